Source: an optimization exercise on an open RTL-to-GDS flow (aim: small area). Production flows keep margins and buffers that such runs may drop.
At most, simulation tests tie the RTL to the original design; equivalence was not proved.
Runs are listed by start time; runs that overlapped did not see each other's results, and the first one shown may already differ from the original design.
Not every run is shown, and edits may drop behaviour that the tests do not exercise.
For run 10, only the layout was checked, not whether the RTL still works.

## flow/design.v

```verilog
package cnn_pkg;
  localparam int DATA_W = 16;
  localparam int COLS   = 11;
  localparam int ROWS   = 11;
  typedef enum logic [1:0] {
    IDLE,
    FILL,
    HOLD
  } unflat_state_t;
endpackage
module grid_index_counter #(
  parameter  int COLS = cnn_pkg::COLS,
  parameter  int ROWS = cnn_pkg::ROWS,
  localparam int RW   = (ROWS > 1) ? $clog2(ROWS) : 1,
  localparam int CW   = (COLS > 1) ? $clog2(COLS) : 1
) (
  input  logic          clk,
  input  logic          rst_n,
  input  logic          clear,
  input  logic          advance,
  output logic [RW-1:0] row,
  output logic [CW-1:0] col,
  output logic          last_idx
);
  logic [RW-1:0] base_row;
  logic [CW-1:0] base_col;
  always_comb begin
    base_row = row;
    base_col = col;
    if (clear) begin
      base_row = '0;
      base_col = '0;
    end
  end
  always_ff @(posedge clk or negedge rst_n) begin
    if (!rst_n) begin
      row <= '0;
      col <= '0;
    end else if (advance) begin
      if (base_row == RW'(ROWS - 1)) begin
        row <= '0;
        col <= (base_col == CW'(COLS - 1)) ? '0 : base_col + 1'b1;
      end else begin
        row <= base_row + 1'b1;
        col <= base_col;
      end
    end else if (clear) begin
      row <= '0;
      col <= '0;
    end
  end
  assign last_idx = (row == RW'(ROWS - 1)) && (col == CW'(COLS - 1));
endmodule
module unflatten_stream #(
  parameter int DATA_W = cnn_pkg::DATA_W,
  parameter int COLS   = cnn_pkg::COLS,
  parameter int ROWS   = cnn_pkg::ROWS
) (
  input  logic                     clk,
  input  logic                     rst_n,
  input  logic                     start,
  input  logic                     in_valid,
  output logic                     in_ready,
  input  logic signed [DATA_W-1:0] in_data,
  input  logic                     in_last,
  output logic [COLS*ROWS*DATA_W-1:0] grid_out,
  output logic                     frame_valid,
  input  logic                     frame_ack,
  output logic                     busy,
  output logic                     len_err
);
  localparam int RW = (ROWS > 1) ? $clog2(ROWS) : 1;
  localparam int CW = (COLS > 1) ? $clog2(COLS) : 1;
  cnn_pkg::unflat_state_t state;
  logic          ready_q;
  logic          accept;
  logic          clear;
  logic          final_elem;
  logic          last_idx;
  logic [RW-1:0] row;
  logic [CW-1:0] col;
  logic [RW-1:0] wr_row;
  logic [CW-1:0] wr_col;
  assign in_ready = ready_q;
  assign accept          = in_valid & ready_q;
  assign clear           = start & ((state != cnn_pkg::HOLD) | frame_ack);
  grid_index_counter #(
    .COLS (COLS),
    .ROWS (ROWS)
  ) u_index (
    .clk      (clk),
    .rst_n    (rst_n),
    .clear    (clear),
    .advance  (accept),
    .row      (row),
    .col      (col),
    .last_idx (last_idx)
  );
  always_comb begin
    wr_row     = row;
    wr_col     = col;
    final_elem = last_idx;
    if (start) begin
      wr_row     = '0;
      wr_col     = '0;
      final_elem = (COLS * ROWS == 1);
    end
  end
  always_ff @(posedge clk or negedge rst_n) begin
    if (!rst_n) begin
      state       <= cnn_pkg::IDLE;
      ready_q     <= 1'b0;
      busy        <= 1'b0;
      frame_valid <= 1'b0;
      len_err     <= 1'b0;
    end else begin
      unique case (state)
        cnn_pkg::IDLE: begin
          if (start) begin
            state   <= cnn_pkg::FILL;
            ready_q <= 1'b1;
            busy    <= 1'b1;
            len_err <= 1'b0;
          end
        end
        cnn_pkg::FILL: begin
          if (accept) begin
            if (final_elem) begin
              state       <= cnn_pkg::HOLD;
              ready_q     <= 1'b0;
              busy        <= 1'b0;
              frame_valid <= 1'b1;
              len_err     <= (len_err & ~start) | ~in_last;
            end else if (in_last) begin
              state   <= cnn_pkg::IDLE;
              ready_q <= 1'b0;
              busy    <= 1'b0;
              len_err <= 1'b1;
            end
          end
        end
        cnn_pkg::HOLD: begin
          if (frame_ack) begin
            frame_valid <= 1'b0;
            if (start) begin
              state   <= cnn_pkg::FILL;
              ready_q <= 1'b1;
              busy    <= 1'b1;
              len_err <= 1'b0;
            end else begin
              state <= cnn_pkg::IDLE;
            end
          end
        end
        default: begin
          state   <= cnn_pkg::IDLE;
          ready_q <= 1'b0;
          busy    <= 1'b0;
        end
      endcase
    end
  end
  always_ff @(posedge clk or negedge rst_n) begin
    if (!rst_n) begin
      for (int c = 0; c < COLS; c++) begin
        for (int r = 0; r < ROWS; r++) begin
          grid_out[(c*ROWS+r)*DATA_W +: DATA_W] <= '0;
        end
      end
    end else if (accept) begin
      for (int c = 0; c < COLS; c++) begin
        for (int r = 0; r < ROWS; r++) begin
          if (wr_col == CW'(c) && wr_row == RW'(r)) begin
            grid_out[(c*ROWS+r)*DATA_W +: DATA_W] <= in_data;
          end
        end
      end
    end
  end
endmodule
```

## flow/run.sh

```bash
#!/bin/bash
# synth_recipe.tcl (not shown) runs the flow's synth.tcl, then flattens the netlist and writes it again
# the make line also repeats each setting of config.mk as NAME=value (left out here)
make -C /OpenROAD-flow-scripts/flow DESIGN_CONFIG=/design/flow/config.mk WORK_HOME=/design/flow/orfs CLKGATE_MAP_FILE= SYNTH_SCRIPT=/design/flow/synth_recipe.tcl finish
```

## flow/config.mk

```make
export PLATFORM = sky130hd
export DESIGN_NAME = unflatten_stream
export DESIGN_NICKNAME = unflatten_stream
export VERILOG_FILES = /design/flow/design.v
export SDC_FILE = /design/flow/constraint.sdc
export NUM_CORES = 4
export LEC_CHECK = 0
export CAP_MARGIN = 20
export CORE_AREA = 5 5 715 715
export DIE_AREA = 0 0 720 720
export SLEW_MARGIN = 20
```

## flow/constraint.sdc

```tcl
create_clock -name core_clock -period 5.0 [get_ports {clk}]
set_input_delay 1.0000 -clock core_clock [delete_from_list [all_inputs] [get_ports {clk}]]
set_output_delay 1.0000 -clock core_clock [all_outputs]
set_load 0.01 [all_outputs]
```

==> impl_metrics.ini, run 1 <==
[logic_synthesis]
synthCells = 4504
ys_types = 50
synth_enable_flop_cells = 0
syn_area_sq_um = 73700
synth_async_sr_flop_share_pct = 100
syn_area_per_cell_sq_um = 16.4
ys_warn_count = 2
syn-num-nets = 4526
synth.ff_latch_count = 1950
synth-seq-area-share_pct = 66.2
synth_flop_cell = dfrtp_1

[setup_path]
worstPathArrival_ns = 4.25
path_common_cell = buf_4
cp.required_ns = 5.71
cp_cell_sequence = clkdlybuf4s50_1, buf_4, nor3b_1, nand3_1, nor2_4, buf_4, mux2_2
crit_path_end_kind = register
path_class = in2reg
crit_path_start_kind = input pin
crit_family = simple AND/OR/NAND/NOR gates
cp_max_fo = 12
slowest_delay_ns = 0.73
worst_path_max_delay_cell = clkdlybuf4s50_1
crit_buf_inv = 3

[route]
wl_per_cell_um = 25.0
ant_nets = 0
routed_wl_mm = 335
num_vias = 47082
vias_per_cell = 3.51
firstDrtPassIters = 5
drtIter0Drc = 2239
drc = 0

[layout]
fin_nets = 6548
final_common_cell = dfrtp_1
syn_to_final_growth_pct = 49.3
fin_cells = 13402
drive_gt1_share_pct = 38.9
final_cell_mix = dfrtp_1 (1950), clkdlybuf4s50_1 (1944), mux2_2 (1936)

[global_route]
first_global_vias = 49692
grtUsageMet3_pct = 3.38
gr-total-overflow = 0
use_met2_pct = 22.5
grt_pass1_wl_mm = 449
grt_use_total_pct = 12.4
gr-max-usage-layer = met2
antenna_found_initial = 37
grt_max_degree = 133
gr-usage-met1_pct = 13.9

[floorplanning]
die_x_um = 720
die_area_sq_um = 518000
initial_core_util_pct = 14.7
die_height_um = 720
ios = 1962
num_rows = 260
core_region_area_sq_um = 502000

[place]
dp_hpwl_mm = 241
place_congestion = 0.744
dpl.cell_count = 12983
io_buffers = 1961

[clock_network]
cts_max_path_buffers = 4
clock_latency_ns = 0.90
cts-buffers-inserted = 222
htreeDepth = 4
cts_root_buf = clkbuf_16
cts_resized = 0
cts_tree = done
clock_sinks = 1950
clk_pin_slew_ns = 0.06
holdBufCountCts = 0
cts_setup_buffers = 0

[timing]
maxSlewViolCount = 0
rsz0062_at_grt = false
hold_viol = 0
maxSlewHeadroom_pct = 26.6
worstMarginPinSlew_ns = 1.10
min_period_over_period_pct = 70.8
period_needed_ns = 3.54
tns_ns = 0
max_freq_ghz = 0.283
finalSetupViolations = 0
skew_ns = 0.0890

[outcome]
status = timing/DRC/antenna clean

[flow_run]
maxCapViolations = 0

[worst_hold_path]
hold_class = in2async
[per-stage QoR]
stage | hold WS, ns | utilization, % | area, sq um | worst slack (ns)
2_1_floorplan | 0.511 | - | 73700 | 1.99
3_3_place_gp | 0.475 | 20.4 | 103000 | 0.603
3_5_place_dp | 0.473 | 20.4 | 103000 | 0.548
4_1_cts | 0.0231 | 21.9 | 110000 | 1.34
5_1_grt | 0.0533 | 21.9 | 110000 | 1.40
6_report | 0.123 | 21.9 | 110000 | 1.46
[metal layers]
metal  wire length, um  up-vias
li1                  -    19826
met5                 0        -
met1            127000    25178
met3             23400      440
met4             12800        0
met2            172000     1638
[synth_stat cells (2+ instances only)]
cell type | number | share of area [%]
o311ai_0 | 2 | 0.024
nand2_1 | 34 | 0.17
mux2_2 | 1936 | 30
and2_1 | 4 | 0.034
nor3_2 | 4 | 0.054
clkbuf_1 | 237 | 1.2
buf_4 | 25 | 0.25
o21ai_0 | 9 | 0.061
inv_1 | 6 | 0.031
nor4_2 | 2 | 0.034
or3b_2 | 4 | 0.048
nand2_2 | 28 | 0.24
nor2b_1 | 6 | 0.051
nor4_1 | 2 | 0.017
nor3b_1 | 2 | 0.020
nor2_2 | 23 | 0.20
nor3b_2 | 2 | 0.034
nor3_1 | 7 | 0.048
nor3_4 | 2 | 0.044
nand2b_1 | 10 | 0.085
or4_1 | 2 | 0.020
o31ai_1 | 2 | 0.020
xnor2_1 | 2 | 0.024
buf_6 | 11 | 0.17
a21oi_1 | 4 | 0.027
buf_1 | 7 | 0.036
nand4b_1 | 3 | 0.036
and3_1 | 3 | 0.025
dfrtp_1 | 1950 | 66
or3_1 | 2 | 0.017
nor2_1 | 56 | 0.29
nand3_1 | 18 | 0.12
buf_2 | 81 | 0.55
nand4_1 | 2 | 0.017
[worst register-to-register path, delay by kind of cell, from the launching register on]
family,cells,cell delay [ns]
AO/OA/AOI/OAI,1,0.92
buffers and inverters,1,0.36
flip-flops,1,0.61
multiplexers,1,0.45
AND/OR/NAND/NOR,1,0.73
[path summary, 6_finish.rpt]
path | cells past startpoint | slack [ns] | end | from
min in group core_clock | 2 | 0.49 | len_err | len_err
worst max register to register | 4 | 1.80 | grid_out[169] | u_index.col[1]
max in group asynchronous | 2 | 3.47 | grid_out[914] | rst_n
worst min-delay path | 1 | 0.12 | grid_out[1476] | rst_n
worst max-delay path | 7 | 1.46 | grid_out[1303] | start
worst min register to register | 2 | 0.49 | len_err | len_err
[cells by family (layout without fill, tap and decap cells)]
kind of cell	Yosys count	count (layout)	share of synthesized area (%)
XOR/XNOR	2	2	0.0238
AO/OA/AOI/OAI	28	28	0.251
flip-flops	1950	1950	66.2
buffers and inverters	367	2560	2.25
AND/OR/NAND/NOR	220	220	1.64
multiplexers	1937	1937	29.6
other	0	24	0
[state kept, by name, indices dropped and copies added (netlist names)]
signal       cells
u_index.row      4
len_err          1
busy             1
ready_q          1
grid_out      1936
frame_valid      1
u_index.col      4
state            2
[final cells by class]
type | count | area [sq um]
Clock inverter | 62 | 790
Antenna cell | 24 | 60.1
Sequential cell | 1950 | 48800
Timing Repair Buffer | 2159 | 21900
Inverter | 6 | 22.5
Multi-Input combinational cell | 2187 | 23600
Tap cell | 6681 | 8360
Fill cell | 53191 | 392000
Clock buffer | 333 | 6480
Power of run 1 is not shown: the default activity estimate is doubtful for this run.
==> inputs of run 2 (changes only) <==
==> flow/design.v (replaced) <==
package cnn_pkg;
  localparam int DATA_W = 16;
  localparam int COLS   = 11;
  localparam int ROWS   = 11;
endpackage
module grid_index_counter #(
  parameter  int N  = cnn_pkg::COLS * cnn_pkg::ROWS,
  localparam int IW = (N > 1) ? $clog2(N) : 1
) (
  input  logic          clk,
  input  logic          clear,
  input  logic          advance,
  output logic          last_idx
);
  logic [IW-1:0] idx;
  always_ff @(posedge clk) begin
    if (advance) idx <= clear ? IW'(1) : idx + 1'b1;
    else if (clear) idx <= '0;
  end
  assign last_idx = ((idx & IW'(N - 1)) == IW'(N - 1));
endmodule
module unflatten_stream #(
  parameter int DATA_W = cnn_pkg::DATA_W,
  parameter int COLS   = cnn_pkg::COLS,
  parameter int ROWS   = cnn_pkg::ROWS
) (
  input  logic                     clk,
  input  logic                     rst_n,
  input  logic                     start,
  input  logic                     in_valid,
  output logic                     in_ready,
  input  logic signed [DATA_W-1:0] in_data,
  input  logic                     in_last,
  output logic [COLS*ROWS*DATA_W-1:0] grid_out,
  output logic                     frame_valid,
  input  logic                     frame_ack,
  output logic                     busy,
  output logic                     len_err
);
  localparam int N  = COLS * ROWS;
  localparam int GW = N * DATA_W;
  logic fill_q;    
  logic hold_q;    
  logic accept;
  logic clear;
  logic last_idx;
  logic final_elem;
  assign in_ready    = fill_q;
  assign busy        = fill_q;
  assign frame_valid = hold_q;
  assign accept     = in_valid & fill_q;
  assign clear      = start & (~hold_q | frame_ack);
  assign final_elem = last_idx & ~start & (N != 1);
  grid_index_counter #(
    .N (N)
  ) u_index (
    .clk      (clk),
    .clear    (clear),
    .advance  (accept),
    .last_idx (last_idx)
  );
  always_ff @(posedge clk or negedge rst_n) begin
    if (!rst_n) begin
      fill_q  <= 1'b0;
      hold_q  <= 1'b0;
      len_err <= 1'b0;
    end else if (fill_q) begin
      if (accept) begin
        if (final_elem) begin
          fill_q  <= 1'b0;
          hold_q  <= 1'b1;
          len_err <= len_err | ~in_last;
        end else if (in_last) begin
          fill_q  <= 1'b0;
          len_err <= 1'b1;
        end
      end
    end else if (hold_q) begin
      if (frame_ack) begin
        hold_q <= 1'b0;
        if (start) begin
          fill_q  <= 1'b1;
          len_err <= 1'b0;
        end
      end
    end else if (start) begin
      fill_q  <= 1'b1;
      len_err <= 1'b0;
    end
  end
  always_ff @(posedge clk) begin
    if (accept) grid_out <= {in_data, grid_out[GW-1:DATA_W]};
  end
endmodule
==> impl_metrics.ini, run 2 <==
[outcome]
status = timing/DRC/antenna clean

[floorplanning]
initial_core_util_pct = 11.7
core_region_area_sq_um = 502000
ios = 1962
die_area_sq_um = 518000
die_x_um = 720
die_height_um = 720
num_rows = 260

[layout]
largest_register_ffs = 1936
reg_top3 = grid_out (1936), u_index.idx (7)
final_cell_mix = clkdlybuf4s50_1 (1960), edfxtp_1 (1943), clkbuf_16 (209)
fin_nets = 4229
final_common_cell = clkdlybuf4s50_1
regMostFlops = grid_out
drive_gt1_share_pct = 8.34
final_core_util_pct = 18.7
syn_to_final_growth_pct = 60.3

[global_route]
grt_max_degree = 137
first_global_vias = 31414
antenna_found_initial = 33
grt_use_total_pct = 7.94
gr-total-overflow = 0
grt_pass1_wl_mm = 287

[logic_synthesis]
synth-seq-area-share_pct = 99.6
ys_warn_count = 2
syn-num-nets = 2008
synthCells = 1985
synthTopCellsByArea = edfxtp_1 (99%), dfrtp_1 (0.13%), xor2_1 (0.030%), a21oi_1 (0.026%), nand3_1 (0.026%)
synth_async_sr_flop_share_pct = 0.154
synth_enable_flop_cells = 1943
ys_types = 24
syn_area_sq_um = 58700
syn_area_per_cell_sq_um = 29.5
yosysTopAreaCellShare_pct = 99.5
synthTopCellsByCount = edfxtp_1 (1943), nand2_1 (4)
synth.most_common_cell = edfxtp_1
synth_flop_cell = edfxtp_1
synth.ff_latch_count = 1946
yosys.area.top_type = edfxtp_1

[clock_network]
holdBufCountCts = 0
cts_resized = 0
cts-buffers-inserted = 206
cts_max_path_buffers = 4
htreeDepth = 4
cts_root_buf = clkbuf_16
cts_tree = done
clk_pin_slew_ns = 0.06
cts_setup_buffers = 0
clock_sinks = 1946
clock_latency_ns = 0.88

[timing]
rsz0062_at_grt = false
hold_viol = 0
maxSlewHeadroom_pct = 27.2
final.setup.worst_slack_ns = 1.54
maxSlewViolCount = 0
period_needed_ns = 3.46
min_period_over_period_pct = 69.1
max_freq_ghz = 0.289
finalSetupViolations = 0
tns_ns = 0
skew_ns = 0.0533
hold_slack_ns = 0.326
worstMarginPinSlew_ns = 1.09

[setup_path]
worstPathArrival_ns = 2.46
crit_family = flip-flops
r2r-start = fill_q
crit_path_start_kind = register
cp.required_ns = 4.00
crit_path_end_kind = output pin
path_class = reg2out
slowest_delay_ns = 0.84
cp_cell_sequence = clkdlybuf4s50_1
cp-startpoint = grid_out[1685]
crit_buf_inv = 1
cp_max_fo = 2
worst_path_max_delay_cell = edfxtp_1
reg2reg_setup_slack_ns = 2.39

[flow_run]
maxCapViolations = 0

[route]
vias_per_cell = 2.72
ant_nets = 0
firstDrtPassIters = 5
drtIter0Drc = 2306
drc = 0
routed_wl_mm = 221
wl_per_cell_um = 20.0
num_vias = 30054

[worst_hold_path]
hold_class = in2async

[place]
dp_slack_ns = 1.32
io_buffers = 1961
place_congestion = 0.916
dp_hpwl_mm = 171
==> run 2: cell families after synthesis <==
| kind of cell | synth area share [%] |
|---|---|
| compound gates | 0.124 |
| xor+xnor | 0.0448 |
| fa+ha+maj | 0.0213 |
| buf+inv | 0.0384 |
| flops | 99.6 |
| simple gates | 0.164 |
==> run 2: worst reg2reg max path: stages, from the launching register on <==
cell       delay [ns]
dfrtp_1          0.53
nand2_8          0.13
clkinv_16        0.20
buf_12           0.43
buf_12           0.55
==> run 2: routing by layer <==
metal / GRT usage (%) / wire length [um] / up-vias
li1: - / - / 12645
met1: 7.36 / 69400 / 15374
met2: 15.1 / 120000 / 1711
met3: 3.14 / 21500 / 320
met4: 3.57 / 10800 / 4
met5: 0 / 27 / -
==> run 2: layout make-up <==
class | count | area (sq um)
clock buffer | 233 | 5320
sequential | 1946 | 58400
tap | 6681 | 8360
fill | 53129 | 408000
multi-input combinational | 34 | 224
inverter | 4 | 41.3
timing repair buffer | 2014 | 20200
antenna | 8 | 20.0
clock inverter | 147 | 1480
==> run 2: worst paths after layout <==
kind                                  endpoint  cells after the start
worst max-delay path            grid_out[1685]                      1
worst min-delay path                    hold_q                      1
worst max register to register  grid_out[1646]                      4
worst min register to register  grid_out[1897]                      0
max in group asynchronous               fill_q                      1
min in group core_clock         grid_out[1897]                      0
==> run 2: metrics by stage <==
stage,cell area [sq um],instances
after CTS,94000,11059
after global placement,87200,10678
after floorplan,58700,1985
final,94000,11067
after detailed placement,87200,10679
after global routing,94000,11060
Power of run 2 is not shown: the default activity estimate is doubtful for this run.
==> inputs of run 3 (changes only) <==
==> flow/flow/run.sh (new file) <==
#!/bin/bash
# Standard layout, with the port buffers made from the smallest buffer cell.
set -euo pipefail
bash standard.sh BUFFER_PORTS_ARGS="-buffer_cell sky130_fd_sc_hd__buf_1" finish > standard.log 2>&1
==> flow/standard.sh (new file) <==
#!/bin/bash
# synth_recipe.tcl (not shown) runs the flow's synth.tcl, then flattens the netlist and writes it again
# the make line also repeats each setting of config.mk as NAME=value (left out here)
make -C /OpenROAD-flow-scripts/flow DESIGN_CONFIG=/design/flow/config.mk WORK_HOME=/design/flow/orfs CLKGATE_MAP_FILE= SYNTH_SCRIPT=/design/flow/synth_recipe.tcl "${@:-finish}"
removed: flow/run.sh
==> impl_metrics.ini, run 3 <==
[global_route]
antenna_found_initial = 33
grt_max_degree = 153
grt_use_total_pct = 7.51
gr-total-overflow = 0
grt_pass1_wl_mm = 273
first_global_vias = 30353

[logic_synthesis]
yosys.area.top_type = edfxtp_1
ys_types = 24
synthTopCellsByCount = edfxtp_1 (1943), nand2_1 (4)
syn_area_per_cell_sq_um = 29.5
syn-num-nets = 2008
synth_enable_flop_cells = 1943
synthTopCellsByArea = edfxtp_1 (99%), dfrtp_1 (0.13%), xor2_1 (0.030%), a21oi_1 (0.026%), nand3_1 (0.026%)
synth_flop_cell = edfxtp_1
syn_area_sq_um = 58700
synthCells = 1985
yosysTopAreaCellShare_pct = 99.5
synth-seq-area-share_pct = 99.6
synth.ff_latch_count = 1946
synth_async_sr_flop_share_pct = 0.154
synth.most_common_cell = edfxtp_1
ys_warn_count = 2

[floorplanning]
core_region_area_sq_um = 502000
ios = 1962
initial_core_util_pct = 11.7
die_x_um = 720
die_area_sq_um = 518000
num_rows = 260
die_height_um = 720

[timing]
min_period_over_period_pct = 59.5
rsz0062_at_grt = false
tns_ns = 0
finalSetupViolations = 0
final.setup.worst_slack_ns = 2.03
max_freq_ghz = 0.336
worstMarginPinSlew_ns = 1.04
skew_ns = 0.0854
maxSlewHeadroom_pct = 30.9
maxSlewViolCount = 0
period_needed_ns = 2.97
hold_slack_ns = 0.265
hold_viol = 0

[setup_path]
slowest_delay_ns = 0.92
cp-endpoint = grid_out[1002]
cp.required_ns = 4.00
r2r-start = fill_q
r2r-end = grid_out[772]
crit_buf_inv = 1
crit_family = flip-flops
worstPathArrival_ns = 1.97
crit_path_start_kind = register
ff2ff_path_depth = 3
cp_max_fo = 2
crit_path_end_kind = output pin
cp.depth = 1
reg2reg_setup_slack_ns = 2.60
path_class = reg2out
cp_cell_sequence = buf_1
worst_path_max_delay_cell = edfxtp_1
cp-startpoint = grid_out[1002]

[layout]
fin_cells = 11084
syn_to_final_growth_pct = 39.0
largest_register_ffs = 1936
final_cell_mix = buf_1 (1959), edfxtp_1 (1943), clkbuf_16 (205)
fin_nets = 4231
final_common_cell = buf_1
regMostFlops = grid_out
reg_top3 = grid_out (1936), u_index.idx (7)
drive_gt1_share_pct = 7.72

[worst_hold_path]
hold_class = in2reg

[route]
num_vias = 30628
routed_wl_mm = 210
firstDrtPassIters = 6
vias_per_cell = 2.76
drc = 0
drtIter0Drc = 2592
wl_per_cell_um = 18.9
ant_nets = 0

[clock_network]
clock_latency_ns = 0.90
clk_pin_slew_ns = 0.06
cts_root_buf = clkbuf_16
clock_sinks = 1946
htreeDepth = 4
cts_tree = done
cts-buffers-inserted = 205
cts_setup_buffers = 0
cts_max_path_buffers = 4

[place]
dpl.cell_count = 10681
dp_slack_ns = 1.93
place_congestion = 0.908
dp_hpwl_mm = 162
io_buffers = 1961

[outcome]
status = timing/DRC/antenna clean

[flow_run]
maxCapViolations = 0
==> run 3: cell counts after synthesis <==
No cell type changed its count.
==> run 3: timing repair <==
action	CTS	global route
hold buffers	1	0
endpoints found under the setup margin	0	0
gates resized for setup	0	0
endpoints found under the hold margin	3	0
==> run 3: final cells by class <==
type | instances | area [sq um]
multi-input cells | 34 | 224
clock inverters | 133 | 1140
well taps | 6681 | 8360
inverters | 4 | 41.3
repair buffers | 2017 | 8010
flip-flops and latches | 1946 | 58400
clock buffers | 242 | 5270
fillers | 54684 | 420000
diodes | 27 | 67.6
==> run 3: worst min-delay path by stage <==
stage                         from              to  slack [ns]  cells after the start
floorplan             grid_out[16]     grid_out[0]        0.50                      0
global placement     grid_out[748]   grid_out[732]        0.43                      0
detailed placement  grid_out[1266]  grid_out[1250]        0.43                      0
CTS                     in_data[9]  grid_out[1929]        0.11                      1
global route            in_data[8]  grid_out[1928]        0.16                      1
finish                  in_data[6]  grid_out[1926]        0.26                      1
==> run 3: logic make-up (layout without fill, tap and decap cells) <==
kind of cell / Yosys count / in the layout / share of synthesized area (%)
flops: 1946 / 1946 / 99.6
simple gates: 18 / 18 / 0.164
xor+xnor: 3 / 3 / 0.0448
fa+ha+maj: 1 / 1 / 0.0213
compound gates: 12 / 12 / 0.124
other cells: 0 / 27 / 0
buf+inv: 5 / 2396 / 0.0384
==> run 3: through the flow <==
step / area (sq um) / utilization [%]
final: 81500 / 16.2
after global routing: 81500 / 16.2
after CTS: 81500 / 16.2
after detailed placement: 75000 / 15.0
after global placement: 75000 / 14.9
after floorplan: 58700 / -
==> run 3: routing by layer <==
| layer | global-route usage (%) | share of wire [%] |
|---|---|---|
| met3 | 2.26 | 8.8 |
| met4 | 3.16 | 4.4 |
| met2 | 14.3 | 54 |
| met1 | 7.47 | 32 |
| met5 | 0 | 0 |
Power of run 3 is not shown: the default activity estimate is doubtful for this run.
==> inputs of run 4 (changes only) <==
--- a/flow/config.mk
+++ b/flow/config.mk
@@ -9,3 +9,7 @@
 export CORE_AREA = 5 5 715 715
+export CTS_BUF_LIST = sky130_fd_sc_hd__clkbuf_16
+export CTS_CLUSTER_DIAMETER = 70
+export CTS_CLUSTER_SIZE = 36
 export DIE_AREA = 0 0 720 720
+export PLACE_DENSITY = 0.8
 export SLEW_MARGIN = 20
==> impl_metrics.ini, run 4 <==
[layout]
largest_register_ffs = 1936
reg_top3 = grid_out (1936), u_index.idx (7)
fin_nets = 4127
drive_gt1_share_pct = 6.11
fill_cells = 54446
regMostFlops = grid_out
final_common_cell = buf_1
fin_area_sq_um = 79200
final_cell_mix = buf_1 (1952), edfxtp_1 (1943), clkbuf_16 (110)
syn_to_final_growth_pct = 35.1

[floorplanning]
initial_core_util_pct = 11.7
die_area_sq_um = 518000
ios = 1962
die_height_um = 720
core_region_area_sq_um = 502000
num_rows = 260
die_x_um = 720

[place]
dp_hpwl_mm = 173
dp_slack_ns = 1.99
place_area_sq_um = 74900
io_buffers = 1961
place_congestion = 0.965

[timing]
hold_viol = 0
worstMarginPinSlew_ns = 1.03
rsz0062_at_grt = false
min_period_over_period_pct = 60.3
tns_ns = 0
maxSlewViolCount = 0
max_freq_ghz = 0.332
skew_ns = 0.0590
finalSetupViolations = 0
hold_slack_ns = 0.287
maxSlewHeadroom_pct = 31.6
period_needed_ns = 3.01
final.setup.worst_slack_ns = 1.99

[global_route]
gr-total-overflow = 0
grt_max_degree = 156
grt_pass1_wl_mm = 275
antenna_found_initial = 33
first_global_vias = 29522
grt_use_total_pct = 7.65

[logic_synthesis]
syn_area_sq_um = 58700
synth.most_common_cell = edfxtp_1
synth-seq-area-share_pct = 99.6
yosysTopAreaCellShare_pct = 99.5
synthTopCellsByArea = edfxtp_1 (99%), dfrtp_1 (0.13%), xor2_1 (0.030%), a21oi_1 (0.026%), nand3_1 (0.026%)
ys_warn_count = 2
syn_area_per_cell_sq_um = 29.5
synthCells = 1985
ys_types = 24
synth_enable_flop_cells = 1943
synth_flop_cell = edfxtp_1
synth_async_sr_flop_share_pct = 0.154
synth.ff_latch_count = 1946
yosys.area.top_type = edfxtp_1
syn-num-nets = 2008
synthTopCellsByCount = edfxtp_1 (1943), nand2_1 (4)

[clock_network]
clock_latency_ns = 0.88
clock_sinks = 1946
cts-buffers-inserted = 109
cts_tree = done
htreeDepth = 3
clk_pin_slew_ns = 0.11
cts_max_path_buffers = 4
cts_setup_buffers = 0
cts_root_buf = clkbuf_16

[setup_path]
crit_buf_inv = 1
worst_path_max_delay_cell = buf_1
cp.depth = 1
cp.required_ns = 4.00
path_class = reg2out
worstPathArrival_ns = 2.01
crit_path_start_kind = register
crit_path_end_kind = output pin
cp_cell_sequence = buf_1
slowest_delay_ns = 0.58
crit_family = buffers and inverters
ff2ff_path_depth = 3
cp_max_fo = 2

[route]
drtIter0Drc = 3147
ant_nets = 0
firstDrtPassIters = 7
drc = 0
routed_wl_mm = 215
num_vias = 30400
wl_per_cell_um = 19.7
vias_per_cell = 2.79

[outcome]
status = timing/DRC/antenna clean

[worst_hold_path]
hold_class = in2reg
min_delay_path_depth = 1

[flow_run]
maxCapViolations = 0
## run 4: path summary, 6_finish.rpt
check,startpoint,to,slack (ns)
min in group asynchronous,rst_n,hold_q,0.51
max in group asynchronous,rst_n,fill_q,4.32
min,in_data[2],grid_out[1922],0.29
max,grid_out[1923],grid_out[1923],1.99
max reg2reg,fill_q,grid_out[1774],2.58
min reg2reg,grid_out[1696],grid_out[1680],0.42
## run 4: metal layers
| layer | global-route usage, % | share of wire, % | vias to the layer above | wire (um) |
|---|---|---|---|---|
| met5 | 0 | 0.011 | - | 23 |
| met2 | 14.8 | 54 | 2148 | 117000 |
| met3 | 2.26 | 10 | 305 | 21800 |
| li1 | - | - | 12341 | - |
| met4 | 3.64 | 5.3 | 4 | 11400 |
| met1 | 7.36 | 30 | 15602 | 64600 |
## run 4: cell families (layout without fill, tap and decap cells)
group	count (synthesis)	in the layout	synth area share, %
other	0	4	0
adder cells (fa/ha/maj)	1	1	0.0213
flip-flops	1946	1946	99.6
buffers and inverters	5	2212	0.0384
AND/OR/NAND/NOR	18	18	0.164
AO/OA/AOI/OAI	12	12	0.124
XOR/XNOR	3	3	0.0448
## run 4: what timing repair did
| action | 4_1_cts | 5_1_grt |
|---|---|---|
| hold buffers | 1 | 0 |
| gates resized for setup | 0 | 0 |
| endpoints found under the hold margin | 3 | 0 |
## run 4: area by class of cell
class	count	area (sq um)	area share [%]
diodes	4	10.0	0.0126
flip-flops and latches	1946	58400	73.7
clock inverters	89	1540	1.94
inverters	4	41.3	0.0521
clock buffers	110	2750	3.47
repair buffers	2009	7880	9.95
well taps	6681	8360	10.6
multi-input cells	34	224	0.283
## run 4: metrics by stage
step / util, % / cells
5_1_grt: 15.8 / 10873
2_1_floorplan: - / 1985
6_report: 15.8 / 10877
3_3_place_gp: 14.9 / 10673
4_1_cts: 15.8 / 10873
3_5_place_dp: 14.9 / 10673
Power of run 4 is not shown: the default activity estimate is doubtful for this run.
==> inputs of run 5 (changes only) <==
--- a/flow/config.mk
+++ b/flow/config.mk
@@ -9,5 +9,5 @@
 export CORE_AREA = 5 5 715 715
-export CTS_BUF_LIST = sky130_fd_sc_hd__clkbuf_16
-export CTS_CLUSTER_DIAMETER = 70
-export CTS_CLUSTER_SIZE = 36
+export CTS_BUF_LIST = sky130_fd_sc_hd__clkbuf_8
+export CTS_CLUSTER_DIAMETER = 50
+export CTS_CLUSTER_SIZE = 18
 export DIE_AREA = 0 0 720 720
==> impl_metrics.ini, run 5 <==
[logic_synthesis]
syn_area_sq_um = 58700
synth_flop_cell = edfxtp_1
synth_enable_flop_cells = 1943
synthCells = 1985
synthTopCellsByArea = edfxtp_1 (99%), dfrtp_1 (0.13%), xor2_1 (0.030%), a21oi_1 (0.026%), nand3_1 (0.026%)
synth.most_common_cell = edfxtp_1
yosysTopAreaCellShare_pct = 99.5
ys_types = 24
synth.ff_latch_count = 1946
synth-seq-area-share_pct = 99.6
syn-num-nets = 2008
syn_area_per_cell_sq_um = 29.5
synthTopCellsByCount = edfxtp_1 (1943), nand2_1 (4)
yosys.area.top_type = edfxtp_1
synth_async_sr_flop_share_pct = 0.154
ys_warn_count = 2

[setup_path]
slowest_delay_ns = 0.59
r2r-end = grid_out[1029]
path_class = reg2out
crit_buf_inv = 1
worst_path_max_delay_cell = buf_1
worstPathArrival_ns = 2.10
cp_cell_sequence = buf_1
crit_path_end_kind = output pin
crit_family = buffers and inverters
crit_path_start_kind = register
cp_max_fo = 2
cp.depth = 1
cp-startpoint = grid_out[1923]
reg2reg_setup_slack_ns = 2.61
ff2ff_path_depth = 3
cp.required_ns = 4.00
r2r-start = fill_q
cp-endpoint = grid_out[1923]

[clock_network]
clock_latency_ns = 0.98
htreeDepth = 4
cts_root_buf = clkbuf_8
cts_resized = 0
clock_sinks = 1946
cts_max_path_buffers = 4
cts_tree = done
clk_pin_slew_ns = 0.10
cts-buffers-inserted = 168

[layout]
fin_cells = 10984
drive_gt1_share_pct = 7.64
reg_top3 = grid_out (1936), u_index.idx (7)
fin_nets = 4201
final_common_cell = buf_1
final_cell_mix = buf_1 (1952), edfxtp_1 (1943), clkbuf_8 (169)
regMostFlops = grid_out
largest_register_ffs = 1936
syn_to_final_growth_pct = 34.4

[flow_run]
maxCapViolations = 0

[route]
wl_met1_mm = 66.3
met3_length_mm = 21.6
num_vias = 30794
routed_wl_mm = 218
ant_nets = 0
firstDrtPassIters = 6
drtIter0Drc = 3091
wl_per_cell_um = 19.8
wl_met2_mm = 116
top_layer_used = met5
vias_per_cell = 2.80
drc = 0

[timing]
hold_slack_ns = 0.237
skew_ns = 0.0787
finalSetupViolations = 0
hold_viol = 0
rsz0062_at_grt = false
min_period_over_period_pct = 62.1
max_freq_ghz = 0.322
maxSlewHeadroom_pct = 33.3
maxSlewViolCount = 0
tns_ns = 0
worstMarginPinSlew_ns = 1.00
period_needed_ns = 3.10

[floorplanning]
initial_core_util_pct = 11.7
ios = 1962
num_rows = 260
core_region_area_sq_um = 502000
die_area_sq_um = 518000
die_height_um = 720
die_x_um = 720

[global_route]
grt_pass1_wl_mm = 279
grt_max_degree = 156
antenna_found_initial = 31
grt_use_total_pct = 7.76
gr-total-overflow = 0
first_global_vias = 30295

[outcome]
status = timing/DRC/antenna clean

[place]
dpl.cell_count = 10673
io_buffers = 1961
dp_hpwl_mm = 173
place_congestion = 0.965

[worst_hold_path]
hold_class = in2reg
## run 5: cells by family (layout without fill, tap and decap cells)
kind of cell	Yosys count	after routing	share of synthesized area, %
DFF	1946	1946	99.6
and+or+nand+nor	18	18	0.164
AOI/OAI and AO/OA	12	12	0.124
buffers and inverters	5	2316	0.0384
xor gates and xnor gates	3	3	0.0448
adders and majority gates	1	1	0.0213
other	0	7	0
## run 5: routing by layer
layer,GRT usage (%),vias to the layer above
met1,7.30,15762
li1,-,12508
met3,2.57,388
met2,14.7,2130
met4,4.21,6
met5,0,-
## run 5: worst min-delay path by stage
stage / startpoint / endpoint / slack [ns] / depth (start not counted)
after floorplan: grid_out[16] / grid_out[0] / 0.50 / 0
after global placement: grid_out[495] / grid_out[479] / 0.43 / 0
after CTS: in_data[3] / grid_out[1923] / 0.01 / 1
after global routing: in_data[3] / grid_out[1923] / 0.08 / 1
final: in_data[3] / grid_out[1923] / 0.24 / 1
after detailed placement: grid_out[1402] / grid_out[1386] / 0.43 / 0
## run 5: area by class of cell
class | count | area, sq um
fill | 54547 | 423000
clock buffer | 169 | 2330
antenna | 7 | 17.5
tap | 6681 | 8360
timing repair buffer | 2024 | 8030
clock inverter | 119 | 1380
sequential | 1946 | 58400
multi-input combinational | 34 | 224
inverter | 4 | 41.3
## run 5: through the flow
| stage | setup WS, ns | cell area, sq um | utilization [%] |
|---|---|---|---|
| after floorplan | -1.21 | 58700 | - |
| after global placement | 2.04 | 74900 | 14.9 |
| after detailed placement | 1.99 | 74900 | 14.9 |
| after CTS | 1.52 | 78800 | 15.7 |
| after global routing | 1.70 | 78800 | 15.7 |
| final | 1.90 | 78800 | 15.7 |
## run 5: repair_timing
item | 4_1_cts | 5_1_grt
setup buffers | 0 | 0
hold buffers | 16 | 0
endpoints found under the hold margin | 18 | 0
Power of run 5 is not shown: the default activity estimate is doubtful for this run.
==> inputs of run 6 (changes only) <==
==> flow/flow/run.sh (replaced) <==
#!/bin/bash
# Standard layout, with the port buffers made from the smallest buffer cell and a clock
# tree of clkbuf_8 sink clusters without dummy loads.
set -euo pipefail
bash standard.sh \
  BUFFER_PORTS_ARGS="-buffer_cell sky130_fd_sc_hd__buf_1" \
  CTS_ARGS="-sink_clustering_enable -repair_clock_nets -dont_use_dummy_load -buf_list sky130_fd_sc_hd__clkbuf_8 -sink_clustering_size 20 -sink_clustering_max_diameter 60" \
  finish > standard.log 2>&1
--- a/flow/config.mk
+++ b/flow/config.mk
@@ -9,5 +9,2 @@
 export CORE_AREA = 5 5 715 715
-export CTS_BUF_LIST = sky130_fd_sc_hd__clkbuf_8
-export CTS_CLUSTER_DIAMETER = 50
-export CTS_CLUSTER_SIZE = 18
 export DIE_AREA = 0 0 720 720
==> impl_metrics.ini, run 6 <==
[layout]
syn_to_final_growth_pct = 31.3
fin_nets = 4171
regMostFlops = grid_out
reg_top3 = grid_out (1936), u_index.idx (7)
final_cell_mix = buf_1 (1952), edfxtp_1 (1943), clkbuf_8 (145)
final_common_cell = buf_1
final_core_util_pct = 15.3
fill_cells = 54693
largest_register_ffs = 1936
drive_gt1_share_pct = 4.92

[place]
dp_hpwl_mm = 173
io_buffers = 1961
place_congestion = 0.965
dp_slack_ns = 1.99

[timing]
period_needed_ns = 3.05
min_period_over_period_pct = 60.9
finalSetupViolations = 0
skew_ns = 0.136
tns_ns = 0
max_freq_ghz = 0.328
hold_viol = 0
maxSlewViolCount = 0
final.setup.worst_slack_ns = 1.95
maxSlewHeadroom_pct = 31.6
worstMarginPinSlew_ns = 1.03
rsz0062_at_grt = false

[global_route]
gr-total-overflow = 0
first_global_vias = 29830
grt_max_degree = 156
grt_use_total_pct = 7.69
antenna_found_initial = 37
grt_pass1_wl_mm = 276

[logic_synthesis]
synth_enable_flop_cells = 1943
synth-seq-area-share_pct = 99.6
synth.most_common_cell = edfxtp_1
synth.ff_latch_count = 1946
ys_warn_count = 2
ys_types = 24
synthTopCellsByCount = edfxtp_1 (1943), nand2_1 (4)
synth_flop_cell = edfxtp_1
synthCells = 1985
yosys.area.top_type = edfxtp_1
synthTopCellsByArea = edfxtp_1 (99%), dfrtp_1 (0.13%), xor2_1 (0.030%), a21oi_1 (0.026%), nand3_1 (0.026%)
syn_area_sq_um = 58700
synth_async_sr_flop_share_pct = 0.154
syn_area_per_cell_sq_um = 29.5
syn-num-nets = 2008
yosysTopAreaCellShare_pct = 99.5

[clock_network]
cts_max_path_buffers = 4
clk_pin_slew_ns = 0.11
clock_latency_ns = 0.96
cts_tree = done
cts-buffers-inserted = 145
clock_sinks = 1946
cts_root_buf = clkbuf_8
htreeDepth = 4
holdBufCountCts = 9
cts_resized = 0
cts_setup_buffers = 0

[setup_path]
worst_path_max_delay_cell = buf_1
crit_buf_inv = 1
crit_path_start_kind = register
cp_max_fo = 2
worstPathArrival_ns = 2.05
crit_family = buffers and inverters
cp.required_ns = 4.00
slowest_delay_ns = 0.59
crit_path_end_kind = output pin
path_class = reg2out
cp_cell_sequence = buf_1

[floorplanning]
die_area_sq_um = 518000
ios = 1962
core_region_area_sq_um = 502000
num_rows = 260
initial_core_util_pct = 11.7
die_x_um = 720
die_height_um = 720

[route]
wl_per_cell_um = 19.9
firstDrtPassIters = 5
drc = 0
ant_nets = 0
routed_wl_mm = 216
drtIter0Drc = 3165
vias_per_cell = 2.80
num_vias = 30377

[worst_hold_path]
hold_class = in2reg

[outcome]
status = timing/DRC/antenna clean

[flow_run]
maxCapViolations = 0
## run 6: stage by stage
| stage | cell area (sq um) | hold slack (ns) | instances |
|---|---|---|---|
| after floorplan | 58700 | 0.499 | 1985 |
| after global placement | 74900 | 0.428 | 10673 |
| after detailed placement | 74900 | 0.430 | 10673 |
| after CTS | 77000 | 0.00427 | 10827 |
| after global routing | 77000 | 0.0665 | 10827 |
| final | 77000 | 0.260 | 10834 |
## run 6: worst paths after layout
kind	endpoint	slack (ns)	start	cells past startpoint
worst max register to register	grid_out[1181]	2.51	fill_q	3
worst min register to register	grid_out[521]	0.36	grid_out[537]	0
worst max-delay path	grid_out[1923]	1.95	grid_out[1923]	1
max in group asynchronous	fill_q	4.38	rst_n	2
min in group asynchronous	hold_q	0.43	rst_n	2
worst min-delay path	grid_out[1927]	0.26	in_data[7]	1
## run 6: cells by family after synthesis
logic type / count (synthesis) / share of synthesized area (%)
buf+inv: 5 / 0.0384
fa+ha+maj: 1 / 0.0213
simple gates: 18 / 0.164
xor+xnor: 3 / 0.0448
compound gates: 12 / 0.124
flops: 1946 / 99.6
## run 6: metal layers
layer  vias up  share of wire, %  track usage, %
met3       371                10            2.48
li1      12298                 -               -
met1     15548                30            7.27
met2      2146                54            14.7
met4        14               5.9            3.98
met5         -             0.042               0
## run 6: cell type report
class,count,area (sq um),share of cell area [%]
Tap cell,6681,8360,10.9
Timing Repair Buffer,2017,7960,10.3
Multi-Input combinational cell,34,224,0.291
Clock buffer,145,2000,2.59
Antenna cell,7,17.5,0.0227
Inverter,4,41.3,0.0536
Sequential cell,1946,58400,75.9
Power of run 6 is not shown: the default activity estimate is doubtful for this run.
==> inputs of run 7 (changes only) <==
==> flow/flow/run.sh (replaced) <==
#!/bin/bash
# Standard layout, with the port buffers made from the smallest buffer cell and a clock
# tree of clkbuf_4 sink clusters without dummy loads.
set -euo pipefail
bash standard.sh \
  BUFFER_PORTS_ARGS="-buffer_cell sky130_fd_sc_hd__buf_1" \
  CTS_ARGS="-sink_clustering_enable -repair_clock_nets -dont_use_dummy_load -buf_list \"sky130_fd_sc_hd__clkbuf_4 sky130_fd_sc_hd__clkbuf_8\" -sink_clustering_buffer sky130_fd_sc_hd__clkbuf_4 -sink_clustering_size 10 -sink_clustering_max_diameter 35" \
  finish > standard.log 2>&1
==> impl_metrics.ini, run 7 <==
[outcome]
status = aborted with a tool error
stop_stage = 4_1_cts
error = [ERROR STA-0564] clock_tree_synthesis positional arguments not supported.

[logic_synthesis]
ys_warn_count = 2
yosys.area.top_type = edfxtp_1
syn_area_per_cell_sq_um = 29.5
synth_enable_flop_cells = 1943
synthTopCellsByArea = edfxtp_1 (99%), dfrtp_1 (0.13%), xor2_1 (0.030%), a21oi_1 (0.026%), nand3_1 (0.026%)
ys_types = 24
synthTopCellsByCount = edfxtp_1 (1943), nand2_1 (4)
muxShareOfSynthArea_pct = 0
syn-num-nets = 2008
synth_flop_cell = edfxtp_1
synthAdderAreaFrac_pct = 0.0213
yosysTopAreaCellShare_pct = 99.5
synth_comb_area_leader = simple AND/OR/NAND/NOR gates
syn_area_sq_um = 58700
synthCells = 1985
synth-compound-area-share_pct = 0.124
synth.most_common_cell = edfxtp_1
synth.ff_latch_count = 1946
yosys.area_share.simple_pct = 0.164
synth_async_sr_flop_share_pct = 0.154
synthXorXnorAreaFrac_pct = 0.0448
synth-seq-area-share_pct = 99.6

[place]
dp_hpwl_mm = 173
dpl.cell_count = 10673
io_buffers = 1961
place_area_sq_um = 74900
place_congestion = 0.965

[floorplanning]
initial_core_util_pct = 11.7
ios = 1962
die_x_um = 720
die_height_um = 720
num_rows = 260
## run 7: metrics by stage
stage	setup WS (ns)	TNS (ns)	utilization, %
after floorplan	-1.21	-1133.32	-
after global placement	2.04	0	14.9
after detailed placement	1.99	0	14.9
## run 7: worst max-delay path by stage
| stage | start | to | slack [ns] | cells past startpoint |
|---|---|---|---|---|
| floorplan | in_valid | u_index.idx[5] | -1.21 | 4 |
| global placement | in_valid | grid_out[1564] | 2.04 | 4 |
| detailed placement | in_valid | grid_out[969] | 1.99 | 5 |
## run 7: kinds of logic after synthesis
group / after synthesis
DFF: 1946
and+or+nand+nor: 18
AOI/OAI and AO/OA: 12
buffers and inverters: 5
xor gates and xnor gates: 3
adders and majority gates: 1
==> inputs of run 8 (changes only) <==
==> flow/flow/run.sh (replaced) <==
#!/bin/bash
# Standard layout, with the port buffers made from the smallest buffer cell and a clock
# tree of clkbuf_4 sink clusters without dummy loads.
set -euo pipefail
bash standard.sh \
  BUFFER_PORTS_ARGS="-buffer_cell sky130_fd_sc_hd__buf_1" \
  CTS_ARGS="-sink_clustering_enable -repair_clock_nets -dont_use_dummy_load -buf_list {sky130_fd_sc_hd__clkbuf_4 sky130_fd_sc_hd__clkbuf_8} -sink_clustering_buffer sky130_fd_sc_hd__clkbuf_4 -sink_clustering_size 10 -sink_clustering_max_diameter 35" \
  finish > standard.log 2>&1
==> impl_metrics.ini, run 8 <==
[clock_network]
htreeDepth = 5
cts_max_path_buffers = 4
cts_setup_buffers = 0
clock_latency_ns = 0.98
clock_sinks = 1946
cts_resized = 0
cts_root_buf = clkbuf_8
cts-buffers-inserted = 296
cts_tree = done
clk_pin_slew_ns = 0.09

[layout]
final_common_cell = buf_1
fin_area_sq_um = 77600
reg_top3 = grid_out (1936), u_index.idx (7)
regMostFlops = grid_out
drive_gt1_share_pct = 8.25
fin_nets = 4329
fin_cells = 10997
final_cell_mix = buf_1 (1952), edfxtp_1 (1943), clkbuf_4 (259)
largest_register_ffs = 1936
syn_to_final_growth_pct = 32.2
fill_cells = 54699
final_core_util_pct = 15.5

[logic_synthesis]
ys_types = 24
synth-seq-area-share_pct = 99.6
synth.ff_latch_count = 1946
yosysTopAreaCellShare_pct = 99.5
synthTopCellsByCount = edfxtp_1 (1943), nand2_1 (4)
synth_flop_cell = edfxtp_1
synth_async_sr_flop_share_pct = 0.154
ys_warn_count = 2
syn_area_per_cell_sq_um = 29.5
syn_area_sq_um = 58700
yosys.area.top_type = edfxtp_1
synthTopCellsByArea = edfxtp_1 (99%), dfrtp_1 (0.13%), xor2_1 (0.030%), a21oi_1 (0.026%), nand3_1 (0.026%)
syn-num-nets = 2008
synth.most_common_cell = edfxtp_1
synth_enable_flop_cells = 1943
synthCells = 1985

[global_route]
grt_pass1_wl_mm = 282
gr-total-overflow = 0
grt_use_total_pct = 7.83
antenna_found_initial = 34
first_global_vias = 31330
grt_max_degree = 156

[route]
drtIter0Drc = 3082
met3_length_mm = 23.4
routed_wl_mm = 219
wl_met2_mm = 116
firstDrtPassIters = 5
ant_nets = 0
wl_met1_mm = 65.6
top_layer_used = met5
vias_per_cell = 2.85
num_vias = 31304
wl_per_cell_um = 19.9
drc = 0

[floorplanning]
core_region_area_sq_um = 502000
die_x_um = 720
initial_core_util_pct = 11.7
ios = 1962
die_height_um = 720
num_rows = 260
die_area_sq_um = 518000

[timing]
skew_ns = 0.125
maxSlewViolCount = 0
final.setup.worst_slack_ns = 1.95
max_freq_ghz = 0.328
min_period_over_period_pct = 61.0
rsz0062_at_grt = false
hold_viol = 0
maxSlewHeadroom_pct = 31.3
period_needed_ns = 3.05
worstMarginPinSlew_ns = 1.03
finalSetupViolations = 0

[worst_hold_path]
min_from = in_data[3]
min_to = grid_out[1923]
min_delay_path_depth = 1
hold_class = in2reg

[setup_path]
slowest_delay_ns = 0.59
r2r-end = grid_out[1261]
crit_buf_inv = 1
r2r-start = fill_q
crit_path_start_kind = register
cp_cell_sequence = buf_1
path_class = reg2out
worst_path_max_delay_cell = buf_1
cp_max_fo = 2
crit_family = buffers and inverters
worstPathArrival_ns = 2.05
reg2reg_setup_slack_ns = 2.53
cp.required_ns = 4.00
ff2ff_path_depth = 3
crit_path_end_kind = output pin

[place]
dp_hpwl_mm = 173
io_buffers = 1961
place_area_sq_um = 74900
dp_slack_ns = 1.99
dpl.cell_count = 10673
place_congestion = 0.965

[flow_run]
maxCapViolations = 0

[outcome]
status = timing/DRC/antenna clean
-- run 8: cell counts after synthesis --
Identical to the previous run, type by type.
-- run 8: timing repair --
action / CTS / global route
hold buffers: 16 / 0
hold endpoints to repair: 18 / 0
setup endpoints to repair: 0 / 0
-- run 8: how the worst max path moves through the flow --
| stage | start | end | slack (ns) | cells past startpoint |
|---|---|---|---|---|
| finish | grid_out[1923] | grid_out[1923] | 1.95 | 1 |
| detailed placement | in_valid | grid_out[969] | 1.99 | 5 |
| floorplan | in_valid | u_index.idx[5] | -1.21 | 4 |
| global route | fill_q | busy | 1.69 | 1 |
| global placement | in_valid | grid_out[1564] | 2.04 | 4 |
| CTS | grid_out[782] | grid_out[782] | 1.56 | 1 |
-- run 8: layout make-up --
class / count / area, sq um / share of cell area [%]
clock buffer: 296 / 2450 / 3.16
antenna: 12 / 30.0 / 0.0387
multi-input combinational: 34 / 224 / 0.289
sequential: 1946 / 58400 / 75.3
tap: 6681 / 8360 / 10.8
timing repair buffer: 2024 / 8030 / 10.4
inverter: 4 / 41.3 / 0.0532
-- run 8: metal layers --
metal / vias up / track usage, %
met4: 12 / 4.48
met5: - / 0
met1: 15806 / 7.31
met2: 2338 / 14.7
met3: 442 / 2.76
li1: 12706 / -
-- run 8: cell families after synthesis --
kind of cell | after synthesis | synth area share, %
xor+xnor | 3 | 0.0448
flops | 1946 | 99.6
compound gates | 12 | 0.124
simple gates | 18 | 0.164
fa+ha+maj | 1 | 0.0213
buf+inv | 5 | 0.0384
-- run 8: per-stage QoR --
| stage | TNS (ns) | hold WS (ns) |
|---|---|---|
| after floorplan | -1133.32 | 0.499 |
| after global placement | 0 | 0.428 |
| after detailed placement | 0 | 0.430 |
| after CTS | 0 | 0.0542 |
| after global routing | 0 | 0.0808 |
| final | 0 | 0.275 |
Power of run 8 is not shown: the default activity estimate is doubtful for this run.
==> inputs of run 9 (changes only) <==
==> flow/flow/run.sh (replaced) <==
#!/bin/bash
# Standard layout, with the port buffers made from the smallest buffer cell and a clock
# tree of clkbuf_8 sink clusters without dummy loads.
set -euo pipefail
bash standard.sh \
  BUFFER_PORTS_ARGS="-buffer_cell sky130_fd_sc_hd__buf_1" \
  CTS_ARGS="-sink_clustering_enable -repair_clock_nets -dont_use_dummy_load -buf_list sky130_fd_sc_hd__clkbuf_8 -sink_clustering_size 20 -sink_clustering_max_diameter 45" \
  finish > standard.log 2>&1
--- a/flow/config.mk
+++ b/flow/config.mk
@@ -10,3 +10,3 @@
 export DIE_AREA = 0 0 720 720
-export PLACE_DENSITY = 0.8
+export PLACE_DENSITY = 0.9
 export SLEW_MARGIN = 20
==> impl_metrics.ini, run 9 <==
[setup_path]
worst_path_max_delay_cell = edfxtp_1
crit_path_start_kind = register
crit_buf_inv = 1
cp.required_ns = 4.00
cp_cell_sequence = buf_1
crit_path_end_kind = output pin
ff2ff_path_depth = 3
path_class = reg2out
cp_max_fo = 2
r2r-end = grid_out[996]
r2r-start = fill_q
worstPathArrival_ns = 2.03
crit_family = flip-flops
slowest_delay_ns = 0.76
reg2reg_setup_slack_ns = 2.52

[floorplanning]
num_rows = 260
die_area_sq_um = 518000
die_x_um = 720
core_region_area_sq_um = 502000
die_height_um = 720
ios = 1962
initial_core_util_pct = 11.7

[logic_synthesis]
syn_area_per_cell_sq_um = 29.5
ys_types = 24
synth_enable_flop_cells = 1943
syn-num-nets = 2008
syn_area_sq_um = 58700
yosys.area.top_type = edfxtp_1
synth_async_sr_flop_share_pct = 0.154
synth.ff_latch_count = 1946
synth.most_common_cell = edfxtp_1
ys_warn_count = 2
synthCells = 1985
synth_flop_cell = edfxtp_1
synthTopCellsByArea = edfxtp_1 (99%), dfrtp_1 (0.13%), xor2_1 (0.030%), a21oi_1 (0.026%), nand3_1 (0.026%)
yosysTopAreaCellShare_pct = 99.5
synth-seq-area-share_pct = 99.6
synthTopCellsByCount = edfxtp_1 (1943), nand2_1 (4)

[global_route]
grt_max_degree = 118
first_global_vias = 30592
grt_pass1_wl_mm = 290
gr-total-overflow = 0
grt_use_total_pct = 8.13
antenna_found_initial = 36

[worst_hold_path]
min_delay_path_depth = 1
min_to = grid_out[1923]
hold_class = in2reg
min_from = in_data[3]

[layout]
final_common_cell = buf_1
largest_register_ffs = 1936
syn_to_final_growth_pct = 33.2
fill_cells = 54551
drive_gt1_share_pct = 6.75
final_core_util_pct = 15.6
fin_cells = 10920
reg_top3 = grid_out (1936), u_index.idx (7)
final_cell_mix = buf_1 (1952), edfxtp_1 (1943), clkbuf_8 (205)
regMostFlops = grid_out
fin_nets = 4259
fin_area_sq_um = 78100

[timing]
period_needed_ns = 3.03
min_period_over_period_pct = 60.7
skew_ns = 0.136
maxSlewHeadroom_pct = 23.4
hold_viol = 0
worstMarginPinSlew_ns = 1.15
tns_ns = 0
maxSlewViolCount = 0
finalSetupViolations = 0
max_freq_ghz = 0.330
rsz0062_at_grt = false

[route]
drtIter0Drc = 3336
routed_wl_mm = 227
drc = 0
wl_per_cell_um = 20.8
num_vias = 30966
vias_per_cell = 2.84
ant_nets = 0
firstDrtPassIters = 7

[outcome]
status = timing/DRC/antenna clean

[clock_network]
clock_latency_ns = 0.97
htreeDepth = 4
clk_pin_slew_ns = 0.09
clock_sinks = 1946
cts-buffers-inserted = 205
cts_max_path_buffers = 4
cts_tree = done
cts_root_buf = clkbuf_8

[place]
place_congestion = 0.978
dp_hpwl_mm = 181
place_area_sq_um = 75100
dpl.cell_count = 10695
io_buffers = 1961

[flow_run]
maxCapViolations = 0
run 9: cell counts after synthesis:
Identical to the previous run, type by type.
run 9: layout make-up:
class,count,area (sq um),share of cell area [%]
antenna,5,12.5,0.0160
clock buffer,205,2820,3.61
inverter,4,41.3,0.0529
multi-input combinational,34,224,0.287
sequential,1946,58400,74.8
tap,6681,8360,10.7
timing repair buffer,2045,8250,10.6
run 9: metal layers:
metal  vias to the layer above  track usage [%]  routed length, um
li1                      12471                -                  -
met1                     15844             7.91              69700
met2                      2315             15.4             122000
met3                       332             2.39              22400
met4                         4             4.23              12900
met5                         -                0                 31
run 9: per-stage QoR:
step / setup WS [ns] / hold slack, ns
finish: 1.97 / 0.226
global route: 1.68 / 0.0529
CTS: 1.51 / 0.00836
detailed placement: 2.01 / 0.429
global placement: 2.08 / 0.426
floorplan: -1.21 / 0.499
run 9: timing repair:
item,in CTS,in global routing
gates resized for setup,0,0
endpoints found under the hold margin,17,0
hold buffers,15,0
setup buffers,0,0
run 9: how the worst max path moves through the flow:
stage | to | cells after the start | from | slack, ns
3_3_place_gp | grid_out[1367] | 4 | in_valid | 2.08
5_1_grt | grid_out[350] | 1 | grid_out[350] | 1.68
3_5_place_dp | grid_out[1346] | 4 | in_valid | 2.01
4_1_cts | grid_out[566] | 1 | grid_out[566] | 1.51
6_report | grid_out[350] | 1 | grid_out[350] | 1.97
2_1_floorplan | u_index.idx[5] | 4 | in_valid | -1.21
run 9: logic make-up after synthesis:
family / after synthesis / share of synthesized area [%]
buffers and inverters: 5 / 0.0384
xor gates and xnor gates: 3 / 0.0448
adders and majority gates: 1 / 0.0213
DFF: 1946 / 99.6
AOI/OAI and AO/OA: 12 / 0.124
and+or+nand+nor: 18 / 0.164
Power of run 9 is not shown: the default activity estimate is doubtful for this run.
==> inputs of run 10 (changes only) <==
--- a/flow/design.v
+++ b/flow/design.v
@@ -5,17 +5,17 @@
 endpackage
-module grid_index_counter #(
-  parameter  int N  = cnn_pkg::COLS * cnn_pkg::ROWS,
-  localparam int IW = (N > 1) ? $clog2(N) : 1
-) (
-  input  logic          clk,
-  input  logic          clear,
-  input  logic          advance,
-  output logic          last_idx
+module grid_index_counter (
+  input  logic clk,
+  input  logic clear,
+  input  logic advance,
+  output logic last_idx
 );
-  logic [IW-1:0] idx;
+  localparam logic [6:0] IDX0 = 7'h01;   
+  localparam logic [6:0] IDX1 = 7'h02;   
+  localparam logic [6:0] IDXL = 7'h7f;   
+  logic [6:0] idx;
   always_ff @(posedge clk) begin
-    if (advance) idx <= clear ? IW'(1) : idx + 1'b1;
-    else if (clear) idx <= '0;
+    if (advance) idx <= clear ? IDX1 : {idx[5:0], idx[6] ^ idx[5]};
+    else if (clear) idx <= IDX0;
   end
-  assign last_idx = ((idx & IW'(N - 1)) == IW'(N - 1));
+  assign last_idx = (idx == IDXL);
 endmodule
@@ -53,5 +53,3 @@
   assign final_elem = last_idx & ~start & (N != 1);
-  grid_index_counter #(
-    .N (N)
-  ) u_index (
+  grid_index_counter u_index (
     .clk      (clk),
==> flow/flow/run.sh (replaced) <==
#!/bin/bash
# Standard layout, with the port buffers made from the smallest buffer cell and a clock
# tree of clkbuf_8 sink clusters without dummy loads.
set -euo pipefail
bash standard.sh \
  BUFFER_PORTS_ARGS="-buffer_cell sky130_fd_sc_hd__buf_1" \
  CTS_ARGS="-sink_clustering_enable -repair_clock_nets -dont_use_dummy_load -buf_list sky130_fd_sc_hd__clkbuf_8 -sink_clustering_size 20 -sink_clustering_max_diameter 60" \
  finish > standard.log 2>&1
--- a/flow/config.mk
+++ b/flow/config.mk
@@ -10,3 +10,3 @@
 export DIE_AREA = 0 0 720 720
-export PLACE_DENSITY = 0.9
+export PLACE_DENSITY = 0.8
 export SLEW_MARGIN = 20
==> impl_metrics.ini, run 10 <==
[clock_network]
cts_root_buf = clkbuf_8
htreeDepth = 4
cts_resized = 0
clk_pin_slew_ns = 0.10
clock_sinks = 1946
cts-buffers-inserted = 154
clock_latency_ns = 0.95
cts_tree = done
cts_max_path_buffers = 4

[global_route]
grt_pass1_wl_mm = 292
grt_use_total_pct = 8.26
gr-total-overflow = 0
grt_max_degree = 172
first_global_vias = 29812
antenna_found_initial = 35

[floorplanning]
num_rows = 260
initial_core_util_pct = 11.7
core_region_area_sq_um = 502000
die_area_sq_um = 518000
ios = 1962
die_height_um = 720
die_x_um = 720

[route]
vias_per_cell = 2.82
drtIter0Drc = 3537
firstDrtPassIters = 5
drc = 0
wl_per_cell_um = 21.3
num_vias = 30514
ant_nets = 0
routed_wl_mm = 231

[setup_path]
crit_path_end_kind = output pin
worstPathArrival_ns = 2.07
crit_family = buffers and inverters
cp_max_fo = 6
crit_path_start_kind = register
worst_path_max_delay_cell = buf_1
ff2ff_path_depth = 3
path_class = reg2out
cp_cell_sequence = buf_1
cp.depth = 1
cp-startpoint = fill_q
cp.required_ns = 4.00
reg2reg_setup_slack_ns = 2.52
r2r-start = fill_q
slowest_delay_ns = 0.63
cp-endpoint = busy
r2r-end = grid_out[1085]
crit_buf_inv = 1

[logic_synthesis]
syn-num-nets = 1997
synth_flop_cell = edfxtp_1
ys_warn_count = 2
synthTopCellsByArea = edfxtp_1 (100%), dfrtp_1 (0.13%), and3_1 (0.053%), a21o_1 (0.026%), a2bb2oi_2 (0.026%)
synthTopCellsByCount = edfxtp_1 (1943), and3_1 (5), inv_1 (4)
synth_enable_flop_cells = 1943
synth_async_sr_flop_share_pct = 0.154
syn_area_sq_um = 58600
yosys.area.top_type = edfxtp_1
synth.ff_latch_count = 1946
yosysTopAreaCellShare_pct = 99.5
synthCells = 1975
syn_area_per_cell_sq_um = 29.7
ys_types = 20
synth.most_common_cell = edfxtp_1
synth-seq-area-share_pct = 99.7

[place]
io_buffers = 1961
place_congestion = 0.993
dpl.cell_count = 10661
dp_hpwl_mm = 184

[layout]
reg_top3 = grid_out (1936), u_index.idx (7)
syn_to_final_growth_pct = 31.5
regMostFlops = grid_out
drive_gt1_share_pct = 5.04
fin_nets = 4170
largest_register_ffs = 1936
fin_cells = 10837
final_common_cell = buf_1
final_cell_mix = buf_1 (1959), edfxtp_1 (1943), clkbuf_8 (154)

[timing]
finalSetupViolations = 0
skew_ns = 0.110
maxSlewHeadroom_pct = 30.5
min_period_over_period_pct = 61.3
maxSlewViolCount = 0
hold_viol = 0
rsz0062_at_grt = false
period_needed_ns = 3.07
max_freq_ghz = 0.326
worstMarginPinSlew_ns = 1.04

[flow_run]
maxCapViolations = 0

[worst_hold_path]
hold_class = in2reg

[outcome]
status = timing/DRC/antenna clean
[run 10: kinds of logic after synthesis]
logic type	Yosys count	share of synthesized area [%]
AOI/OAI and AO/OA	9	0.126
xor gates and xnor gates	1	0.0149
buffers and inverters	6	0.0448
DFF	1946	99.7
and+or+nand+nor	13	0.149
[run 10: metrics by stage]
step	setup TNS [ns]	area [sq um]	utilization, %	hold WS, ns	setup slack [ns]
floorplan	-1147.01	58700	-	0.499	-0.753
global placement	0	74800	14.9	0.428	1.91
detailed placement	0	74800	14.9	0.429	1.90
CTS	0	77100	15.4	0.00196	1.49
global route	0	77100	15.4	0.0844	1.66
finish	0	77100	15.4	0.247	1.93
[run 10: final cells by class]
| cell class | instances | area (sq um) |
|---|---|---|
| multi-input cells | 23 | 186 |
| inverters | 5 | 45.0 |
| well taps | 6681 | 8360 |
| flip-flops and latches | 1946 | 58400 |
| fillers | 54730 | 425000 |
| diodes | 10 | 25.0 |
| clock buffers | 154 | 2120 |
| repair buffers | 2018 | 7950 |
[run 10: routing by layer]
| layer | global-route usage, % | share of wire [%] | wire length (um) |
|---|---|---|---|
| met5 | 0 | 0.023 | 53 |
| met2 | 15.8 | 54 | 125000 |
| met3 | 2.46 | 9.5 | 21900 |
| met1 | 8.03 | 31 | 71700 |
| met4 | 3.89 | 5.3 | 12300 |
[run 10: repair_timing]
action                    CTS  global route
hold buffers               12             0
setup buffers               0             0
hold endpoints to repair   14             0
[run 10: worst min-delay path by stage]
stage,cells past startpoint,start,slack (ns),end
3_3_place_gp,0,grid_out[412],0.43,grid_out[396]
2_1_floorplan,0,grid_out[16],0.50,grid_out[0]
4_1_cts,1,in_data[9],0.002,grid_out[1929]
6_report,1,in_data[9],0.25,grid_out[1929]
5_1_grt,1,in_data[9],0.08,grid_out[1929]
3_5_place_dp,0,grid_out[1294],0.43,grid_out[1278]
Power of run 10 is not shown: the default activity estimate is doubtful for this run.
==> inputs of run 11 (changes only) <==
--- a/flow/design.v
+++ b/flow/design.v
@@ -5,17 +5,17 @@
 endpackage
-module grid_index_counter (
-  input  logic clk,
-  input  logic clear,
-  input  logic advance,
-  output logic last_idx
+module grid_index_counter #(
+  parameter  int N  = cnn_pkg::COLS * cnn_pkg::ROWS,
+  localparam int IW = (N > 1) ? $clog2(N) : 1
+) (
+  input  logic          clk,
+  input  logic          clear,
+  input  logic          advance,
+  output logic          last_idx
 );
-  localparam logic [6:0] IDX0 = 7'h01;   
-  localparam logic [6:0] IDX1 = 7'h02;   
-  localparam logic [6:0] IDXL = 7'h7f;   
-  logic [6:0] idx;
+  logic [IW-1:0] idx;
   always_ff @(posedge clk) begin
-    if (advance) idx <= clear ? IDX1 : {idx[5:0], idx[6] ^ idx[5]};
-    else if (clear) idx <= IDX0;
+    if (advance) idx <= clear ? IW'(1) : idx + 1'b1;
+    else if (clear) idx <= '0;
   end
-  assign last_idx = (idx == IDXL);
+  assign last_idx = ((idx & IW'(N - 1)) == IW'(N - 1));
 endmodule
@@ -53,3 +53,5 @@
   assign final_elem = last_idx & ~start & (N != 1);
-  grid_index_counter u_index (
+  grid_index_counter #(
+    .N (N)
+  ) u_index (
     .clk      (clk),
==> flow/flow/run.sh (replaced) <==
#!/bin/bash
# Standard layout, with the port buffers made from the smallest buffer cell and a clock
# tree of clkbuf_8 sink clusters without dummy loads.
set -euo pipefail
bash standard.sh \
  BUFFER_PORTS_ARGS="-buffer_cell sky130_fd_sc_hd__buf_1" \
  CTS_ARGS="-sink_clustering_enable -repair_clock_nets -dont_use_dummy_load -buf_list sky130_fd_sc_hd__clkbuf_8 -sink_clustering_size 18 -sink_clustering_max_diameter 80" \
  finish > standard.log 2>&1
==> impl_metrics.ini, run 11 <==
[layout]
largest_register_ffs = 1936
drive_gt1_share_pct = 4.77
fill_cells = 54717
final_common_cell = buf_1
syn_to_final_growth_pct = 31.1
fin_nets = 4158
fin_area_sq_um = 76900
reg_top3 = grid_out (1936), u_index.idx (7)
final_cell_mix = buf_1 (1952), edfxtp_1 (1943), clkbuf_8 (138)
regMostFlops = grid_out

[route]
vias_per_cell = 2.78
routed_wl_mm = 217
drtIter0Drc = 3070
num_vias = 30129
drc = 0
firstDrtPassIters = 6
wl_per_cell_um = 20.0
ant_nets = 0

[setup_path]
crit_buf_inv = 1
ff2ff_path_depth = 3
crit_path_end_kind = output pin
crit_family = buffers and inverters
r2r-end = grid_out[1181]
worst_path_max_delay_cell = buf_1
cp.required_ns = 4.00
r2r-start = fill_q
path_class = reg2out
crit_path_start_kind = register
worstPathArrival_ns = 2.10
reg2reg_setup_slack_ns = 2.51
cp_cell_sequence = buf_1
cp_max_fo = 6
slowest_delay_ns = 0.60

[logic_synthesis]
syn_area_per_cell_sq_um = 29.5
synth-compound-area-share_pct = 0.124
synth.ff_latch_count = 1946
synth-seq-area-share_pct = 99.6
synth_flop_cell = edfxtp_1
synth_enable_flop_cells = 1943
synth_comb_area_leader = simple AND/OR/NAND/NOR gates
muxShareOfSynthArea_pct = 0
syn_area_sq_um = 58700
synth.most_common_cell = edfxtp_1
synth_async_sr_flop_share_pct = 0.154
yosys.area_share.simple_pct = 0.164
synthXorXnorAreaFrac_pct = 0.0448
ys_warn_count = 2
yosys.area.top_type = edfxtp_1
synthAdderAreaFrac_pct = 0.0213
syn-num-nets = 2008
ys_types = 24
synthTopCellsByArea = edfxtp_1 (99%), dfrtp_1 (0.13%), xor2_1 (0.030%), a21oi_1 (0.026%), nand3_1 (0.026%)
yosysTopAreaCellShare_pct = 99.5
synthTopCellsByCount = edfxtp_1 (1943), nand2_1 (4)
synthCells = 1985

[place]
place_area_sq_um = 74900
io_buffers = 1961
place_congestion = 0.965
dp_hpwl_mm = 173

[floorplanning]
die_area_sq_um = 518000
die_height_um = 720
ios = 1962
core_region_area_sq_um = 502000
num_rows = 260
initial_core_util_pct = 11.7
die_x_um = 720

[global_route]
grt_max_degree = 156
grt_pass1_wl_mm = 277
first_global_vias = 29752
grt_use_total_pct = 7.72
gr-total-overflow = 0
antenna_found_initial = 33

[worst_hold_path]
min_from = in_data[12]
min_delay_path_depth = 1
hold_class = in2reg
min_to = grid_out[1932]

[clock_network]
cts_max_path_buffers = 4
htreeDepth = 4
cts_root_buf = clkbuf_8
cts_tree = done
cts-buffers-inserted = 138
clock_latency_ns = 0.94
cts_resized = 0
clock_sinks = 1946
clk_pin_slew_ns = 0.11

[timing]
worstMarginPinSlew_ns = 1.02
skew_ns = 0.124
hold_viol = 0
period_needed_ns = 3.10
max_freq_ghz = 0.323
maxSlewViolCount = 0
min_period_over_period_pct = 61.9
maxSlewHeadroom_pct = 31.9
tns_ns = 0
finalSetupViolations = 0
rsz0062_at_grt = false

[flow_run]
maxCapViolations = 0

[outcome]
status = timing/DRC/antenna clean
run 11: cell types whose count changed in the layout (fill, tap and decap cells not counted), sizes merged, moves of 2 or more:
cell	delta
and3	-4
nand3	+2
nand2	+2
a21o	-2
nand2b	+2
o21ai	+3
clkbuf	-14
dlygate4sd3	-9
nor2	+3
or3	+2
run 11: worst register-to-register path, delay by kind of cell, from the launching register on:
family | cells | cell delay (ns)
buffers and inverters | 2 | 1.13
AND/OR/NAND/NOR | 1 | 0.13
flip-flops | 1 | 0.56
run 11: per-layer routing:
layer,GRT usage [%],share of wire [%],up-vias
met5,0,0.043,-
met4,3.86,5.6,10
met3,2.67,11,334
met2,14.6,53,2052
met1,7.32,30,15460
li1,-,-,12273
run 11: how the worst max path moves through the flow:
stage / end / start / cells past startpoint / slack (ns)
5_1_grt: grid_out[782] / grid_out[782] / 1 / 1.73
4_1_cts: grid_out[782] / grid_out[782] / 1 / 1.58
3_5_place_dp: grid_out[969] / in_valid / 5 / 1.99
2_1_floorplan: u_index.idx[5] / in_valid / 4 / -1.21
3_3_place_gp: grid_out[1564] / in_valid / 4 / 2.04
6_report: busy / fill_q / 1 / 1.90
run 11: timing repair:
item	in CTS	in global routing
setup endpoints to repair	0	0
hold endpoints to repair	5	0
hold buffers	3	0
setup buffers	0	0
run 11: layout make-up:
| cell class | instances | area (sq um) | share of cell area (%) |
|---|---|---|---|
| antenna | 9 | 22.5 | 0.0293 |
| timing repair buffer | 2011 | 7900 | 10.3 |
| sequential | 1946 | 58400 | 76.0 |
| inverter | 4 | 41.3 | 0.0537 |
| tap | 6681 | 8360 | 10.9 |
| clock buffer | 138 | 1900 | 2.47 |
| multi-input combinational | 34 | 224 | 0.291 |
run 11: kinds of logic after synthesis:
family / Yosys count
DFF: 1946
buffers and inverters: 5
AOI/OAI and AO/OA: 12
xor gates and xnor gates: 3
adders and majority gates: 1
and+or+nand+nor: 18
run 11: per-stage QoR:
stage | setup WS [ns] | hold WS (ns) | util [%] | std cells
floorplan | -1.21 | 0.499 | - | 1985
global placement | 2.04 | 0.428 | 14.9 | 10673
detailed placement | 1.99 | 0.430 | 14.9 | 10673
CTS | 1.58 | 0.0360 | 15.3 | 10814
global route | 1.73 | 0.0846 | 15.3 | 10817
finish | 1.90 | 0.272 | 15.3 | 10823
Power of run 11 is not shown: the default activity estimate is doubtful for this run.
==> inputs of run 12 (changes only) <==
==> flow/flow/run.sh (replaced) <==
#!/bin/bash
# Standard layout, with the port buffers made from the smallest buffer cell and a clock
# tree of clkbuf_8 sink clusters without dummy loads.
set -euo pipefail
bash standard.sh \
  BUFFER_PORTS_ARGS="-buffer_cell sky130_fd_sc_hd__buf_1" \
  CTS_ARGS="-sink_clustering_enable -repair_clock_nets -dont_use_dummy_load -buf_list sky130_fd_sc_hd__clkbuf_8 -sink_clustering_size 17 -sink_clustering_max_diameter 100" \
  finish > standard.log 2>&1
--- a/flow/config.mk
+++ b/flow/config.mk
@@ -7,2 +7,3 @@
 export LEC_CHECK = 0
+export ABC_AREA = 1
 export CAP_MARGIN = 20
@@ -10,2 +11,3 @@
 export DIE_AREA = 0 0 720 720
+export GPL_TIMING_DRIVEN = 0
 export PLACE_DENSITY = 0.8
==> impl_metrics.ini, run 12 <==
[layout]
fill_cells = 54636
largest_register_ffs = 1936
regMostFlops = grid_out
final_common_cell = buf_1
fin_cells = 10837
syn_to_final_growth_pct = 31.4
fin_nets = 4169
final_cell_mix = buf_1 (1956), edfxtp_1 (1943), clkbuf_8 (150)
drive_gt1_share_pct = 4.30
reg_top3 = grid_out (1936), u_index.idx (7)

[floorplanning]
die_x_um = 720
die_area_sq_um = 518000
ios = 1962
num_rows = 260
core_region_area_sq_um = 502000
initial_core_util_pct = 11.7
die_height_um = 720

[route]
num_vias = 30017
drtIter0Drc = 3154
wl_per_cell_um = 20.3
routed_wl_mm = 220
firstDrtPassIters = 5
ant_nets = 0
vias_per_cell = 2.77
drc = 0

[setup_path]
worst_path_max_delay_cell = dfrtp_1
path_class = reg2reg
worstPathArrival_ns = 5.24
crit_path_end_kind = register
path_common_cell = buf_16
slowest_delay_ns = 0.56
cp-endpoint = grid_out[828]
cp-startpoint = fill_q
crit_path_start_kind = register
cp.required_ns = 5.55
r2r-end = grid_out[828]
cp_max_fo = 166
reg2reg_setup_slack_ns = 0.31
ff2ff_path_depth = 7
cp_cell_sequence = nand2_8, inv_16, buf_16, buf_16, buf_16, buf_16, buf_16
r2r-start = fill_q

[logic_synthesis]
synth_flop_cell = edfxtp_1
synth.most_common_cell = edfxtp_1
syn-num-nets = 2024
synthCells = 2001
synthTopCellsByArea = edfxtp_1 (99%), dfrtp_1 (0.13%), nand2_1 (0.090%), a21oi_1 (0.060%), inv_1 (0.051%)
ys_warn_count = 2
synthTopCellsByCount = edfxtp_1 (1943), nand2_1 (14), inv_1 (8)
synth_enable_flop_cells = 1943
yosysTopAreaCellShare_pct = 99.4
yosys.area.top_type = edfxtp_1
syn_area_sq_um = 58700
synth_async_sr_flop_share_pct = 0.154
synth-seq-area-share_pct = 99.5
syn_area_per_cell_sq_um = 29.3
ys_types = 19
synth.ff_latch_count = 1946

[clock_network]
clk_pin_slew_ns = 0.12
cts_max_path_buffers = 4
cts_resized = 0
clock_sinks = 1946
clock_latency_ns = 0.95
cts_root_buf = clkbuf_8
cts-buffers-inserted = 150
htreeDepth = 4
cts_tree = done

[timing]
period_needed_ns = 4.69
rsz0062_at_grt = false
skew_ns = 0.135
finalSetupViolations = 0
maxSlewHeadroom_pct = 29.6
hold_slack_ns = 0.332
maxSlewViolCount = 0
min_period_over_period_pct = 93.8
max_freq_ghz = 0.213
worstMarginPinSlew_ns = 1.06
hold_viol = 0

[place]
io_buffers = 1961
dpl.cell_count = 10658
place_congestion = 0.922
dp_hpwl_mm = 175

[global_route]
gr-total-overflow = 0
first_global_vias = 29746
antenna_found_initial = 20
grt_max_degree = 193
grt_use_total_pct = 7.87
grt_pass1_wl_mm = 280

[outcome]
status = timing/DRC/antenna clean

[worst_hold_path]
hold_class = in2reg

[flow_run]
maxCapViolations = 0
==> run 12: cell count changes after synthesis, sizes merged, moves of 4 or more <==
cell   change
nand2     +12
a21oi      +4
nor2       +4
inv        +5
==> run 12: layer usage <==
layer,GRT usage (%),vias up,wire (um)
li1,-,12313,-
met2,15.0,1900,119000
met1,7.75,15485,70600
met3,2.26,313,19400
met5,0,-,37
met4,3.74,6,11200
==> run 12: area by class of cell <==
class,count,area [sq um],area share [%]
sequential,1946,58400,75.7
tap,6681,8360,10.8
timing repair buffer,1993,7950,10.3
clock buffer,150,2060,2.68
multi-input combinational,45,251,0.326
inverter,9,50.0,0.0649
antenna,12,30.0,0.0389
buffer,1,7.51,0.00973
==> run 12: worst min-delay path by stage <==
stage	slack (ns)	cells past startpoint	end	startpoint
CTS	0.06	1	grid_out[1921]	in_data[1]
floorplan	0.50	0	grid_out[0]	grid_out[16]
global route	0.12	1	grid_out[1921]	in_data[1]
global placement	0.43	0	grid_out[1872]	grid_out[1888]
detailed placement	0.43	0	grid_out[1059]	grid_out[1075]
finish	0.33	1	grid_out[1921]	in_data[1]
==> run 12: per-stage QoR <==
step	setup WS (ns)	utilization (%)	area, sq um	TNS [ns]
floorplan	-0.581	-	58700	-1127.45
CTS	0.193	15.4	77100	0
detailed placement	-0.491	14.9	74900	-77.08
global route	0.152	15.4	77100	0
finish	0.311	15.4	77100	0
global placement	-3.31	14.8	74500	-4878.05
==> run 12: what timing repair did <==
| action | CTS | global route |
|---|---|---|
| hold buffers | 16 | 0 |
| setup endpoints to repair | 0 | 138 |
| endpoints found under the hold margin | 18 | 0 |
| setup buffers | 0 | 0 |
==> run 12: critical path: cells and delay by family, from the launching register on <==
kind	cells	cell delay, ns
simple gates	1	0.12
flops	1	0.56
buf+inv	6	2.52
==> run 12: cell families (layout without fill, tap and decap cells) <==
family	Yosys count	count (layout)	synth area share, %
fa+ha+maj	1	1	0.0213
buf+inv	10	2153	0.0703
simple gates	32	32	0.258
flops	1946	1946	99.5
compound gates	12	12	0.126
other cells	0	12	0
Power of run 12 is not shown: the default activity estimate is doubtful for this run.
==> inputs of run 13 (changes only) <==
--- a/flow/config.mk
+++ b/flow/config.mk
@@ -7,3 +7,2 @@
 export LEC_CHECK = 0
-export ABC_AREA = 1
 export CAP_MARGIN = 20
@@ -11,3 +10,2 @@
 export DIE_AREA = 0 0 720 720
-export GPL_TIMING_DRIVEN = 0
 export PLACE_DENSITY = 0.8
==> impl_metrics.ini, run 13 <==
[outcome]
status = timing/DRC/antenna clean

[logic_synthesis]
synth_enable_flop_cells = 1943
synthTopCellsByCount = edfxtp_1 (1943), nand2_1 (4)
synth.most_common_cell = edfxtp_1
synth-seq-area-share_pct = 99.6
syn-num-nets = 2008
synthTopCellsByArea = edfxtp_1 (99%), dfrtp_1 (0.13%), xor2_1 (0.030%), a21oi_1 (0.026%), nand3_1 (0.026%)
ys_types = 24
synth_async_sr_flop_share_pct = 0.154
ys_warn_count = 2
synthCells = 1985
yosys.area.top_type = edfxtp_1
synth.ff_latch_count = 1946
synth_flop_cell = edfxtp_1
syn_area_per_cell_sq_um = 29.5
syn_area_sq_um = 58700
yosysTopAreaCellShare_pct = 99.5

[global_route]
antenna_found_initial = 34
grt_max_degree = 156
grt_use_total_pct = 7.70
gr-total-overflow = 0
grt_pass1_wl_mm = 277
first_global_vias = 29772

[timing]
rsz0062_at_grt = false
hold_slack_ns = 0.250
min_period_over_period_pct = 60.8
max_freq_ghz = 0.329
maxSlewViolCount = 0
hold_viol = 0
period_needed_ns = 3.04
worstMarginPinSlew_ns = 1.02
skew_ns = 0.0772
maxSlewHeadroom_pct = 31.8
finalSetupViolations = 0

[setup_path]
crit_path_end_kind = output pin
r2r-start = fill_q
path_class = reg2out
cp_max_fo = 2
reg2reg_setup_slack_ns = 2.55
crit_path_start_kind = register
cp.required_ns = 4.00
slowest_delay_ns = 0.61
ff2ff_path_depth = 3
worst_path_max_delay_cell = buf_1
crit_buf_inv = 1
worstPathArrival_ns = 2.04
crit_family = buffers and inverters
cp_cell_sequence = buf_1
r2r-end = grid_out[1774]

[layout]
largest_register_ffs = 1936
final_common_cell = buf_1
multi_input_area_sq_um = 224
fin_nets = 4156
regMostFlops = grid_out
fill_cells = 54712
fin_cells = 10820
drive_gt1_share_pct = 4.77
reg_top3 = grid_out (1936), u_index.idx (7)
syn_to_final_growth_pct = 31.0
final-seq-area_sq_um = 58400
final_cell_mix = buf_1 (1952), edfxtp_1 (1943), clkbuf_8 (138)

[floorplanning]
ios = 1962
core_region_area_sq_um = 502000
num_rows = 260
initial_core_util_pct = 11.7
die_height_um = 720
die_x_um = 720
die_area_sq_um = 518000

[worst_hold_path]
min_delay_path_depth = 1
min_to = grid_out[1932]
hold_class = in2reg
min_from = in_data[12]

[route]
ant_nets = 0
drc = 0
drtIter0Drc = 3195
num_vias = 30306
firstDrtPassIters = 5
routed_wl_mm = 216
vias_per_cell = 2.80
wl_per_cell_um = 20.0

[clock_network]
cts_tree = done
cts_resized = 0
clock_sinks = 1946
cts-buffers-inserted = 138
clk_pin_slew_ns = 0.10
cts_max_path_buffers = 4
htreeDepth = 4
clock_latency_ns = 0.93
cts_root_buf = clkbuf_8

[place]
place_congestion = 0.965
dpl.cell_count = 10673
io_buffers = 1961
dp_hpwl_mm = 173

[flow_run]
maxCapViolations = 0
-- run 13: repair_timing --
action | 4_1_cts | 5_1_grt
setup buffers | 0 | 0
endpoints found under the hold margin | 3 | 0
hold buffers | 1 | 0
setup endpoints to repair | 0 | 0
-- run 13: worst max-delay path by stage --
stage                     depth (start not counted)           start  slack, ns             end
final                                             1  grid_out[1923]       1.96  grid_out[1923]
after global routing                              1   grid_out[782]       1.74   grid_out[782]
after CTS                                         1   grid_out[782]       1.56   grid_out[782]
after detailed placement                          5        in_valid       1.99   grid_out[969]
after global placement                            4        in_valid       2.04  grid_out[1564]
after floorplan                                   4        in_valid      -1.21  u_index.idx[5]
-- run 13: layer usage --
metal / global-route usage (%) / vias up / routed length, um
met2: 14.7 / 2167 / 116000
met5: 0 / - / 41
met4: 3.92 / 6 / 12200
li1: - / 12264 / -
met1: 7.41 / 15528 / 65800
met3: 2.31 / 341 / 21800
-- run 13: cell type report --
cell class | count | area share, %
flip-flops and latches | 1946 | 76.0
well taps | 6681 | 10.9
repair buffers | 2009 | 10.3
clock buffers | 138 | 2.47
multi-input cells | 34 | 0.291
inverters | 4 | 0.0537
diodes | 8 | 0.0261
-- run 13: logic make-up after synthesis --
logic type	share of synthesized area, %
AO/OA/AOI/OAI	0.124
XOR/XNOR	0.0448
adder cells (fa/ha/maj)	0.0213
buffers and inverters	0.0384
flip-flops	99.6
AND/OR/NAND/NOR	0.164
-- run 13: per-stage QoR --
stage | TNS (ns) | instance area [sq um] | setup WS (ns) | util [%]
6_report | 0 | 76800 | 1.96 | 15.3
5_1_grt | 0 | 76800 | 1.74 | 15.3
4_1_cts | 0 | 76800 | 1.56 | 15.3
3_5_place_dp | 0 | 74900 | 1.99 | 14.9
3_3_place_gp | 0 | 74900 | 2.04 | 14.9
2_1_floorplan | -1133.32 | 58700 | -1.21 | -
Power of run 13 is not shown: the default activity estimate is doubtful for this run.
==> inputs of run 14 (changes only) <==
--- a/flow/config.mk
+++ b/flow/config.mk
@@ -10,2 +10,3 @@
 export DIE_AREA = 0 0 720 720
+export GPL_TIMING_DRIVEN = 0
 export PLACE_DENSITY = 0.8
==> impl_metrics.ini, run 14 <==
[timing]
final.setup.worst_slack_ns = 0.180
min_period_over_period_pct = 96.4
worstMarginPinSlew_ns = 0.986
maxSlewViolCount = 0
finalSetupViolations = 0
rsz0062_at_grt = false
maxSlewHeadroom_pct = 34.3
hold_viol = 0
max_freq_ghz = 0.207
skew_ns = 0.104
period_needed_ns = 4.82

[logic_synthesis]
synth.ff_latch_count = 1946
synth.most_common_cell = edfxtp_1
yosys.area_share.simple_pct = 0.164
syn-num-nets = 2008
muxShareOfSynthArea_pct = 0
yosys.area.top_type = edfxtp_1
synth_comb_area_leader = simple AND/OR/NAND/NOR gates
synth-seq-area-share_pct = 99.6
synth_flop_cell = edfxtp_1
synth_async_sr_flop_share_pct = 0.154
synthAdderAreaFrac_pct = 0.0213
synthTopCellsByCount = edfxtp_1 (1943), nand2_1 (4)
syn_area_per_cell_sq_um = 29.5
yosysTopAreaCellShare_pct = 99.5
syn_area_sq_um = 58700
synthCells = 1985
synthTopCellsByArea = edfxtp_1 (99%), dfrtp_1 (0.13%), xor2_1 (0.030%), a21oi_1 (0.026%), nand3_1 (0.026%)
synth-compound-area-share_pct = 0.124
synth_enable_flop_cells = 1943
synthXorXnorAreaFrac_pct = 0.0448
ys_warn_count = 2
ys_types = 24

[setup_path]
worstPathArrival_ns = 5.37
r2r-start = fill_q
path_common_cell = buf_16
crit_family = buffers and inverters
crit_buf_inv = 7
cp.depth = 8
ff2ff_path_depth = 8
worst_path_max_delay_cell = bufbuf_16
cp.required_ns = 5.55
slowest_delay_ns = 0.67
crit_path_end_kind = register
path_class = reg2reg
reg2reg_setup_slack_ns = 0.18
cp_cell_sequence = nand2_8, inv_16, buf_16, buf_16, buf_16, buf_16, buf_16, bufbuf_16
cp_max_fo = 167
r2r-end = grid_out[1457]
crit_path_start_kind = register

[worst_hold_path]
min_to = grid_out[1932]
min_from = in_data[12]
hold_class = in2reg
min_delay_path_depth = 1

[global_route]
gr-total-overflow = 0
grt_pass1_wl_mm = 274
grt_use_total_pct = 7.64
first_global_vias = 29452
grt_max_degree = 178
antenna_found_initial = 27

[layout]
syn_to_final_growth_pct = 31.4
largest_register_ffs = 1936
regMostFlops = grid_out
final_cell_mix = buf_1 (1955), edfxtp_1 (1943), clkbuf_8 (146)
fin_nets = 4146
reg_top3 = grid_out (1936), u_index.idx (7)
drive_gt1_share_pct = 4.17
final_common_cell = buf_1

[flow_run]
maxCapViolations = 0

[floorplanning]
num_rows = 260
initial_core_util_pct = 11.7
core_region_area_sq_um = 502000
die_x_um = 720
die_height_um = 720
die_area_sq_um = 518000
ios = 1962

[clock_network]
cts_tree = done
cts_max_path_buffers = 4
htreeDepth = 4
cts_root_buf = clkbuf_8
clk_pin_slew_ns = 0.10
cts-buffers-inserted = 146
clock_latency_ns = 0.94
cts_resized = 0
clock_sinks = 1946
cts_setup_buffers = 0

[route]
drc = 0
ant_nets = 1
wl_per_cell_um = 19.7
firstDrtPassIters = 6
num_vias = 29759
drtIter0Drc = 3091
vias_per_cell = 2.75
routed_wl_mm = 214

[place]
place_congestion = 0.916
dp_slack_ns = -1.13
dp_hpwl_mm = 170
io_buffers = 1961

[outcome]
so_faults = antenna rules
status = failed layout checks
run 14: cell count changes in the layout (fill, tap and decap cells not counted), moves of 2 or more:
cell,change
clkbuf_2,-2
dlygate4sd3_1,+12
buf_16,+10
bufbuf_16,+2
buf_1,+3
clkbuf_8,+8
buf_12,-6
buf_4,-44
diode_2,+14
buf_2,+6
run 14: per-stage QoR:
step	cells	hold WS [ns]	util, %	cell area (sq um)	TNS [ns]
6_report	10824	0.252	15.3	77000	0
5_1_grt	10805	0.0771	15.3	77000	0
4_1_cts	10801	0.0119	15.3	77000	0
3_5_place_dp	10640	0.429	14.9	74800	-260.71
3_3_place_gp	10627	0.426	14.8	74400	-4939.33
2_1_floorplan	1985	0.499	-	58700	-1133.32
run 14: cell families (layout without fill, tap and decap cells):
logic type	Yosys count	count (layout)
other cells	0	22
compound gates	12	12
xor+xnor	3	3
simple gates	18	18
flops	1946	1946
buf+inv	5	2141
fa+ha+maj	1	1
run 14: worst max path at each step:
stage                        start              to  slack, ns
after floorplan           in_valid  u_index.idx[5]      -1.21
after global placement    in_valid  grid_out[1728]      -4.01
after detailed placement  in_valid  grid_out[1728]      -1.13
after CTS                   fill_q  grid_out[1232]       0.06
after global routing        fill_q  grid_out[1106]       0.04
final                       fill_q  grid_out[1457]       0.18
run 14: metal layers:
metal	share of wire, %	track usage, %
met5	0.013	0
met4	5.3	3.67
met3	9.8	2.35
met2	54	14.6
met1	31	7.37
run 14: area by class of cell:
type	count	area (sq um)
flip-flops and latches	1946	58400
inverters	4	31.3
plain buffers	1	7.51
repair buffers	1990	7940
well taps	6681	8360
clock buffers	146	2010
diodes	22	55.1
fillers	54613	425000
multi-input cells	34	224
run 14: timing repair:
| item | CTS | global route |
|---|---|---|
| endpoints found under the setup margin | 193 | 193 |
| gates cloned | 2 | 1 |
| pin swaps | 0 | 0 |
| endpoints found under the hold margin | 15 | 0 |
| hold buffers | 13 | 0 |
Power of run 14 is not shown: the default activity estimate is doubtful for this run.
==> inputs of run 15 (changes only) <==
--- a/flow/config.mk
+++ b/flow/config.mk
@@ -10,4 +10,3 @@
 export DIE_AREA = 0 0 720 720
-export GPL_TIMING_DRIVEN = 0
-export PLACE_DENSITY = 0.8
+export PLACE_DENSITY = 0.9
 export SLEW_MARGIN = 20
==> impl_metrics.ini, run 15 <==
[logic_synthesis]
synth_async_sr_flop_share_pct = 0.154
synth.most_common_cell = edfxtp_1
ys_warn_count = 2
synth-seq-area-share_pct = 99.6
synthCells = 1985
synth_enable_flop_cells = 1943
syn_area_per_cell_sq_um = 29.5
ys_types = 24
synthTopCellsByCount = edfxtp_1 (1943), nand2_1 (4)
synth_flop_cell = edfxtp_1
syn-num-nets = 2008
synthTopCellsByArea = edfxtp_1 (99%), dfrtp_1 (0.13%), xor2_1 (0.030%), a21oi_1 (0.026%), nand3_1 (0.026%)
yosysTopAreaCellShare_pct = 99.5
syn_area_sq_um = 58700
yosys.area.top_type = edfxtp_1
synth.ff_latch_count = 1946

[layout]
final_common_cell = buf_1
regMostFlops = grid_out
fin_nets = 4195
reg_top3 = grid_out (1936), u_index.idx (7)
fin_area_sq_um = 77300
final_cell_mix = buf_1 (1952), edfxtp_1 (1943), clkbuf_8 (144)
largest_register_ffs = 1936
final-seq-area_sq_um = 58400
fill_cells = 54603
syn_to_final_growth_pct = 31.7
drive_gt1_share_pct = 5.40
multi_input_area_sq_um = 224

[clock_network]
clock_latency_ns = 0.90
htreeDepth = 4
cts_tree = done
clock_sinks = 1946
cts_root_buf = clkbuf_8
cts-buffers-inserted = 144
cts_max_path_buffers = 4
clk_pin_slew_ns = 0.11
cts_resized = 0

[route]
routed_wl_mm = 226
firstDrtPassIters = 5
ant_nets = 0
num_vias = 30473
drtIter0Drc = 3296
wl_per_cell_um = 20.8
drc = 0
vias_per_cell = 2.81

[place]
io_buffers = 1961
dp_hpwl_mm = 181
place_area_sq_um = 75100
place_congestion = 0.978

[setup_path]
cp.required_ns = 4.00
crit_buf_inv = 1
crit_family = flip-flops
crit_path_start_kind = register
cp_max_fo = 6
path_class = reg2out
crit_path_end_kind = output pin
worst_path_max_delay_cell = dfrtp_1
cp_cell_sequence = buf_1
slowest_delay_ns = 0.57
worstPathArrival_ns = 2.05

[floorplanning]
die_height_um = 720
ios = 1962
core_region_area_sq_um = 502000
initial_core_util_pct = 11.7
num_rows = 260
die_area_sq_um = 518000
die_x_um = 720

[global_route]
first_global_vias = 30179
gr-total-overflow = 0
grt_use_total_pct = 8.12
gr-usage-met1_pct = 7.92
gr-max-usage-layer = met2
antenna_found_initial = 37
grt_pass1_wl_mm = 289
grt_max_degree = 118
grtUsageMet3_pct = 2.33
use_met2_pct = 15.5

[timing]
hold_viol = 0
finalSetupViolations = 0
max_freq_ghz = 0.328
worstMarginPinSlew_ns = 1.17
maxSlewHeadroom_pct = 21.7
maxSlewViolCount = 0
skew_ns = 0.0869
min_period_over_period_pct = 61.0
rsz0062_at_grt = false
period_needed_ns = 3.05

[worst_hold_path]
hold_class = in2reg

[outcome]
status = timing/DRC/antenna clean

[flow_run]
maxCapViolations = 0
-- run 15: layer usage --
metal	vias up	part of all wire (%)
met1	15632	31
met3	320	9.5
met5	-	0.0057
li1	12355	-
met4	2	5.6
met2	2164	54
-- run 15: per-stage QoR --
step | setup TNS (ns) | setup slack (ns) | cells | hold slack, ns | utilization, %
2_1_floorplan | -1133.32 | -1.21 | 1985 | 0.499 | -
3_3_place_gp | 0 | 2.08 | 10695 | 0.426 | 15.0
3_5_place_dp | 0 | 2.01 | 10695 | 0.429 | 15.0
4_1_cts | 0 | 1.54 | 10851 | 0.0139 | 15.4
5_1_grt | 0 | 1.72 | 10854 | 0.0907 | 15.4
6_report | 0 | 1.95 | 10858 | 0.254 | 15.4
-- run 15: worst register-to-register path, stage by stage (launching register included) --
cell and delay, ns:
dfrtp_1 0.57, nand2_8 0.13, clkinv_16 0.20, buf_12 0.90, buf_12 0.44
-- run 15: final cells by class --
type | instances | area share, %
diodes | 7 | 0.0227
clock buffers | 144 | 2.57
inverters | 4 | 0.0534
multi-input cells | 34 | 0.290
flip-flops and latches | 1946 | 75.6
well taps | 6681 | 10.8
repair buffers | 2042 | 10.6
-- run 15: logic make-up after synthesis --
family,share of synthesized area [%]
AO/OA/AOI/OAI,0.124
XOR/XNOR,0.0448
adder cells (fa/ha/maj),0.0213
buffers and inverters,0.0384
flip-flops,99.6
AND/OR/NAND/NOR,0.164
-- run 15: worst paths after layout --
check	to	cells after the start	from	slack [ns]
setup / recovery	busy	1	fill_q	1.95
hold / removal	grid_out[1923]	1	in_data[3]	0.25
setup reg to reg	grid_out[1854]	4	fill_q	2.30
hold reg to reg	grid_out[1897]	0	grid_out[1913]	0.39
max in group asynchronous	fill_q	2	rst_n	4.41
min in group asynchronous	hold_q	2	rst_n	0.43
-- run 15: repair_timing --
item	in CTS	in global routing
hold buffers	12	0
setup buffers	0	0
endpoints found under the setup margin	0	0
endpoints found under the hold margin	14	0
Power of run 15 is not shown: the default activity estimate is doubtful for this run.
==> inputs of run 16 (changes only) <==
==> flow/flow/run.sh (replaced) <==
#!/bin/bash
# Standard layout, with the port buffers made from the smallest buffer cell and a clock
# tree of clkbuf_8 sink clusters without dummy loads.
set -euo pipefail
bash standard.sh \
  BUFFER_PORTS_ARGS="-buffer_cell sky130_fd_sc_hd__buf_1" \
  CTS_ARGS="-sink_clustering_enable -repair_clock_nets -dont_use_dummy_load -buf_list sky130_fd_sc_hd__clkbuf_8 -sink_clustering_size 18 -sink_clustering_max_diameter 100" \
  finish > standard.log 2>&1
--- a/flow/config.mk
+++ b/flow/config.mk
@@ -10,3 +10,3 @@
 export DIE_AREA = 0 0 720 720
-export PLACE_DENSITY = 0.9
+export PLACE_DENSITY = 0.95
 export SLEW_MARGIN = 20
==> impl_metrics.ini, run 16 <==
[logic_synthesis]
synthTopCellsByArea = edfxtp_1 (99%), dfrtp_1 (0.13%), xor2_1 (0.030%), a21oi_1 (0.026%), nand3_1 (0.026%)
synth_enable_flop_cells = 1943
synth_async_sr_flop_share_pct = 0.154
synth_flop_cell = edfxtp_1
synth-seq-area-share_pct = 99.6
yosys.area.top_type = edfxtp_1
synthCells = 1985
synthTopCellsByCount = edfxtp_1 (1943), nand2_1 (4)
syn-num-nets = 2008
ys_types = 24
ys_warn_count = 2
synth.most_common_cell = edfxtp_1
syn_area_per_cell_sq_um = 29.5
yosysTopAreaCellShare_pct = 99.5
synth.ff_latch_count = 1946
syn_area_sq_um = 58700

[global_route]
gr-total-overflow = 0
use_met2_pct = 16.6
gr-usage-met1_pct = 7.67
grt_use_total_pct = 8.40
gr-max-usage-layer = met2
grtUsageMet3_pct = 2.43
antenna_found_initial = 30
first_global_vias = 29998
grt_max_degree = 179
grt_pass1_wl_mm = 297

[floorplanning]
ios = 1962
die_area_sq_um = 518000
initial_core_util_pct = 11.7
core_region_area_sq_um = 502000
num_rows = 260
die_x_um = 720
die_height_um = 720

[route]
drc = 0
drtIter0Drc = 3322
ant_nets = 0
firstDrtPassIters = 5
wl_per_cell_um = 21.6
vias_per_cell = 2.82
num_vias = 30567
routed_wl_mm = 234

[setup_path]
r2r-start = fill_q
cp.required_ns = 4.00
path_class = reg2out
crit_path_end_kind = output pin
worstPathArrival_ns = 2.27
worst_path_max_delay_cell = buf_1
cp-startpoint = grid_out[279]
slowest_delay_ns = 0.82
crit_family = buffers and inverters
cp_cell_sequence = buf_1
cp_max_fo = 2
crit_path_start_kind = register
crit_buf_inv = 1

[layout]
syn_to_final_growth_pct = 31.4
final_cell_mix = buf_1 (1949), edfxtp_1 (1943), clkbuf_8 (142)
final_common_cell = buf_1
drive_gt1_share_pct = 5.00
regMostFlops = grid_out
fin_nets = 4166
fin_area_sq_um = 77100
largest_register_ffs = 1936
reg_top3 = grid_out (1936), u_index.idx (7)
fill_cells = 54490

[place]
dp_hpwl_mm = 188
place_congestion = 0.987
place_area_sq_um = 75000
io_buffers = 1961
dp_slack_ns = 1.80

[worst_hold_path]
hold_class = in2reg
min_from = in_data[3]

[timing]
hold_slack_ns = 0.236
period_needed_ns = 3.27
min_period_over_period_pct = 65.3
max_freq_ghz = 0.306
worstMarginPinSlew_ns = 1.17
final.setup.worst_slack_ns = 1.73
skew_ns = 0.113
rsz0062_at_grt = false
finalSetupViolations = 0
maxSlewHeadroom_pct = 21.8
maxSlewViolCount = 0
hold_viol = 0

[outcome]
status = timing/DRC/antenna clean

[clock_network]
cts_root_buf = clkbuf_8
clk_pin_slew_ns = 0.11
htreeDepth = 4
clock_sinks = 1946
cts_setup_buffers = 0
clock_latency_ns = 0.95
cts_max_path_buffers = 4
cts_tree = done
cts-buffers-inserted = 142

[flow_run]
maxCapViolations = 0
[run 16: cell types whose count changed in the layout (fill, tap and decap cells not counted), sizes merged]
cell         delta
buf            -20
clkbuf          -1
diode           +8
dlygate4sd3     -8
[run 16: repair_timing]
action / 4_1_cts / 5_1_grt
endpoints found under the hold margin: 6 / 0
endpoints found under the setup margin: 0 / 0
hold buffers: 4 / 0
gates resized for setup: 0 / 0
[run 16: cells by family after synthesis]
logic type               Yosys count  synth area share (%)
AO/OA/AOI/OAI                     12                 0.124
XOR/XNOR                           3                0.0448
adder cells (fa/ha/maj)            1                0.0213
buffers and inverters              5                0.0384
flip-flops                      1946                  99.6
AND/OR/NAND/NOR                   18                 0.164
[run 16: worst register-to-register path, delay by kind of cell (launching register included)]
family	cells	cell delay (ns)
buffers and inverters	3	1.84
flip-flops	1	0.57
AND/OR/NAND/NOR	1	0.13
[run 16: routing by layer]
metal	share of wire [%]	wire, um
met5	0.023	55
met4	5.6	13100
met3	9.7	22800
met2	56	131000
met1	29	67900
[run 16: final cells by class]
cell class / count / area [sq um] / share of cell area (%)
well taps: 6681 / 8360 / 10.8
flip-flops and latches: 1946 / 58400 / 75.8
inverters: 4 / 41.3 / 0.0536
repair buffers: 2015 / 8030 / 10.4
multi-input cells: 34 / 224 / 0.291
diodes: 15 / 37.5 / 0.0487
clock buffers: 142 / 1950 / 2.54
[run 16: worst paths after layout]
path	to	slack, ns	cells after the start
worst max-delay path	grid_out[279]	1.73	1
worst min-delay path	grid_out[1923]	0.24	1
worst max register to register	grid_out[1693]	2.12	4
worst min register to register	grid_out[390]	0.41	0
max in group asynchronous	fill_q	4.36	2
min in group asynchronous	hold_q	0.46	2
[run 16: stage by stage]
step           TNS (ns)  util (%)  std cells
2_1_floorplan  -1133.32         -       1985
3_3_place_gp          0      14.9      10674
3_5_place_dp          0      14.9      10675
4_1_cts               0      15.3      10821
5_1_grt               0      15.4      10834
6_report              0      15.4      10837
Power of run 16 is not shown: the default activity estimate is doubtful for this run.
==> inputs of run 17 (changes only) <==
==> flow/flow/run.sh (replaced) <==
#!/bin/bash
# Standard layout, with the port buffers made from the smallest buffer cell and a clock
# tree of clkbuf_8 sink clusters without dummy loads.
set -euo pipefail
bash standard.sh \
  BUFFER_PORTS_ARGS="-buffer_cell sky130_fd_sc_hd__buf_1" \
  CTS_ARGS="-sink_clustering_enable -repair_clock_nets -dont_use_dummy_load -buf_list sky130_fd_sc_hd__clkbuf_8 -sink_clustering_size 17 -sink_clustering_max_diameter 100" \
  finish > standard.log 2>&1
--- a/flow/config.mk
+++ b/flow/config.mk
@@ -8,5 +8,5 @@
 export CAP_MARGIN = 20
-export CORE_AREA = 5 5 715 715
-export DIE_AREA = 0 0 720 720
-export PLACE_DENSITY = 0.95
+export CORE_AREA = 5 5 595 595
+export DIE_AREA = 0 0 600 600
+export PLACE_DENSITY = 0.8
 export SLEW_MARGIN = 20
==> impl_metrics.ini, run 17 <==
[clock_network]
cts-buffers-inserted = 140
clk_pin_slew_ns = 0.10
clock_latency_ns = 0.91
clock_sinks = 1946
cts_tree = done
cts_max_path_buffers = 4
cts_root_buf = clkbuf_8
cts_setup_buffers = 0
htreeDepth = 4

[logic_synthesis]
yosys.area.top_type = edfxtp_1
synthTopCellsByArea = edfxtp_1 (99%), dfrtp_1 (0.13%), xor2_1 (0.030%), a21oi_1 (0.026%), nand3_1 (0.026%)
yosysTopAreaCellShare_pct = 99.5
ys_types = 24
syn_area_per_cell_sq_um = 29.5
syn_area_sq_um = 58700
synth_enable_flop_cells = 1943
synth_flop_cell = edfxtp_1
syn-num-nets = 2008
synth.most_common_cell = edfxtp_1
ys_warn_count = 2
synth-seq-area-share_pct = 99.6
synthTopCellsByCount = edfxtp_1 (1943), nand2_1 (4)
synth_async_sr_flop_share_pct = 0.154
synth.ff_latch_count = 1946
synthCells = 1985

[place]
place_congestion = 0.933
dp_hpwl_mm = 166
io_buffers = 1961
dp_slack_ns = 1.90
place_area_sq_um = 72300
dpl.cell_count = 8566

[timing]
maxSlewViolCount = 0
final.setup.worst_slack_ns = 1.88
maxSlewHeadroom_pct = 28.9
max_freq_ghz = 0.320
finalSetupViolations = 0
skew_ns = 0.0903
period_needed_ns = 3.12
hold_viol = 0
worstMarginPinSlew_ns = 1.07
min_period_over_period_pct = 62.5
rsz0062_at_grt = false

[global_route]
grt_max_degree = 164
grt_use_total_pct = 10.7
first_global_vias = 29006
grt_pass1_wl_mm = 266
antenna_found_initial = 6
gr-total-overflow = 0

[layout]
fin_cells = 8713
largest_register_ffs = 1936
fin_nets = 4154
final_cell_mix = buf_1 (1948), edfxtp_1 (1943), clkbuf_8 (140)
drive_gt1_share_pct = 4.82
syn_to_final_growth_pct = 26.6
regMostFlops = grid_out
final_core_util_pct = 21.4
final_common_cell = buf_1
reg_top3 = grid_out (1936), u_index.idx (7)
fin_area_sq_um = 74300

[route]
routed_wl_mm = 211
drc = 0
drtIter0Drc = 4112
firstDrtPassIters = 7
vias_per_cell = 3.48
wl_per_cell_um = 24.2
ant_nets = 0
num_vias = 30348

[floorplanning]
num_rows = 216
ios = 1962
die_x_um = 600
initial_core_util_pct = 16.9
die_area_sq_um = 360000
die_height_um = 600
core_region_area_sq_um = 346000

[setup_path]
cp.depth = 1
crit_buf_inv = 1
cp_max_fo = 2
worst_path_max_delay_cell = edfxtp_1
cp-startpoint = grid_out[934]
crit_path_end_kind = output pin
r2r-end = grid_out[909]
worstPathArrival_ns = 2.12
r2r-start = fill_q
cp_cell_sequence = buf_1
reg2reg_setup_slack_ns = 2.53
crit_path_start_kind = register
cp-endpoint = grid_out[934]
crit_family = flip-flops
slowest_delay_ns = 0.77
cp.required_ns = 4.00
path_class = reg2out
ff2ff_path_depth = 4

[worst_hold_path]
hold_class = in2reg

[outcome]
status = timing/DRC/antenna clean

[flow_run]
maxCapViolations = 0
run 17: final cells by class:
class                      instances  area (sq um)
inverter                           4          41.3
timing repair buffer            2005          7920
clock buffer                     140          1930
fill                           35873        272000
tap                             4578          5730
antenna                            6          15.0
sequential                      1946         58400
multi-input combinational         34           224
run 17: worst min path at each step:
stage	start	endpoint	slack, ns	depth (start not counted)
floorplan	grid_out[16]	grid_out[0]	0.50	0
global placement	grid_out[1244]	grid_out[1228]	0.43	0
detailed placement	grid_out[1148]	grid_out[1132]	0.43	0
CTS	in_data[9]	grid_out[1929]	0.05	1
global route	in_data[9]	grid_out[1929]	0.09	1
finish	in_data[4]	grid_out[1924]	0.25	1
run 17: layer usage:
layer / part of all wire (%) / routed length, um / global-route usage [%]
met3: 9.9 / 20800 / 3.29
met5: 0.0062 / 13 / 0
met2: 54 / 114000 / 20.3
met4: 6.6 / 13800 / 6.22
met1: 29 / 61500 / 9.96
run 17: timing repair:
item / 4_1_cts / 5_1_grt
endpoints found under the hold margin: 3 / 0
gates resized for setup: 0 / 0
hold buffers: 1 / 0
run 17: metrics by stage:
stage               TNS [ns]  hold slack [ns]
detailed placement         0            0.430
global route               0           0.0897
finish                     0            0.249
floorplan           -1133.32            0.499
CTS                        0           0.0545
global placement           0            0.427
run 17: kinds of logic (layout without fill, tap and decap cells):
group           Yosys count  count (layout)  synth area share, %
flops                  1946            1946                 99.6
simple gates             18              18                0.164
compound gates           12              12                0.124
buf+inv                   5            2149               0.0384
xor+xnor                  3               3               0.0448
fa+ha+maj                 1               1               0.0213
other cells               0               6                    0
Power of run 17 is not shown: the default activity estimate is doubtful for this run.
==> inputs of run 18 (changes only) <==
--- a/flow/config.mk
+++ b/flow/config.mk
@@ -8,4 +8,4 @@
 export CAP_MARGIN = 20
-export CORE_AREA = 5 5 595 595
-export DIE_AREA = 0 0 600 600
+export CORE_AREA = 5 5 515 515
+export DIE_AREA = 0 0 520 520
 export PLACE_DENSITY = 0.8
==> impl_metrics.ini, run 18 <==
[floorplanning]
num_rows = 187
initial_core_util_pct = 22.6
die_height_um = 520
die_x_um = 520

[logic_synthesis]
yosysTopAreaCellShare_pct = 99.5
synth_enable_flop_cells = 1943
synth_flop_cell = edfxtp_1
syn_area_sq_um = 58700
syn_area_per_cell_sq_um = 29.5
yosys.area.top_type = edfxtp_1
ys_types = 24
synth-compound-area-share_pct = 0.124
syn-num-nets = 2008
synth-seq-area-share_pct = 99.6
synth_comb_area_leader = simple AND/OR/NAND/NOR gates
synthXorXnorAreaFrac_pct = 0.0448
ys_warn_count = 2
synth_async_sr_flop_share_pct = 0.154
synthAdderAreaFrac_pct = 0.0213
synthTopCellsByCount = edfxtp_1 (1943), nand2_1 (4)
synthCells = 1985
synthTopCellsByArea = edfxtp_1 (99%), dfrtp_1 (0.13%), xor2_1 (0.030%), a21oi_1 (0.026%), nand3_1 (0.026%)
yosys.area_share.simple_pct = 0.164
muxShareOfSynthArea_pct = 0
synth.most_common_cell = edfxtp_1
synth.ff_latch_count = 1946

[outcome]
error = [ERROR PPL-0024] Number of IO pins (1962) exceeds maximum number of available positions (1882). Increase the die perimeter from 2080.00um to 2668.32um.
stop_stage = 3_2_place_iop
status = aborted with a tool error
[run 18: kinds of logic after synthesis]
group                      after synthesis
DFF                                   1946
and+or+nand+nor                         18
xor gates and xnor gates                 3
adders and majority gates                1
buffers and inverters                    5
AOI/OAI and AO/OA                       12
==> inputs of run 19 (changes only) <==
==> flow/flow/run.sh (replaced) <==
#!/bin/bash
# Standard layout, with the port buffers made from the smallest buffer cell and a clock
# tree of clkbuf_8 sink clusters without dummy loads.
set -euo pipefail
bash standard.sh \
  BUFFER_PORTS_ARGS="-buffer_cell sky130_fd_sc_hd__buf_1" \
  CTS_ARGS="-sink_clustering_enable -repair_clock_nets -dont_use_dummy_load -buf_list sky130_fd_sc_hd__clkbuf_8 -sink_clustering_size 18 -sink_clustering_max_diameter 120" \
  finish > standard.log 2>&1
--- a/flow/config.mk
+++ b/flow/config.mk
@@ -8,4 +8,4 @@
 export CAP_MARGIN = 20
-export CORE_AREA = 5 5 515 515
-export DIE_AREA = 0 0 520 520
+export CORE_AREA = 5 5 715 715
+export DIE_AREA = 0 0 720 720
 export PLACE_DENSITY = 0.8
==> impl_metrics.ini, run 19 <==
[outcome]
status = timing/DRC/antenna clean

[global_route]
first_global_vias = 29677
grt_pass1_wl_mm = 276
grtUsageMet3_pct = 2.31
grt_use_total_pct = 7.67
antenna_found_initial = 33
gr-total-overflow = 0
grt_max_degree = 156
gr-usage-met1_pct = 7.36
use_met2_pct = 14.6
gr-max-usage-layer = met2

[route]
wl_per_cell_um = 19.9
num_vias = 30220
drc = 0
routed_wl_mm = 215
ant_nets = 0
firstDrtPassIters = 6
drtIter0Drc = 3124
vias_per_cell = 2.79

[logic_synthesis]
synth.ff_latch_count = 1946
yosys.area.top_type = edfxtp_1
syn-num-nets = 2008
synth_flop_cell = edfxtp_1
ys_types = 24
synth_enable_flop_cells = 1943
synth.most_common_cell = edfxtp_1
synthTopCellsByArea = edfxtp_1 (99%), dfrtp_1 (0.13%), xor2_1 (0.030%), a21oi_1 (0.026%), nand3_1 (0.026%)
yosysTopAreaCellShare_pct = 99.5
synthTopCellsByCount = edfxtp_1 (1943), nand2_1 (4)
synth-seq-area-share_pct = 99.6
syn_area_per_cell_sq_um = 29.5
synth_async_sr_flop_share_pct = 0.154
synthCells = 1985
ys_warn_count = 2
syn_area_sq_um = 58700

[timing]
min_period_over_period_pct = 63.0
worstMarginPinSlew_ns = 1.01
maxSlewHeadroom_pct = 32.6
max_freq_ghz = 0.318
finalSetupViolations = 0
hold_viol = 0
skew_ns = 0.117
maxSlewViolCount = 0
period_needed_ns = 3.15
rsz0062_at_grt = false

[clock_network]
clock_latency_ns = 0.98
holdBufCountCts = 14
clk_pin_slew_ns = 0.10
cts_setup_buffers = 0
htreeDepth = 3
cts_tree = done
cts-buffers-inserted = 123
clock_sinks = 1946
cts_resized = 0
cts_root_buf = clkbuf_8
cts_max_path_buffers = 4

[layout]
regMostFlops = grid_out
final_common_cell = buf_1
syn_to_final_growth_pct = 30.9
drive_gt1_share_pct = 4.41
largest_register_ffs = 1936
fin_area_sq_um = 76800
final_cell_mix = buf_1 (1952), edfxtp_1 (1943), clkbuf_8 (123)
fin_cells = 10820
fin_nets = 4154
reg_top3 = grid_out (1936), u_index.idx (7)

[place]
place_area_sq_um = 74900
place_congestion = 0.965
dpl.cell_count = 10673
dp_hpwl_mm = 173
io_buffers = 1961

[setup_path]
crit_family = buffers and inverters
cp_max_fo = 2
crit_buf_inv = 1
slowest_delay_ns = 0.60
worstPathArrival_ns = 2.15
path_class = reg2out
cp_cell_sequence = buf_1
crit_path_start_kind = register
worst_path_max_delay_cell = buf_1
cp.required_ns = 4.00
crit_path_end_kind = output pin

[flow_run]
maxCapViolations = 0

[floorplanning]
die_x_um = 720
core_region_area_sq_um = 502000
die_height_um = 720
die_area_sq_um = 518000
num_rows = 260
ios = 1962
initial_core_util_pct = 11.7

[worst_hold_path]
hold_class = in2reg
run 19: cell counts after synthesis:
Identical to the previous run, type by type.
run 19: cells by family (layout without fill, tap and decap cells):
| logic type | Yosys count | in the layout | share of synthesized area [%] |
|---|---|---|---|
| buffers and inverters | 5 | 2149 | 0.0384 |
| xor gates and xnor gates | 3 | 3 | 0.0448 |
| other | 0 | 10 | 0 |
| AOI/OAI and AO/OA | 12 | 12 | 0.124 |
| adders and majority gates | 1 | 1 | 0.0213 |
| and+or+nand+nor | 18 | 18 | 0.164 |
| DFF | 1946 | 1946 | 99.6 |
run 19: layout make-up:
class,count,area [sq um]
fill,54701,425000
sequential,1946,58400
tap,6681,8360
timing repair buffer,2022,8010
clock buffer,123,1690
multi-input combinational,34,224
inverter,4,41.3
antenna,10,25.0
run 19: final timing paths:
kind	startpoint	end	slack [ns]	cells after the start
hold reg to reg	grid_out[598]	grid_out[582]	0.38	0
setup / recovery	grid_out[1923]	grid_out[1923]	1.85	1
setup reg to reg	fill_q	grid_out[969]	2.56	4
min in group asynchronous	rst_n	fill_q	0.40	2
max in group asynchronous	rst_n	hold_q	4.41	2
hold / removal	in_data[3]	grid_out[1923]	0.20	1
run 19: per-stage QoR:
stage | hold slack (ns) | setup TNS (ns) | setup slack (ns) | util (%)
2_1_floorplan | 0.499 | -1133.32 | -1.21 | -
3_5_place_dp | 0.430 | 0 | 1.99 | 14.9
5_1_grt | 0.0486 | 0 | 1.70 | 15.3
4_1_cts | 0.000461 | 0 | 1.54 | 15.3
6_report | 0.196 | 0 | 1.85 | 15.3
3_3_place_gp | 0.428 | 0 | 2.04 | 14.9
run 19: layer usage:
metal	part of all wire, %	vias to the layer above
li1	-	12268
met1	30	15533
met2	54	2107
met3	10	308
met4	5.7	4
met5	0.021	-
Power of run 19 is not shown: the default activity estimate is doubtful for this run.
==> inputs of run 20 (changes only) <==
==> flow/flow/run.sh (replaced) <==
#!/bin/bash
# Standard layout, with the port buffers made from the smallest buffer cell and a clock
# tree of clkbuf_8 sink clusters without dummy loads.
set -euo pipefail
bash standard.sh \
  BUFFER_PORTS_ARGS="-buffer_cell sky130_fd_sc_hd__buf_1" \
  CTS_ARGS="-sink_clustering_enable -repair_clock_nets -dont_use_dummy_load -buf_list sky130_fd_sc_hd__clkbuf_8 -sink_clustering_size 18 -sink_clustering_max_diameter 100" \
  finish > standard.log 2>&1
==> impl_metrics.ini, run 20 <==
[route]
drtIter0Drc = 3091
vias_per_cell = 2.80
ant_nets = 0
routed_wl_mm = 215
firstDrtPassIters = 5
drc = 0
num_vias = 30328
wl_per_cell_um = 19.9

[floorplanning]
die_height_um = 720
core_region_area_sq_um = 502000
die_area_sq_um = 518000
initial_core_util_pct = 11.7
num_rows = 260
ios = 1962
die_x_um = 720

[logic_synthesis]
synthCells = 1985
synth_async_sr_flop_share_pct = 0.154
synthTopCellsByArea = edfxtp_1 (99%), dfrtp_1 (0.13%), xor2_1 (0.030%), a21oi_1 (0.026%), nand3_1 (0.026%)
synth_enable_flop_cells = 1943
yosys.area.top_type = edfxtp_1
synth.ff_latch_count = 1946
synth-seq-area-share_pct = 99.6
synthTopCellsByCount = edfxtp_1 (1943), nand2_1 (4)
synth_flop_cell = edfxtp_1
syn-num-nets = 2008
synth.most_common_cell = edfxtp_1
yosysTopAreaCellShare_pct = 99.5
ys_warn_count = 2
syn_area_sq_um = 58700
ys_types = 24
syn_area_per_cell_sq_um = 29.5

[timing]
max_freq_ghz = 0.319
period_needed_ns = 3.14
min_period_over_period_pct = 62.8
maxSlewHeadroom_pct = 31.8
skew_ns = 0.0929
finalSetupViolations = 0
worstMarginPinSlew_ns = 1.02
hold_viol = 0
rsz0062_at_grt = false
maxSlewViolCount = 0

[worst_hold_path]
hold_class = in2reg
min_from = in_data[3]
min_to = grid_out[1923]
min_delay_path_depth = 1

[setup_path]
crit_buf_inv = 1
worst_path_max_delay_cell = buf_1
cp.required_ns = 4.00
ff2ff_path_depth = 4
cp-startpoint = grid_out[1923]
r2r-start = fill_q
cp_cell_sequence = buf_1
path_class = reg2out
cp_max_fo = 2
crit_path_start_kind = register
r2r-end = grid_out[1120]
slowest_delay_ns = 0.59
reg2reg_setup_slack_ns = 2.56
crit_family = buffers and inverters
crit_path_end_kind = output pin
worstPathArrival_ns = 2.14

[layout]
fill_cells = 54722
reg_top3 = grid_out (1936), u_index.idx (7)
drive_gt1_share_pct = 4.41
final-seq-area_sq_um = 58400
regMostFlops = grid_out
final_common_cell = buf_1
syn_to_final_growth_pct = 30.9
largest_register_ffs = 1936
multi_input_area_sq_um = 224
final_cell_mix = buf_1 (1952), edfxtp_1 (1943), clkbuf_8 (123)
fin_nets = 4153
fin_area_sq_um = 76800

[clock_network]
cts_tree = done
cts-buffers-inserted = 123
clock_sinks = 1946
cts_resized = 0
cts_max_path_buffers = 4
cts_root_buf = clkbuf_8
clock_latency_ns = 0.98
htreeDepth = 3
clk_pin_slew_ns = 0.10

[place]
io_buffers = 1961
place_congestion = 0.965
dp_hpwl_mm = 173
place_area_sq_um = 74900

[global_route]
grt_pass1_wl_mm = 276
first_global_vias = 29719
grt_max_degree = 156
antenna_found_initial = 33
grt_use_total_pct = 7.68
gr-total-overflow = 0

[outcome]
status = timing/DRC/antenna clean

[flow_run]
maxCapViolations = 0
[run 20: cell counts after synthesis]
Identical to the previous run, type by type.
[run 20: area by class of cell]
class,count,area share [%]
Multi-Input combinational cell,34,0.292
Sequential cell,1946,76.1
Inverter,4,0.0538
Timing Repair Buffer,2021,10.4
Antenna cell,11,0.0359
Clock buffer,123,2.21
Tap cell,6681,10.9
[run 20: routing by layer]
metal,track usage (%),up-vias,part of all wire [%]
li1,-,12272,-
met1,7.36,15582,30
met2,14.6,2141,54
met3,2.36,329,10
met4,3.90,4,5.9
met5,0,-,0.021
[run 20: metrics by stage]
step | worst slack [ns] | hold WS [ns] | util (%) | setup TNS, ns | std cells
floorplan | -1.21 | 0.499 | - | -1133.32 | 1985
global placement | 2.04 | 0.428 | 14.9 | 0 | 10673
detailed placement | 1.99 | 0.430 | 14.9 | 0 | 10673
CTS | 1.54 | 0.00180 | 15.3 | 0 | 10809
global route | 1.70 | 0.0456 | 15.3 | 0 | 10812
finish | 1.86 | 0.196 | 15.3 | 0 | 10820
[run 20: logic make-up (layout without fill, tap and decap cells)]
| kind of cell | after synthesis | after routing | share of synthesized area (%) |
|---|---|---|---|
| AOI/OAI and AO/OA | 12 | 12 | 0.124 |
| xor gates and xnor gates | 3 | 3 | 0.0448 |
| adders and majority gates | 1 | 1 | 0.0213 |
| buffers and inverters | 5 | 2148 | 0.0384 |
| DFF | 1946 | 1946 | 99.6 |
| other | 0 | 11 | 0 |
| and+or+nand+nor | 18 | 18 | 0.164 |
[run 20: timing repair]
action                                  CTS  global route
endpoints found under the setup margin    0             0
hold endpoints to repair                 15             0
hold buffers                             13             0
setup buffers                             0             0
[run 20: worst max path at each step]
stage / endpoint / slack [ns] / cells after the start
after floorplan: u_index.idx[5] / -1.21 / 4
after global placement: grid_out[1564] / 2.04 / 4
after detailed placement: grid_out[969] / 1.99 / 5
after CTS: grid_out[782] / 1.54 / 1
after global routing: grid_out[782] / 1.70 / 1
final: grid_out[1923] / 1.86 / 1
Power of run 20 is not shown: the default activity estimate is doubtful for this run.

port drivers added, routing unchanged:
The results above use ideal ports. As a check the final layouts listed here were re-extracted and re-timed, cells and wires unchanged.
Step 1: set_driving_cell puts a clkbuf_16 on clk and a buf_2 on each other input, an assumption about the parent block.
Step 2 times the ports against the registers' clock, not the clock port: input delays grow and output delays shrink by t, the midpoint of the rising clock arrivals with the driver on.
a / b / c = ideal ports / drivers / drivers and shift; a / b = the first two.
run | shift t [ns] | setup slack, ns | latest minus earliest clock arrival (ns) | worst register clock-pin slew, ns | worst data-port slew with drivers (ns)
run 1 | 0.965 | 1.462 / 1.428 / 0.463 | 0.114 / 0.114 | 0.09 / 0.09 | 0.35
run 2 | 0.934 | 1.544 / 1.463 / 1.331 | 0.061 / 0.061 | 0.08 / 0.08 | 0.39
run 3 | 0.933 | 2.027 / 1.942 / 1.854 | 0.107 / 0.108 | 0.08 / 0.08 | 0.61
run 4 | 0.924 | 1.987 / 1.902 / 1.900 | 0.085 / 0.085 | 0.12 / 0.12 | 0.29
run 5 | 1.015 | 1.897 / 1.817 / 1.873 | 0.090 / 0.091 | 0.11 / 0.11 | 0.28
run 6 | 0.959 | 1.954 / 1.875 / 1.850 | 0.151 / 0.152 | 0.12 / 0.12 | 0.27
run 8 | 0.998 | 1.949 / 1.869 / 1.846 | 0.134 / 0.134 | 0.11 / 0.11 | 0.30
run 9 | 0.998 | 1.967 / 1.887 / 1.821 | 0.176 / 0.176 | 0.12 / 0.12 | 0.34
run 10 | 0.977 | 1.934 / 1.857 / 1.734 | 0.140 / 0.140 | 0.12 / 0.12 | 0.34
run 11 | 0.960 | 1.903 / 1.823 / 1.889 | 0.129 / 0.129 | 0.11 / 0.11 | 0.27
run 12 | 0.973 | 0.311 / 0.311 / -0.326 | 0.155 / 0.156 | 0.12 / 0.12 | 0.05
run 13 | 0.961 | 1.962 / 1.886 / 1.877 | 0.098 / 0.098 | 0.11 / 0.11 | 0.29
run 14 | 0.971 | 0.180 / 0.180 / -0.499 | 0.111 / 0.112 | 0.12 / 0.12 | 0.25
run 15 | 0.960 | 1.950 / 1.873 / 1.657 | 0.129 / 0.129 | 0.11 / 0.11 | 0.32
run 16 | 0.978 | 1.734 / 1.659 / 1.452 | 0.137 / 0.136 | 0.12 / 0.12 | 0.45
run 17 | 0.930 | 1.877 / 1.804 / 1.851 | 0.123 / 0.123 | 0.11 / 0.11 | 0.10
run 19 | 1.007 | 1.852 / 1.772 / 1.931 | 0.128 / 0.128 | 0.12 / 0.12 | 0.32
run 20 | 1.018 | 1.860 / 1.781 / 1.912 | 0.101 / 0.101 | 0.12 / 0.12 | 0.31
For run 1, which loses most, drivers alone change the setup slack by -0.034 ns; drivers and shift together by -0.999 ns.
